What follows belongs to an exercise in optimizing a design on an open flow for small area; a production flow would make more cautious choices.
At most, simulation tests tie the RTL to the original design; equivalence was not proved.
Runs are listed by start time; runs that overlapped did not see each other's results, and the first one shown may already differ from the original design.
Some runs may be left out. An edit can pass the tests and still lose a function that they never use.
The RTL of run 1 was laid out without a check of its function.
Power and IR drop assume default switching activity.

`flow/config.mk`:
```
export PLATFORM = sky130hd
export DESIGN_NAME = main_mem_responder
export DESIGN_NICKNAME = main_mem_responder
export VERILOG_FILES = /design/flow/design.v
export SDC_FILE = /design/flow/constraint.sdc
export NUM_CORES = 4
export LEC_CHECK = 0
export CAP_MARGIN = 20
export CORE_MARGIN = 2
export CORE_UTILIZATION = 30
export PLACE_DENSITY = 0.38
export SLEW_MARGIN = 20
```
`flow/constraint.sdc`:
```
create_clock -name core_clock -period 8.0 [get_ports {clk}]
set_input_delay 1.6000 -clock core_clock [delete_from_list [all_inputs] [get_ports {clk}]]
set_output_delay 1.6000 -clock core_clock [all_outputs]
set_load 0.01 [all_outputs]
```
`flow/design.v`:
```
module main_mem_responder #(
  parameter int unsigned AW          = 8,
  parameter int unsigned DW          = 16,
  parameter int unsigned DEPTH       = 256,
  parameter int unsigned TURN_CYCLES = 1
) (
  input  logic          clk,
  input  logic          rst,
  input  logic [AW-1:0] mem_addr,
  input  logic          mem_write_en,
  input  logic [DW-1:0] bus_in,
  output logic [DW-1:0] bus_out,
  output logic          bus_oe,
  input  logic          load_valid,
  output logic          load_ready,
  input  logic [AW-1:0] load_addr,
  input  logic [DW-1:0] load_data,
  output logic [AW:0]   load_count,
  output logic          busy_turn
);
  localparam int unsigned CW = $clog2(TURN_CYCLES + 1);
  localparam logic [CW-1:0] TurnInit = CW'(TURN_CYCLES - 1);
  localparam logic [AW:0] CountMax = (AW + 1)'(DEPTH);
  typedef enum logic [1:0] {StHold, StTurn, StDrive, StWrite} state_e;
  state_e        state_q;
  logic [CW-1:0] turn_cnt_q;
  logic [DW-1:0] store [DEPTH];
  logic          load_fire;
  assign bus_oe     = (state_q == StDrive) & ~mem_write_en;
  assign busy_turn  = (state_q == StHold) | (state_q == StTurn);
  assign load_ready = ~rst & (state_q != StHold) & ~mem_write_en;
  assign load_fire  = load_valid & load_ready;
  always_ff @(posedge clk or posedge rst) begin
    if (rst) begin
      state_q    <= StHold;
      turn_cnt_q <= '0;
    end else begin
      unique case (state_q)
        StHold: begin
          if (mem_write_en) begin
            state_q <= StWrite;
          end else begin
            state_q    <= StTurn;
            turn_cnt_q <= TurnInit;
          end
        end
        StTurn: begin
          if (mem_write_en) begin
            state_q <= StWrite;
          end else if (turn_cnt_q == '0) begin
            state_q <= StDrive;
          end else begin
            turn_cnt_q <= turn_cnt_q - CW'(1);
          end
        end
        StDrive: begin
          if (mem_write_en) begin
            state_q <= StWrite;
          end
        end
        StWrite: begin
          if (!mem_write_en) begin
            state_q    <= StTurn;
            turn_cnt_q <= TurnInit;
          end
        end
        default: state_q <= StHold;
      endcase
    end
  end
  always_ff @(posedge clk or posedge rst) begin
    if (rst) begin
      for (int unsigned i = 0; i < DEPTH; i++) begin
        store[i] <= '0;
      end
    end else if (mem_write_en) begin
      store[mem_addr] <= bus_in;
    end else if (load_fire) begin
      store[load_addr] <= load_data;
    end
  end
  always_ff @(posedge clk or posedge rst) begin
    if (rst) begin
      bus_out <= '0;
    end else if (!mem_write_en) begin
      bus_out <= store[mem_addr];
    end
  end
  always_ff @(posedge clk or posedge rst) begin
    if (rst) begin
      load_count <= '0;
    end else if (load_fire && (load_count != CountMax)) begin
      load_count <= load_count + (AW + 1)'(1);
    end
  end
endmodule
```
`flow/run.sh`:
```
#!/bin/bash
# synth_recipe.tcl (not shown) runs the flow's synth.tcl, then flattens the netlist and writes it again
# the make line also repeats each setting of config.mk as NAME=value (left out here)
make -C /OpenROAD-flow-scripts/flow DESIGN_CONFIG=/design/flow/config.mk WORK_HOME=/design/flow/orfs CLKGATE_MAP_FILE= SYNTH_SCRIPT=/design/flow/synth_recipe.tcl finish
```
==> results of run 1 <==
metrics by stage:
step / TNS, ns / cell area (um2) / setup WS (ns) / hold slack, ns / instances
detailed placement: 0 / 193000 / 1.01 / 0.511 / 25600
global route: 0 / 210000 / 2.08 / 0.533 / 26600
global placement: -0.0263 / 193000 / -0.0263 / 0.500 / 25600
finish: 0 / 210000 / 1.70 / 0.522 / 26700
floorplan: - / 176000 / -51.06 / 0.487 / 18700
CTS: 0 / 210000 / 2.18 / 0.523 / 26500
worst register-to-register path: cells and delay by family (launching register included):
kind / cells / cell delay [ns]
compound gates: 2 / 0.83
buf+inv: 4 / 1.47
simple gates: 4 / 1.89
flops: 1 / 0.43
fa+ha+maj: 1 / 0.26
placed cells by master, fill, tap and decap left out, types with 12 or more instances in the layout:
| cell | netlist | layout |
|---|---|---|
| a2111oi_0 | 70 | 57 |
| nor2_1 | 4272 | 4206 |
| dfrtp_1 | 4123 | 4123 |
| a221oi_1 | 36 | 33 |
| or4_1 | 71 | 69 |
| a22o_1 | 166 | 156 |
| nor2_2 | 2 | 55 |
| clkbuf_8 | 0 | 140 |
| nor4_2 | 2 | 25 |
| mux2i_4 | 0 | 16 |
| nand2_1 | 194 | 176 |
| a32oi_1 | 267 | 267 |
| nand4_1 | 314 | 314 |
| diode_2 | 0 | 154 |
| o21ai_0 | 18 | 15 |
| o32ai_4 | 0 | 66 |
| and3_1 | 210 | 210 |
| and4_1 | 17 | 15 |
| clkinv_2 | 0 | 79 |
| nor3_1 | 38 | 36 |
| bufinv_16 | 0 | 23 |
| a22oi_1 | 879 | 879 |
| a21oi_1 | 4277 | 4272 |
| buf_4 | 22 | 814 |
| nand3_1 | 909 | 902 |
| nand2_2 | 1 | 19 |
| clkdlybuf4s50_1 | 0 | 70 |
| a222oi_1 | 45 | 45 |
| buf_12 | 0 | 181 |
| clkbuf_1 | 1221 | 120 |
| o211ai_1 | 12 | 12 |
| o22ai_4 | 0 | 106 |
| nor2_4 | 0 | 13 |
| nor4_1 | 121 | 91 |
| clkinv_16 | 0 | 13 |
| buf_16 | 0 | 12 |
| a32o_1 | 38 | 33 |
| clkbuf_16 | 0 | 482 |
| o22ai_1 | 336 | 226 |
| o21ai_4 | 0 | 59 |
report_power, final:
part | switching [W] | total [W] | leakage [nW] | internal [W]
Sequential | 0.00122 | 0.0241 | 55.9 | 0.0229
Clock | 0.00993 | 0.0230 | 7.97 | 0.0131
Combinational | 0.00338 | 0.00489 | 27.8 | 0.00150
worst min-delay path by stage:
stage / startpoint / endpoint / slack, ns / cells after the start
after floorplan: store[14][1] / store[14][1] / 0.49 / 2
after global placement: store[197][13] / store[197][13] / 0.50 / 2
after detailed placement: store[43][10] / store[43][10] / 0.51 / 2
after CTS: store[43][10] / store[43][10] / 0.52 / 2
after global routing: store[117][5] / store[117][5] / 0.53 / 2
final: store[128][10] / store[128][10] / 0.52 / 2
registers in the layout, indices dropped and copies added, names as in the netlist:
register,cells
bus_out,16
state_q,2
store,4096
load_count,9
routing by layer:
metal  vias up  share of wire
met2      9760           0.42
met3      2578           0.10
met1     82800           0.40
li1      66000              -
met4        50          0.080
met5         -        0.00044
cell type report:
type,count,area share
flip-flops and latches,4123,0.491
multi-input cells,12600,0.332
clock buffers,741,0.0686
repair buffers,1097,0.0520
well taps,7782,0.0463
clock inverters,136,0.00830
diodes,154,0.00183
inverters,9,0.000214
logic make-up after synthesis:
| family | synth area share |
|---|---|
| buf+inv | 0.0460 |
| fa+ha+maj | 0.000426 |
| simple gates | 0.154 |
| flops | 0.586 |
| mux | 0.00121 |
| xor+xnor | 0.000398 |
| compound gates | 0.212 |
==> summary.md, run 1 <==
| Metric | Value |
|---|---|
| Status | `complete, no violations` |
| CTS tree | `built` |
| Mean post-synth cell area | `roughly 9.4 um2` |
| Distinct cells, synth | `about 70` |
| Worst Max-Slew Pin Slew | `1.42 ns` |
| VDD IR max | `0.195 mV` |
| CP Launch Point | `mem_addr[4]` |
| RR Endpoint | `store[55][5]` |
| Multi-input logic area | `69800 um2` |
| Critical path data arrival time | `approximately 7.3 ns` |
| Sequential-to-total area share from yosys stat | `0.586` |
| DR DRC count | `0` |
| Crit Path Class | `input pin to flop` |
| CP endpoint kind | `flop` |
| Layout cell share with drive strength beyond 1 | `0.122` |
| Crit-path slowest cell | `nor4_1` |
| Met3 Use GR | `0.109` |
| Synth top area cells | `dfrtp_1, a21oi_1, nor2_1` |
| DRT iter0 DRCs | `23100` |
| Register area | `103000 um2` |
| Worst Path Max Fanout | `20` |
| Clk buf depth | `4` |
| H-tree depth | `5` |
| Die area | `593000 um2` |
| Gr busiest metal | `met2` |
| Num rows | `281` |
| Antenna Nets Post-Route | `0` |
| Grt ovf | `0` |
| WL/cell | `roughly 43 um` |
| Reg2Reg Depth | `11` |
| Die width | `770 um` |
| Hold WC Path Type | `flop to flop` |
| Hold buffer count at cts | `0` |
| All-Layer GR Usage | `0.372` |
| Global Route met2 Usage | `0.538` |
| Die extent in y | `around 770 um` |
| Max-slew headroom at the worst pin | `0.0504` |
| Synth top area share | `0.586` |
| Initial Util | `0.301` |
| Initial antenna violation count | `139` |
| CP endpoint | `bus_out[14]` |
| Area grow syn2layout | `19.3%` |
| Final Critical Period | `6.30 ns` |
| WP buf/inv | `4` |
| GR Util met1 | `0.484` |
| Most common cell on crit path | `buf_4` |
| Flop2flop setup slack | `3.00 ns` |
| Number of standard cells after synthesis | `approximately 19000` |
| Cts bufs inserted | `480` |
| Total stage count of the critical path | `11` |
| Pleak | `91.7 nW` |
| Clock Skew | `0.117 ns` |
| Vias post-DR | `161000` |
| Cells along the critical path | `buf_2, buf_4, or4b_4, nor2_2, buf_4, a22oi_1, nand4_1, or4_1, nor4_1, buf_4, a21oi_1` |
| Final estimated routing congestion in global placement | `1.01` |
| First-pass GRT wire length | `1480000 um` |
| Slew Viols, Final | `0` |
| Delay-heaviest family, CP | `simple AND/OR/NAND/NOR gates` |
| Vias in the first global route | `148000` |
| Post-Syn Nets | `18800` |
| R2r startpoint | `state_q[0]` |
| Tcrit/Tclk final | `0.787` |
| Worst-path clk slew | `roughly 0.060 ns` |
| Final nets | `18400` |
| DR pass1 iterations | `7` |
| Skew-Pair Late Insertion Delay | `1.14 ns` |
| FMAX | `approximately 160 MHz` |
| Post_cts resized | `0` |
| Setup Viol. Count Final | `0` |
| Core area | `roughly 600000 um2` |
| Mapped Area | `176000 um2` |
| Required time of the critical path | `8.99 ns` |
| Unrepaired setup endpoints after global routing | `false` |
| Synth warn | `2` |
| Largest net degree at the start of global routing | `between 150 and 200` |
| Clock sinks | `4123` |
| Startpoint types | `input pin` |
| Max Cap Viol | `0` |
| Final count of hold timing violations | `0` |
| Vias per cell | `6.04` |
| Final Power | `0.0520 W` |
| CTS root buffer | `clkbuf_16` |
| Post-detail-place hpwl | `779000 um` |
| Flops & latches, synth | `4123` |
| Final Util | `0.359` |
| Cell taking the most area after synthesis | `dfrtp_1` |
| IO Port Bufs | `79` |
| Most frequent cells after synthesis | `a21oi_1, nor2_1, dfrtp_1` |
| Post CTS Setup Buffer Count | `0` |
| Top Ports | `80` |
| Number of synthesized flops with an enable pin | `0` |
| Max incr delay on CP | `between 0.9 and 1 ns` |
| Most frequent cell after synthesis | `a21oi_1` |
| Fillers | `approximately 59000` |
| Ys flop type | `dfrtp_1` |
| Routed WL | `roughly 1100000 um` |
| Post-synth ARST share | `1.00` |
| Cell area power density | `247 nW/um2` |
==> run 2: changes to the inputs <==
--- a/flow/design.v
+++ b/flow/design.v
@@ -1,2 +1,37 @@
+module mmr_ao22 (
+  input  logic a1, a2, b1, b2,
+  output logic y
+);
+  assign y = (a1 & a2) | (b1 & b2);
+endmodule
+module mmr_oai22 (
+  input  logic a1, a2, b1, b2,
+  output logic y
+);
+  assign y = ~((a1 | a2) & (b1 | b2));
+endmodule
+module mmr_nand2 (
+  input  logic a, b,
+  output logic y
+);
+  assign y = ~(a & b);
+endmodule
+module mmr_nor2 (
+  input  logic a, b,
+  output logic y
+);
+  assign y = ~(a | b);
+endmodule
+module mmr_rd16 (
+  input  logic [15:0] x,
+  output logic        y
+);
+  logic [3:0] p;
+  assign p[0] = ~|x[3:0];
+  assign p[1] = ~|x[7:4];
+  assign p[2] = ~|x[11:8];
+  assign p[3] = ~|x[15:12];
+  assign y = ~&p;
+endmodule
 module main_mem_responder #(
   parameter int unsigned AW          = 8,
@@ -23,8 +58,10 @@
   localparam logic [AW:0] CountMax = (AW + 1)'(DEPTH);
   typedef enum logic [1:0] {StHold, StTurn, StDrive, StWrite} state_e;
-  state_e        state_q;
-  logic [CW-1:0] turn_cnt_q;
-  logic [DW-1:0] store [DEPTH];
-  logic          load_fire;
+  state_e              state_q;
+  logic [CW-1:0]       turn_cnt_q;
+  logic [DEPTH*DW-1:0] store_q;
+  logic [DEPTH*DW-1:0] store_d;
+  logic                valid_q;
+  logic                load_fire;
   assign bus_oe     = (state_q == StDrive) & ~mem_write_en;
   assign busy_turn  = (state_q == StHold) | (state_q == StTurn);
@@ -69,14 +106,71 @@
     end
   end
+  logic [AW-1:0]    waddr;
+  logic [DW-1:0]    wdata;
+  logic             wact;
+  logic             wclr;
+  logic [DEPTH-1:0] whit;
+  logic [DEPTH-1:0] wkeep;
+  assign waddr = mem_write_en ? mem_addr : load_addr;
+  assign wdata = mem_write_en ? bus_in : load_data;
+  assign wact  = mem_write_en | load_fire;
+  assign wclr  = wact & ~valid_q;
+  logic [15:0] wlo_n, whi_n;
+  always_comb begin
+    for (int unsigned k = 0; k < 16; k++) begin
+      wlo_n[k] = ~(wact & (waddr[3:0] == 4'(k)));
+      whi_n[k] = ~(waddr[7:4] == 4'(k));
+    end
+  end
+  for (genvar i = 0; i < DEPTH; i++) begin : g_wdec
+    mmr_nor2 u_hit  (.a(whi_n[i/16]), .b(wlo_n[i%16]), .y(whit[i]));
+    mmr_nor2 u_keep (.a(whit[i]), .b(wclr), .y(wkeep[i]));
+  end
+  for (genvar i = 0; i < DEPTH; i++) begin : g_word
+    for (genvar b = 0; b < DW; b++) begin : g_bit
+      mmr_ao22 u_next (
+        .a1(whit[i]), .a2(wdata[b]), .b1(wkeep[i]), .b2(store_q[i*DW+b]),
+        .y(store_d[i*DW+b])
+      );
+    end
+  end
+  always_ff @(posedge clk) begin
+    store_q <= store_d;
+  end
   always_ff @(posedge clk or posedge rst) begin
     if (rst) begin
-      for (int unsigned i = 0; i < DEPTH; i++) begin
-        store[i] <= '0;
-      end
-    end else if (mem_write_en) begin
-      store[mem_addr] <= bus_in;
-    end else if (load_fire) begin
-      store[load_addr] <= load_data;
+      valid_q <= 1'b0;
+    end else if (wact) begin
+      valid_q <= 1'b1;
     end
+  end
+  logic [DEPTH-1:0] rsel_n;
+  logic [15:0]      rlo, rhi;
+  always_comb begin
+    for (int unsigned k = 0; k < 16; k++) begin
+      rlo[k] = (mem_addr[3:0] == 4'(k));
+      rhi[k] = (mem_addr[7:4] == 4'(k));
+    end
+  end
+  for (genvar i = 0; i < DEPTH; i++) begin : g_rdec
+    mmr_nand2 u_sel (.a(rhi[i/16]), .b(rlo[i%16]), .y(rsel_n[i]));
+  end
+  localparam int unsigned N1 = DEPTH / 2;    
+  localparam int unsigned N3 = N1 / 16;      
+  logic [DW-1:0] rdata;
+  for (genvar b = 0; b < DW; b++) begin : g_rbit
+    logic [N1-1:0] l1;
+    logic [N3-1:0] l3;
+    for (genvar j = 0; j < N1; j++) begin : g_l1
+      mmr_oai22 u_l1 (
+        .a1(store_q[(2*j)*DW+b]),   .a2(rsel_n[2*j]),
+        .b1(store_q[(2*j+1)*DW+b]), .b2(rsel_n[2*j+1]),
+        .y(l1[j])
+      );
+    end
+    for (genvar j = 0; j < N3; j++) begin : g_l3
+      mmr_rd16 u_l3 (.x(l1[16*j +: 16]), .y(l3[j]));
+    end
+    assign rdata[b] = ~|l3;
   end
   always_ff @(posedge clk or posedge rst) begin
@@ -84,5 +178,5 @@
       bus_out <= '0;
     end else if (!mem_write_en) begin
-      bus_out <= store[mem_addr];
+      bus_out <= rdata & {DW{valid_q}};
     end
   end
--- a/flow/config.mk
+++ b/flow/config.mk
@@ -8,5 +8,6 @@
 export CAP_MARGIN = 20
 export CORE_MARGIN = 2
-export CORE_UTILIZATION = 30
-export PLACE_DENSITY = 0.38
+export CORE_UTILIZATION = 50
+export PLACE_DENSITY = 0.55
 export SLEW_MARGIN = 20
+export SYNTH_HIERARCHICAL = 1
==> run 2 against run 1 <==
  * Still clean
  * Synthesized cell count down 36%
  * Clock skew fell by 0.076 ns
  * Sequential power decreased by 5%
  * First-iteration DRC count decreased by 28%
  * Critical path type unchanged
  * Critical endpoint is now bus_out[10]
  * Largest power group unchanged
==> summary.md, run 2 <==
| Metric | Value |
|---|---|
| Crit Path Class | `input pin to flop` |
| Number of standard cells after synthesis | `12000` |
| Cell area power density | `282 nW/um2` |
| Final Hold Slack | `0.470 ns` |
| Most frequent cell after synthesis | `a22o_1` |
| Number of synthesized flops with an enable pin | `0` |
| Vias per cell | `7.30` |
| Max reg flops | `4096` |
| Worst hold path cell count | `1` |
| Cts bufs inserted | `roughly 420` |
| Post-detail-place hpwl | `~360000 um` |
| Startpoint types | `input pin` |
| Final estimated routing congestion in global placement | `0.967` |
| Worst Path Max Fanout | `16` |
| Setup Viol. Count Final | `0` |
| WL/cell | `around 34 um` |
| Cell taking the most area after synthesis | `dfxtp_1` |
| Reg2Reg Depth | `9` |
| Clock Skew | `slightly above 0.04 ns` |
| Biggest regs | `store_q (4096), bus_out (16), load_count (9)` |
| Initial antenna violation count | `48` |
| Vias post-DR | `124000` |
| Skew-Pair Late Insertion Delay | `approximately 0.98 ns` |
| RR Endpoint | `store_q[1639]` |
| CTS tree | `built` |
| IO Port Bufs | `79` |
| Tcrit/Tclk final | `0.817` |
| Clk buf depth | `4` |
| Required time of the critical path | `8.85 ns` |
| Final Critical Period | `6.54 ns` |
| Worst Max-Slew Pin Slew | `1.40 ns` |
| Synth top area cells | `dfxtp_1, a22o_1, o22ai_1` |
| Final count of hold timing violations | `0` |
| Setup TNS | `0 ns` |
| Pleak | `~67 nW` |
| Synth top area share | `0.586` |
| Initial Util | `0.502` |
| All-Layer GR Usage | `0.389` |
| Hold buffer count at cts | `0` |
| Sequential-to-total area share from yosys stat | `0.591` |
| Mapped Area | `roughly 140000 um2` |
| First-pass GRT wire length | `833000 um` |
| Finished Layout Cells | `17000` |
| Commonest non-fill, non-tap cell in the layout | `a22o_1` |
| Top sig layer | `met5` |
| WL met1 | `241000 um` |
| Worst-path clk slew | `0.07 ns` |
| Core area | `279000 um2` |
| Area grow syn2layout | `17.5%` |
| Final instance area | `164000 um2` |
| Mean post-synth cell area | `11.7 um2` |
| CP endpoint kind | `flop` |
| Post-Syn Nets | `about 12000` |
| Most frequent cells after synthesis | `a22o_1, dfxtp_1, o22ai_1` |
| Synth warn | `7` |
| VDD IR max | `0.205 mV` |
| Endpoint, Worst Hold | `store_q[2397]` |
| Final nets | `13000` |
| Post-synth ARST share | `0.00679` |
| H-tree depth | `5` |
| CTS root buffer | `clkbuf_16` |
| Metal3 WL | `64200 um` |
| Placed cell area | `about 150000 um2` |
| DR DRC count | `0` |
| Fillers | `22900` |
| Met2 routed WL | `between 200000 and 250000 um` |
| Largest Register | `store_q` |
| Die width | `533 um` |
| Flop2flop setup slack | `3.05 ns` |
| Slew Viols, Final | `0` |
| Largest net degree at the start of global routing | `roughly 140` |
| Hold WC Path Type | `flop to flop` |
| Max Cap Viol | `0` |
| Min-delay src | `store_q[2397]` |
| DRT iter0 DRCs | `16700` |
| Most frequent cells in the layout | `a22o_1, dfxtp_1, o22ai_1` |
| Die extent in y | `533 um` |
| Top Ports | `80` |
| Unrepaired setup endpoints after global routing | `false` |
| DP Cell Count | `roughly 16000` |
| Flops & latches, synth | `4124` |
| Distinct cells, synth | `40` |
| Post_cts resized | `0` |
| Num rows | `194` |
| Critical path data arrival time | `7.39 ns` |
| Routed WL | `584000 um` |
| Vias in the first global route | `116000` |
| Clock sinks | `approximately 4100` |
| Max-slew headroom at the worst pin | `0.0590` |
| Status | `complete, no violations` |
| Ys flop type | `dfxtp_1` |
| Die area | `284000 um2` |
| Layout cell share with drive strength beyond 1 | `0.106` |
| DR pass1 iterations | `8` |
| Grt ovf | `0` |
| Antenna Nets Post-Route | `0` |
| Post CTS Setup Buffer Count | `0` |
| R2r startpoint | `state_q[1]` |
| CP Launch Point | `mem_addr[1]` |
| FMAX | `153 MHz` |
run 2: worst max-delay path by stage:
stage / end / slack, ns / cells past startpoint
3_3_place_gp: bus_out[13] / 0.03 / 11
6_report: bus_out[10] / 1.46 / 12
5_1_grt: bus_out[10] / 1.48 / 11
2_1_floorplan: store_q[0] / 1.78 / 6
3_5_place_dp: bus_out[10] / 0.62 / 11
4_1_cts: bus_out[10] / 1.61 / 11
run 2: layout make-up:
| type | count | area (um2) | area share |
|---|---|---|---|
| inverters | 10 | 37.5 | 0.000228 |
| clock inverters | 155 | 2040 | 0.0124 |
| clock buffers | 596 | 12100 | 0.0735 |
| well taps | 3724 | 4660 | 0.0283 |
| diodes | 25 | 62.6 | 0.000381 |
| flip-flops and latches | 4124 | 82700 | 0.503 |
| repair buffers | 545 | 4630 | 0.0282 |
| multi-input cells | 7817 | 58100 | 0.354 |
run 2: cell families after synthesis:
logic type      count (synthesis)  synth area share
fa+ha+maj                       6          0.000537
xor+xnor                        7          0.000438
mux                            17           0.00137
flops                        4124             0.591
buf+inv                        21          0.000599
compound gates               6187             0.350
simple gates                 1600            0.0556
run 2: through the flow:
step,utilization,power (W),setup slack (ns)
2_1_floorplan,-,0.0247,1.78
3_3_place_gp,0.535,0.0262,0.0292
3_5_place_dp,0.536,0.0263,0.618
4_1_cts,0.587,0.0463,1.61
5_1_grt,0.589,0.0475,1.48
6_report,0.589,0.0464,1.46
run 2: modules after synthesis (local to each module, per instance):
| module | flops+latches | cell area, um2 | copies in the design |
|---|---|---|---|
| mmr_rd16 | 0 | 31.3 | 128 |
| mmr_ao22 | 0 | 8.76 | 4096 |
| main_mem_responder | 4124 | 84300 | 1 |
| mmr_nor2 | 0 | 3.75 | 512 |
| mmr_nand2 | 0 | 3.75 | 256 |
| mmr_oai22 | 0 | 6.26 | 2048 |
run 2: worst max-delay path, cell delays in order:
cell	delay, ns
clkdlybuf4s50_1	0.84
nand2b_1	0.47
nor2_4	0.17
buf_4	0.34
nand2_1	0.55
o22ai_1	0.33
nor4_1	0.96
nand4_1	0.58
nor4_1	0.86
buf_4	0.23
nand2_1	0.14
o41ai_1	0.27
run 2: routing by layer:
| metal | vias to the layer above | global-route usage |
|---|---|---|
| li1 | 52400 | - |
| met1 | 62300 | 0.545 |
| met2 | 7827 | 0.562 |
| met3 | 1404 | 0.0943 |
| met4 | 50 | 0.188 |
| met5 | - | 0 |
run 2: power by group:
group          switching (W)  internal [W]  total (W)
combinational        0.00190       0.00128    0.00318
sequential          0.000939        0.0220     0.0229
clock                0.00835        0.0119     0.0203
==> run 3: changes to the inputs <==
--- a/flow/design.v
+++ b/flow/design.v
@@ -16,4 +16,10 @@
 );
   assign y = ~(a & b);
+endmodule
+module mmr_and2 (
+  input  logic a, b,
+  output logic y
+);
+  assign y = a & b;
 endmodule
 module mmr_nor2 (
@@ -116,13 +122,13 @@
   assign wact  = mem_write_en | load_fire;
   assign wclr  = wact & ~valid_q;
-  logic [15:0] wlo_n, whi_n;
+  logic [15:0] wlo, whi;
   always_comb begin
     for (int unsigned k = 0; k < 16; k++) begin
-      wlo_n[k] = ~(wact & (waddr[3:0] == 4'(k)));
-      whi_n[k] = ~(waddr[7:4] == 4'(k));
+      wlo[k] = wact & (waddr[3:0] == 4'(k));
+      whi[k] = (waddr[7:4] == 4'(k));
     end
   end
   for (genvar i = 0; i < DEPTH; i++) begin : g_wdec
-    mmr_nor2 u_hit  (.a(whi_n[i/16]), .b(wlo_n[i%16]), .y(whit[i]));
+    mmr_and2 u_hit  (.a(whi[i/16]), .b(wlo[i%16]), .y(whit[i]));
     mmr_nor2 u_keep (.a(whit[i]), .b(wclr), .y(wkeep[i]));
   end
--- a/flow/config.mk
+++ b/flow/config.mk
@@ -8,6 +8,9 @@
 export CAP_MARGIN = 20
 export CORE_MARGIN = 2
-export CORE_UTILIZATION = 50
-export PLACE_DENSITY = 0.55
+export CORE_UTILIZATION = 60
+export CTS_BUF_LIST = sky130_fd_sc_hd__clkbuf_8
+export CTS_CLUSTER_DIAMETER = 70
+export CTS_CLUSTER_SIZE = 14
+export PLACE_DENSITY = 0.65
 export SLEW_MARGIN = 20
 export SYNTH_HIERARCHICAL = 1
==> run 3 against run 2 <==
  * Combinational power about the same
  * Register-to-register slack is essentially flat
  * Non-clock buffer count is 279 lower
  * Synthesized cell count barely moved
  * Critical endpoint is now bus_out[9]
  * Setup slack lost 0.55 ns
  * Clock skew increased by 0.015 ns
  * Area after synthesis is 0.49% higher
  * Wire length is 5.8% lower
  * Critical path depth did not move
  * Largest cell class unchanged
  * Utilization increased by 6.9 points
==> summary.md, run 3 <==
| Metric | Value |
|---|---|
| Tcrit/Tclk final | `0.886` |
| Critical path data arrival time | `8.06 ns` |
| Synth warn | `7` |
| Worst-path clk slew | `0.09 ns` |
| Final nets | `between 10000 and 15000` |
| Initial Util | `0.604` |
| Distinct cells, synth | `41` |
| Synth top area cells | `dfxtp_1, a22o_1, o22ai_1` |
| FMAX | `between 100 and 150 MHz` |
| Number of synthesized flops with an enable pin | `0` |
| Largest Register | `store_q` |
| Routed WL | `550000 um` |
| Finished Layout Cells | `15900` |
| Status | `complete, no violations` |
| Layout cell share with drive strength beyond 1 | `0.0610` |
| Mapped Area | `roughly 140000 um2` |
| WL/cell | `around 35 um` |
| XOR/XNOR Fraction of Synth Area | `0.000436` |
| Clock sinks | `4124` |
| Post_cts resized | `0` |
| Required time of the critical path | `~9.0 ns` |
| Worst Max-Slew Pin Slew | `1.38 ns` |
| Flops & latches, synth | `4124` |
| CTS tree | `built` |
| Vias per cell | `7.81` |
| Initial antenna violation count | `59` |
| DRT iter0 DRCs | `19600` |
| DP Cell Count | `15300` |
| Post-Syn Nets | `12000` |
| Compound-cell area share of the yosys netlist | `0.349` |
| Crit Path Class | `input pin to flop` |
| Placed cell area | `147000 um2` |
| Cells along the critical path | `clkdlybuf4s50_1, inv_1, nand2_1, nor3_2, buf_4, nand2_1, o22ai_1, nor4_1, nand4_1, nor4_2, nand2_1, o41ai_1` |
| Final Hold Slack | `between 0.4 and 0.5 ns` |
| CP endpoint kind | `flop` |
| Max Cap Viol | `0` |
| Worst Path Max Fanout | `18` |
| Multiplexer share of the synthesized area | `0.00128` |
| Largest net degree at the start of global routing | `156` |
| Die extent in y | `slightly below 500 um` |
| Final Critical Period | `between 7 and 8 ns` |
| Top Ports | `80` |
| Unrepaired setup endpoints after global routing | `false` |
| Final instance area | `153000 um2` |
| Post-synth ARST share | `0.00679` |
| Mean post-synth cell area | `11.7 um2` |
| Max reg flops | `4096` |
| Skew-Pair Late Insertion Delay | `1.11 ns` |
| Final count of hold timing violations | `0` |
| Final Power | `about 0.037 W` |
| Max-slew headroom at the worst pin | `0.0782` |
| Most common cell on crit path | `nand2_1` |
| Cts bufs inserted | `344` |
| Hold buffer count at cts | `0` |
| Crit-path slowest cell | `nor4_1` |
| Post-detail-place hpwl | `339000 um` |
| H-tree depth | `5` |
| Setup Viol. Count Final | `0` |
| Biggest regs | `store_q (4096), bus_out (16), load_count (9)` |
| Pleak | `61.6 nW` |
| Hold WC Path Type | `flop to flop` |
| Grt ovf | `0` |
| Setup TNS | `0 ns` |
| Post CTS Setup Buffer Count | `0` |
| VDD IR max | `about 0.18 mV` |
| DR DRC count | `0` |
| Vias in the first global route | `~110k` |
| Die width | `approximately 500 um` |
| Num rows | `177` |
| Most frequent cells after synthesis | `a22o_1, dfxtp_1, o22ai_1` |
| Area share of and/or/nand/nor cells after synthesis | `0.0599` |
| Most frequent cells in the layout | `a22o_1, dfxtp_1, o22ai_1` |
| Ys flop type | `dfxtp_1` |
| Largest family of logic cells by synthesized area | `compound AO/OA/AOI/OAI gates` |
| Number of standard cells after synthesis | `12000` |
| Antenna Nets Post-Route | `0` |
| Cell taking the most area after synthesis | `dfxtp_1` |
| All-Layer GR Usage | `0.440` |
| CTS root buffer | `clkbuf_8` |
| Startpoint types | `input pin` |
| Vias post-DR | `between 100k and 150k` |
| DR pass1 iterations | `9` |
| Clock Skew | `0.0570 ns` |
| Die area | `around 240000 um2` |
| Final estimated routing congestion in global placement | `a little over 1` |
| IO Port Bufs | `between 70 and 80` |
| Area grow syn2layout | `8.94%` |
| First-pass GRT wire length | `around 790000 um` |
| Core area | `233000 um2` |
| Slew Viols, Final | `0` |
| Clk buf depth | `4` |
| Max incr delay on CP | `1.01 ns` |
| Fillers | `around 18000` |
| Cell area power density | `239 nW/um2` |
| Sequential-to-total area share from yosys stat | `0.588` |
| Synth top area share | `0.583` |
| Adder-cell share of the synthesized area | `0.000534` |
## run 3: changes by cell type in the layout (fill, tap and decap cells not counted), sizes merged, moves of 45 or more
cell    change
buf       -279
and2      +256
clkbuf    -245
nor2      -218
diode     +100
clkinv     -86
bufinv     -45
## run 3: where the power goes
part | internal [W] | total [W] | switching, W
Sequential | 0.0219 | 0.0228 | 0.000889
Clock | 0.00399 | 0.0107 | 0.00667
Combinational | 0.00126 | 0.00318 | 0.00192
## run 3: modules after synthesis (local to each module, per instance)
module	times used	cells inside
mmr_nand2	256	1
mmr_ao22	4096	1
mmr_and2	256	1
mmr_nor2	256	1
mmr_rd16	128	5
main_mem_responder	1	4421
mmr_oai22	2048	1
## run 3: cell families after synthesis
kind of cell	after synthesis
AO/OA/AOI/OAI	6188
XOR/XNOR	7
adder cells (fa/ha/maj)	6
buffers and inverters	28
flip-flops	4124
multiplexers	16
AND/OR/NAND/NOR	1604
## run 3: worst max-delay path, delay by kind of cell
family	cells	cell delay [ns]
AO/OA/AOI/OAI	2	0.67
buffers and inverters	3	1.39
AND/OR/NAND/NOR	7	4.28
## run 3: worst paths after layout
kind / from / to / slack [ns] / cells past startpoint
setup / recovery: mem_addr[2] / bus_out[9] / 0.92 / 12
hold / removal: store_q[3890] / store_q[3890] / 0.48 / 1
max in group asynchronous: rst / bus_out[13] / 6.04 / 2
min in group asynchronous: rst / state_q[1] / 1.22 / 2
setup reg to reg: state_q[1] / store_q[3771] / 3.05 / 10
hold reg to reg: store_q[3890] / store_q[3890] / 0.48 / 1
## run 3: area by class of cell
| class | count | area (um2) | share of cell area |
|---|---|---|---|
| flip-flops and latches | 4124 | 82700 | 0.540 |
| inverters | 12 | 45.0 | 0.000294 |
| clock inverters | 27 | 149 | 0.000972 |
| repair buffers | 266 | 2460 | 0.0161 |
| well taps | 3132 | 3920 | 0.0256 |
| multi-input cells | 7821 | 58700 | 0.383 |
| diodes | 125 | 313 | 0.00204 |
| clock buffers | 351 | 4830 | 0.0315 |
## run 3: per-stage QoR
| stage | utilization | setup WS [ns] |
|---|---|---|
| 2_1_floorplan | - | 1.55 |
| 3_3_place_gp | 0.632 | -0.275 |
| 6_report | 0.658 | 0.916 |
| 4_1_cts | 0.654 | 1.44 |
| 3_5_place_dp | 0.633 | 0.280 |
| 5_1_grt | 0.657 | 1.31 |
## run 3: per-layer routing
metal | track usage | up-vias | part of all wire
met1 | 0.603 | 61000 | 0.39
met3 | 0.139 | 1701 | 0.14
li1 | - | 51500 | -
met4 | 0.270 | 28 | 0.066
met5 | 0 | - | 0.00037
met2 | 0.600 | 9639 | 0.41
==> run 4: changes to the inputs <==
==> flow/config.mk (replaced) <==
export PLATFORM = sky130hd
export DESIGN_NAME = main_mem_responder
export DESIGN_NICKNAME = main_mem_responder
export VERILOG_FILES = /design/flow/design.v
export SDC_FILE = /design/flow/constraint.sdc
export NUM_CORES = 4
export LEC_CHECK = 0
export CAP_MARGIN = 5
export CORE_MARGIN = 2
export CORE_UTILIZATION = 72
export CTS_BUF_LIST = sky130_fd_sc_hd__clkbuf_8
export CTS_CLUSTER_DIAMETER = 70
export CTS_CLUSTER_SIZE = 16
export PLACE_DENSITY = 0.76
export SLEW_MARGIN = 5
export SYNTH_HIERARCHICAL = 1
==> run 4 against run 3 <==
  * Now fails the layout checks on max-capacitance violations, max-slew violations
  * Combinational power is 2% lower
  * Area after synthesis stayed put
  * Fmax is 3.9% higher
  * Non-clock buffer count is 54 lower
  * Worst hold slack better by 0.0029 ns
  * Global-route usage is 7.0 points higher
  * Sequential share of layout area is 0.72 points higher
  * Setup slack better by 0.26 ns
  * Register-to-register slack worse by 0.93 ns
  * Wire length is 2.9% lower
  * Largest power group unchanged
  * Highest routed layer unchanged
==> summary.md, run 4 <==
| Metric | Value |
|---|---|
| Status | `finished with violations` |
| Violated Checks | `max-capacitance violations, max-slew violations` |
| CTS root buffer | `clkbuf_8` |
| Skew-Pair Late Insertion Delay | `1.14 ns` |
| Vias post-DR | `127000` |
| Sequential-to-total area share from yosys stat | `0.588` |
| Final count of hold timing violations | `0` |
| Vias in the first global route | `approximately 120k` |
| Hold buffer count at cts | `0` |
| Worst slack at placement | `0.811 ns` |
| Initial Util | `0.723` |
| Placed cell area | `around 150000 um2` |
| VDD IR max | `0.206 mV` |
| Setup TNS | `0 ns` |
| DR DRC count | `0` |
| Startpoint types | `input pin` |
| Endpoint, Worst Hold | `store_q[1051]` |
| FMAX | `147 MHz` |
| DR pass1 iterations | `10` |
| Hold WC Path Type | `flop to flop` |
| Unrepaired setup endpoints after global routing | `false` |
| Cell taking the most area after synthesis | `dfxtp_1` |
| Antenna Nets Post-Route | `0` |
| Reg2Reg Depth | `10` |
| Tcrit/Tclk final | `0.853` |
| Cell-internal power | `0.0268 W` |
| Max-slew headroom at the worst pin | `-0.0438` |
| Final Hold Slack | `0.479 ns` |
| Adder-cell share of the synthesized area | `0.000534` |
| Number of standard cells after synthesis | `12000` |
| Post CTS Setup Buffer Count | `0` |
| Cts bufs inserted | `308` |
| Setup Viol. Count Final | `0` |
| Clock Skew | `0.0601 ns` |
| Synth top area cells | `dfxtp_1, a22o_1, o22ai_1` |
| Min-delay src | `store_q[1051]` |
| Register area | `82700 um2` |
| R2r startpoint | `state_q[1]` |
| Multiplexer share of the synthesized area | `0.00128` |
| Die area | `199000 um2` |
| Worst hold path cell count | `1` |
| Cell area power density | `roughly 240 nW/um2` |
| Flop2flop setup slack | `2.12 ns` |
| H-tree depth | `5` |
| Post-detail-place hpwl | `327000 um` |
| Multi-input logic area | `58300 um2` |
| P_sw | `0.00932 W` |
| Grt ovf | `0` |
| Most frequent cells after synthesis | `a22o_1, dfxtp_1, o22ai_1` |
| Routed WL | `534000 um` |
| Clock sinks | `4124` |
| Largest net degree at the start of global routing | `159` |
| Worst Max-Slew Pin Slew | `1.55 ns` |
| Die extent in y | `446 um` |
| Largest family of logic cells by synthesized area | `compound AO/OA/AOI/OAI gates` |
| Most frequent cells in the layout | `a22o_1, dfxtp_1, o22ai_1` |
| Post_cts resized | `0` |
| Area share of and/or/nand/nor cells after synthesis | `0.0599` |
| Synth warn | `7` |
| Flops & latches, synth | `4124` |
| CP endpoint kind | `flop` |
| Max incr delay on CP | `1.25 ns` |
| WL/cell | `35.1 um` |
| Worst Path Max Fanout | `16` |
| First-pass GRT wire length | `773000 um` |
| Combinational power share | `0.086` |
| Core area | `194000 um2` |
| Layout cell share with drive strength beyond 1 | `0.0420` |
| Crit Path Class | `input pin to flop` |
| Vias per cell | `8.38` |
| XOR/XNOR Fraction of Synth Area | `0.000436` |
| Final nets | `about 13000` |
| Reg power frac | `0.634` |
| Crit-path slowest cell | `nor4_1` |
| Max Cap Viol | `3` |
| Post-Syn Nets | `approximately 12000` |
| Area grow syn2layout | `7.52%` |
| Mean post-synth cell area | `11.7 um2` |
| Initial antenna violation count | `61` |
| Ys flop type | `dfxtp_1` |
| All-Layer GR Usage | `0.510` |
| Mapped Area | `141000 um2` |
| Clock share of power | `0.280` |
| Num rows | `162` |
| Worst-path clk slew | `~0.10 ns` |
| Cells along the critical path | `clkdlybuf4s50_1, nand2b_1, nor3_2, buf_4, nand2_1, o22ai_1, nor4_1, nand4_1, nor4_1, nand2_1, o41ai_1` |
| Top Ports | `80` |
| Synth top area share | `0.583` |
| Largest Register | `store_q` |
| Final Util | `0.778` |
| Required time of the critical path | `8.97 ns` |
| Biggest regs | `store_q (4096), bus_out (16), load_count (9)` |
| Critical path data arrival time | `7.79 ns` |
| Fillers | `12400` |
| Final estimated routing congestion in global placement | `1.09` |
| Final Critical Period | `6.82 ns` |
| IO Port Bufs | `79` |
| Number of synthesized flops with an enable pin | `0` |
| Final Worst Setup Slack | `1.18 ns` |
| RR Endpoint | `store_q[1712]` |
| Distinct cells, synth | `41` |
| Clk buf depth | `4` |
| DRT iter0 DRCs | `approximately 26000` |
| Sw frac | `0.258` |
| Compound-cell area share of the yosys netlist | `0.349` |
| Slew Viols, Final | `23` |
| Pleak | `61.0 nW` |
| Max reg flops | `~4100` |
| Final instance area | `151000 um2` |
| CTS tree | `built` |
| Post-synth ARST share | `0.00679` |
| Die width | `around 450 um` |
[run 4: cell counts after synthesis]
Identical to the previous run, type by type.
[run 4: worst max-delay path by stage]
stage | start | endpoint | slack, ns | cells after the start
final | mem_addr[1] | bus_out[8] | 1.18 | 11
after CTS | mem_addr[1] | bus_out[2] | 1.94 | 11
after detailed placement | mem_addr[1] | bus_out[2] | 0.81 | 11
after global placement | mem_addr[1] | bus_out[2] | 0.80 | 11
after floorplan | mem_write_en | store_q[1005] | 1.55 | 7
after global routing | mem_addr[0] | bus_out[2] | 1.50 | 11
[run 4: cell type report]
| type | count | share of cell area |
|---|---|---|
| sequential | 4124 | 0.547 |
| multi-input combinational | 7821 | 0.386 |
| clock buffer | 318 | 0.0290 |
| tap | 2542 | 0.0210 |
| timing repair buffer | 212 | 0.0134 |
| antenna | 161 | 0.00267 |
| clock inverter | 19 | 0.000778 |
| inverter | 12 | 0.000298 |
[run 4: per-module statistics from Yosys (local to each module, per instance)]
module              times used  cell area, um2  cells inside
main_mem_responder           1           84400          4421
mmr_and2                   256            6.26             1
mmr_ao22                  4096            8.76             1
mmr_nand2                  256            3.75             1
mmr_nor2                   256            3.75             1
mmr_oai22                 2048            6.26             1
mmr_rd16                   128            31.3             5
[run 4: power by group through the flow]
stage / sequential [W] / combinational, W / clock (W)
final: 0.0229 / 0.00312 / 0.0101
after CTS: 0.0228 / 0.00292 / 0.00998
after global placement: 0.0232 / 0.00278 / 0
after global routing: 0.0230 / 0.00315 / 0.0107
after detailed placement: 0.0233 / 0.00291 / 0
after floorplan: 0.0230 / 0.00174 / 0
[run 4: per-layer routing]
| layer | up-vias | GRT usage | wire length (um) |
|---|---|---|---|
| li1 | 51500 | - | - |
| met4 | 46 | 0.323 | 42000 |
| met2 | 12200 | 0.693 | 212000 |
| met3 | 2767 | 0.209 | 90100 |
| met5 | - | 0.000977 | 379 |
| met1 | 60900 | 0.669 | 190000 |
[run 4: through the flow]
step,cells,power (W)
floorplan,12000,0.0247
global placement,14700,0.0260
detailed placement,14700,0.0262
CTS,15000,0.0357
global route,15100,0.0369
finish,15200,0.0361
[run 4: kinds of logic (layout without fill, tap and decap cells)]
kind of cell,Yosys count,after routing
fa+ha+maj,6,6
mux,16,16
compound gates,6188,6188
simple gates,1604,1604
buf+inv,28,561
flops,4124,4124
xor+xnor,7,7
other cells,0,161
[run 4: critical path, delay by kind of cell]
family	cells	cell delay, ns
buffers and inverters	2	1.16
and+or+nand+nor	7	4.36
AOI/OAI and AO/OA	2	0.57
==> run 5: changes to the inputs <==
--- a/flow/config.mk
+++ b/flow/config.mk
@@ -6,5 +6,5 @@
 export NUM_CORES = 4
 export LEC_CHECK = 0
-export CAP_MARGIN = 5
+export CAP_MARGIN = 20
 export CORE_MARGIN = 2
 export CORE_UTILIZATION = 72
@@ -13,4 +13,4 @@
 export CTS_CLUSTER_SIZE = 16
 export PLACE_DENSITY = 0.76
-export SLEW_MARGIN = 5
+export SLEW_MARGIN = 20
 export SYNTH_HIERARCHICAL = 1
==> run 5 against run 4 <==
  * The run now finishes clean
  * Wire length grew 0.14%
  * Worst hold slack hardly changed
  * Clock power hardly changed
  * Critical path type unchanged
  * Critical path depth rose by 2
  * Utilization rose by 0.29 points
==> summary.md, run 5 <==
| Metric | Value |
|---|---|
| Final nets | `12600` |
| Status | `complete, no violations` |
| Most frequent cells after synthesis | `a22o_1, dfxtp_1, o22ai_1` |
| Worst-path clk slew | `0.10 ns` |
| Vias per cell | `8.41` |
| Clock sinks | `4124` |
| Max Cap Viol | `0` |
| Setup Viol. Count Final | `0` |
| First-pass GRT wire length | `between 700000 and 800000 um` |
| Min-delay src | `store_q[169]` |
| Synth warn | `7` |
| Reg2Reg Depth | `10` |
| Max reg flops | `4096` |
| Slew Viols, Final | `0` |
| Distinct cells, synth | `41` |
| Skew-Pair Late Insertion Delay | `1.14 ns` |
| Vias in the first global route | `116000` |
| Sequential-to-total area share from yosys stat | `0.588` |
| Required time of the critical path | `9.00 ns` |
| Antenna Nets Post-Route | `0` |
| Worst Max-Slew Pin Slew | `approximately 1.4 ns` |
| Synth top area cells | `dfxtp_1, a22o_1, o22ai_1` |
| Post-Syn Nets | `between 10000 and 15000` |
| Biggest regs | `store_q (4096), bus_out (16), load_count (9)` |
| Routed WL | `535000 um` |
| Largest net degree at the start of global routing | `159` |
| All-Layer GR Usage | `0.510` |
| Cell area power density | `238 nW/um2` |
| Die width | `~450 um` |
| Layout cell share with drive strength beyond 1 | `0.0538` |
| Startpoint types | `input pin` |
| Post-detail-place hpwl | `approximately 330000 um` |
| Tcrit/Tclk final | `0.827` |
| Unrepaired setup endpoints after global routing | `false` |
| Cell taking the most area after synthesis | `dfxtp_1` |
| Flops & latches, synth | `about 4100` |
| Post_cts resized | `0` |
| GR Util met1 | `0.666` |
| Finished Layout Cells | `15200` |
| Most frequent cells in the layout | `a22o_1, dfxtp_1, o22ai_1` |
| R2r startpoint | `state_q[1]` |
| Grt ovf | `0` |
| Final estimated routing congestion in global placement | `1.09` |
| Synth top area share | `0.583` |
| Global Route met2 Usage | `0.694` |
| Largest Register | `store_q` |
| Max-slew headroom at the worst pin | `0.0374` |
| Worst Path Max Fanout | `16` |
| Post CTS Setup Buffer Count | `0` |
| Worst slack at placement | `0.823 ns` |
| Flop2flop setup slack | `2.72 ns` |
| Mapped Area | `between 100000 and 150000 um2` |
| Final count of hold timing violations | `0` |
| Worst hold path cell count | `1` |
| Clk buf depth | `4` |
| Critical path data arrival time | `7.62 ns` |
| Initial Util | `0.723` |
| Hold WC Path Type | `flop to flop` |
| Area grow syn2layout | `7.91%` |
| Die extent in y | `around 450 um` |
| Multi-input logic area | `58700 um2` |
| FMAX | `151 MHz` |
| Initial antenna violation count | `64` |
| DR pass1 iterations | `30` |
| Gr busiest metal | `met2` |
| H-tree depth | `5` |
| Number of standard cells after synthesis | `12000` |
| Num rows | `162` |
| VDD IR max | `around 0.2 mV` |
| Endpoint, Worst Hold | `store_q[169]` |
| Number of synthesized flops with an enable pin | `0` |
| Top Ports | `80` |
| Core area | `roughly 200000 um2` |
| Final Critical Period | `6.62 ns` |
| Setup TNS | `0 ns` |
| Ys flop type | `dfxtp_1` |
| Register area | `slightly above 80000 um2` |
| CP endpoint kind | `flop` |
| Post-synth ARST share | `0.00679` |
| DR DRC count | `0` |
| Met3 Use GR | `0.210` |
| DP Cell Count | `14700` |
| Hold buffer count at cts | `0` |
| CTS root buffer | `clkbuf_8` |
| CTS tree | `built` |
| Crit Path Class | `input pin to flop` |
| Final Worst Setup Slack | `1.38 ns` |
| WL/cell | `35.1 um` |
| IO Port Bufs | `79` |
| Pleak | `61.2 nW` |
| Vias post-DR | `between 100k and 150k` |
| Cts bufs inserted | `307` |
| Clock Skew | `~0.063 ns` |
| RR Endpoint | `store_q[2763]` |
| Mean post-synth cell area | `11.7 um2` |
| DRT iter0 DRCs | `24700` |
| Fillers | `12300` |
| Die area | `199000 um2` |
run 5: cell counts after synthesis:
No cell type changed its count.
run 5: layer usage:
layer | part of all wire | vias to the layer above | routed length (um)
li1 | - | 51500 | -
met1 | 0.36 | 61300 | 190000
met2 | 0.40 | 12500 | 213000
met3 | 0.17 | 2782 | 89800
met4 | 0.078 | 43 | 41700
met5 | 0.00061 | - | 325
run 5: per-stage QoR:
step	utilization	area, um2	power [W]	hold WS, ns
5_1_grt	0.779	151000	0.0368	0.489
6_report	0.780	152000	0.0361	0.478
3_3_place_gp	0.752	146000	0.0260	0.452
3_5_place_dp	0.753	146000	0.0262	0.454
2_1_floorplan	-	141000	0.0247	0.440
4_1_cts	0.775	151000	0.0356	0.481
run 5: worst max-delay path: stages:
cell and delay (ns):
clkdlybuf4s50_1 0.85, inv_1 0.17, nand2_1 0.36, nor2_4 0.05
buf_4 0.38, nand2_1 0.39, buf_4 0.24, o22ai_1 0.10
nor4_1 1.09, nand4_1 0.66, nor4_2 1.10, nand2_1 0.24
o41ai_1 0.33
run 5: worst max path at each step:
stage | depth (start not counted) | to | start
6_report | 13 | bus_out[2] | mem_addr[2]
5_1_grt | 11 | bus_out[5] | mem_addr[1]
4_1_cts | 12 | bus_out[8] | mem_addr[3]
3_5_place_dp | 12 | bus_out[8] | mem_addr[3]
3_3_place_gp | 11 | bus_out[2] | mem_addr[1]
2_1_floorplan | 7 | store_q[1005] | mem_write_en
run 5: layout make-up:
cell class	instances	share of cell area
diodes	148	0.00244
clock buffers	313	0.0284
clock inverters	24	0.000792
inverters	12	0.000297
multi-input cells	7821	0.387
flip-flops and latches	4124	0.545
well taps	2542	0.0210
repair buffers	237	0.0151
run 5: modules after synthesis, one instance, submodules excluded:
module,flip-flops and latches,times used
main_mem_responder,4124,1
mmr_and2,0,256
mmr_ao22,0,4096
mmr_nand2,0,256
mmr_nor2,0,256
mmr_oai22,0,2048
mmr_rd16,0,128
run 5: cell families after synthesis:
group                      after synthesis  share of synthesized area
and+or+nand+nor                       1604                     0.0599
buffers and inverters                   28                   0.000828
muxes                                   16                    0.00128
adders and majority gates                6                   0.000534
DFF                                   4124                      0.588
xor gates and xnor gates                 7                   0.000436
AOI/OAI and AO/OA                     6188                      0.349
run 5: report_power, final:
group / total (W) / internal [W] / switching (W)
Combinational: 0.00313 / 0.00126 / 0.00187
Clock: 0.0101 / 0.00355 / 0.00651
Sequential: 0.0229 / 0.0219 / 0.000951
Total: 0.0361 / 0.0268 / 0.00933
==> run 6: changes to the inputs <==
--- a/flow/design.v
+++ b/flow/design.v
@@ -1,7 +1,7 @@
-module mmr_ao22 (
+module mmr_oa22 (
   input  logic a1, a2, b1, b2,
   output logic y
 );
-  assign y = (a1 & a2) | (b1 & b2);
+  assign y = (a1 | a2) & (b1 | b2);
 endmodule
 module mmr_oai22 (
@@ -16,16 +16,4 @@
 );
   assign y = ~(a & b);
-endmodule
-module mmr_and2 (
-  input  logic a, b,
-  output logic y
-);
-  assign y = a & b;
-endmodule
-module mmr_nor2 (
-  input  logic a, b,
-  output logic y
-);
-  assign y = ~(a | b);
 endmodule
 module mmr_rd16 (
@@ -113,13 +101,13 @@
   end
   logic [AW-1:0]    waddr;
-  logic [DW-1:0]    wdata;
+  logic [DW-1:0]    wdata_n;
   logic             wact;
-  logic             wclr;
-  logic [DEPTH-1:0] whit;
-  logic [DEPTH-1:0] wkeep;
-  assign waddr = mem_write_en ? mem_addr : load_addr;
-  assign wdata = mem_write_en ? bus_in : load_data;
-  assign wact  = mem_write_en | load_fire;
-  assign wclr  = wact & ~valid_q;
+  logic             wclr_n;
+  logic [DEPTH-1:0] whit_n;
+  logic [DEPTH-1:0] wkeep_n;
+  assign waddr   = mem_write_en ? mem_addr : load_addr;
+  assign wdata_n = ~(mem_write_en ? bus_in : load_data);
+  assign wact    = mem_write_en | load_fire;
+  assign wclr_n  = ~(wact & ~valid_q);
   logic [15:0] wlo, whi;
   always_comb begin
@@ -130,11 +118,11 @@
   end
   for (genvar i = 0; i < DEPTH; i++) begin : g_wdec
-    mmr_and2 u_hit  (.a(whi[i/16]), .b(wlo[i%16]), .y(whit[i]));
-    mmr_nor2 u_keep (.a(whit[i]), .b(wclr), .y(wkeep[i]));
+    mmr_nand2 u_hit  (.a(whi[i/16]), .b(wlo[i%16]), .y(whit_n[i]));
+    mmr_nand2 u_keep (.a(whit_n[i]), .b(wclr_n), .y(wkeep_n[i]));
   end
   for (genvar i = 0; i < DEPTH; i++) begin : g_word
     for (genvar b = 0; b < DW; b++) begin : g_bit
-      mmr_ao22 u_next (
-        .a1(whit[i]), .a2(wdata[b]), .b1(wkeep[i]), .b2(store_q[i*DW+b]),
+      mmr_oa22 u_next (
+        .a1(whit_n[i]), .a2(wdata_n[b]), .b1(wkeep_n[i]), .b2(store_q[i*DW+b]),
         .y(store_d[i*DW+b])
       );
@@ -178,5 +166,5 @@
       mmr_rd16 u_l3 (.x(l1[16*j +: 16]), .y(l3[j]));
     end
-    assign rdata[b] = ~|l3;
+    assign rdata[b] = |l3;
   end
   always_ff @(posedge clk or posedge rst) begin
--- a/flow/config.mk
+++ b/flow/config.mk
@@ -6,5 +6,5 @@
 export NUM_CORES = 4
 export LEC_CHECK = 0
-export CAP_MARGIN = 20
+export CAP_MARGIN = 12
 export CORE_MARGIN = 2
 export CORE_UTILIZATION = 72
@@ -13,4 +13,4 @@
 export CTS_CLUSTER_SIZE = 16
 export PLACE_DENSITY = 0.76
-export SLEW_MARGIN = 20
+export SLEW_MARGIN = 12
 export SYNTH_HIERARCHICAL = 1
==> run 6 against run 5 <==
  * The layout now fails its checks (max-capacitance violations, max-slew violations)
  * Area after synthesis down 0.44%
  * Worst hold slack better by 0.0058 ns
  * Cell count down 0.49%
  * Count of clock-buffer cells in the layout up 4
  * Flip-flop and latch count unchanged
  * First-iteration DRC count down 14%
  * Sequential share of layout area up 0.30 points
  * Combinational power up about 30%
  * Largest power group unchanged
==> summary.md, run 6 <==
| Metric | Value |
|---|---|
| Status | `finished with violations` |
| Violated Checks | `max-capacitance violations, max-slew violations` |
| Biggest regs | `store_q (4096), bus_out (16), load_count (9)` |
| Num rows | `161` |
| DRT iter0 DRCs | `21300` |
| Required time of the critical path | `8.97 ns` |
| CP endpoint kind | `flop` |
| Mean post-synth cell area | `11.7 um2` |
| DP Cell Count | `14700` |
| Largest net degree at the start of global routing | `146` |
| Synth warn | `7` |
| Post-detail-place hpwl | `between 300000 and 400000 um` |
| Most frequent cell after synthesis | `o22a_1` |
| R2r startpoint | `state_q[1]` |
| Worst-path clk slew | `0.11 ns` |
| Worst Max-Slew Pin Slew | `1.52 ns` |
| Slew Viols, Final | `3` |
| Worst Path Max Fanout | `16` |
| Antenna Nets Post-Route | `0` |
| Cts bufs inserted | `just over 300` |
| FMAX | `154 MHz` |
| Register area | `82700 um2` |
| Flops & latches, synth | `4124` |
| Clock Skew | `0.0451 ns` |
| Top Ports | `80` |
| P_sw | `0.0101 W` |
| Sequential-to-total area share from yosys stat | `0.591` |
| First-pass GRT wire length | `765000 um` |
| Combinational power share | `0.104` |
| Vias per cell | `between 8 and 9` |
| All-Layer GR Usage | `0.507` |
| Commonest non-fill, non-tap cell in the layout | `o22a_1` |
| IO Port Bufs | `just under 80` |
| Setup Viol. Count Final | `0` |
| Final nets | `~13000` |
| RR Endpoint | `store_q[2688]` |
| Min-delay src | `store_q[28]` |
| Ys flop type | `dfxtp_1` |
| Crit Path Class | `input pin to flop` |
| Pleak | `51.4 nW` |
| Skew-Pair Late Insertion Delay | `1.16 ns` |
| Global Route met2 Usage | `0.723` |
| Routed WL | `527000 um` |
| Grt ovf | `0` |
| Endpoint, Worst Hold | `store_q[28]` |
| H-tree depth | `5` |
| Post_cts resized | `0` |
| Initial Util | `0.726` |
| Max Cap Viol | `2` |
| Met3 Use GR | `0.177` |
| Unrepaired setup endpoints after global routing | `false` |
| Gr busiest metal | `met2` |
| Max-slew headroom at the worst pin | `-0.0197` |
| Die width | `approximately 440 um` |
| Final estimated routing congestion in global placement | `1.07` |
| Largest Register | `store_q` |
| Die area | `198000 um2` |
| Tcrit/Tclk final | `0.811` |
| Post CTS Setup Buffer Count | `0` |
| Reg power frac | `0.638` |
| Finished Layout Cells | `15100` |
| CTS tree | `built` |
| Reg2Reg Depth | `10` |
| WL/cell | `34.8 um` |
| Worst hold path cell count | `1` |
| DR pass1 iterations | `10` |
| Post-Syn Nets | `12000` |
| Mapped Area | `140000 um2` |
| Clk buf depth | `4` |
| Final Critical Period | `6.49 ns` |
| Most frequent cells in the layout | `o22a_1, dfxtp_1, o22ai_1` |
| GR Util met1 | `0.633` |
| Fillers | `12300` |
| Vias post-DR | `about 130k` |
| Vias in the first global route | `118000` |
| Startpoint types | `input pin` |
| Area grow syn2layout | `7.80%` |
| Synth top area share | `0.586` |
| Number of standard cells after synthesis | `12000` |
| Cell-internal power | `approximately 0.029 W` |
| Critical path data arrival time | `around 7.5 ns` |
| Distinct cells, synth | `38` |
| Final count of hold timing violations | `0` |
| Core area | `193000 um2` |
| Layout cell share with drive strength beyond 1 | `0.0476` |
| Hold buffer count at cts | `0` |
| Sw frac | `0.258` |
| Post-synth ARST share | `0.00679` |
| Setup TNS | `0 ns` |
| Flop2flop setup slack | `2.64 ns` |
| Die extent in y | `around 440 um` |
| CTS root buffer | `clkbuf_8` |
| Hold WC Path Type | `flop to flop` |
| Number of synthesized flops with an enable pin | `0` |
| VDD IR max | `around 0.21 mV` |
| Most frequent cells after synthesis | `o22a_1, dfxtp_1, o22ai_1` |
| Max reg flops | `4096` |
| Synth top area cells | `dfxtp_1, o22a_1, o22ai_1` |
| Initial antenna violation count | `61` |
| Multi-input logic area | `between 50000 and 60000 um2` |
| Cell taking the most area after synthesis | `dfxtp_1` |
| DR DRC count | `0` |
| Cell area power density | `260 nW/um2` |
| Clock share of power | `0.257` |
| Clock sinks | `4124` |
## run 6: cell count changes in the layout (fill, tap and decap cells not counted), sizes merged, moves of 96 or more
| cell | before | now |
|---|---|---|
| diode | 148 | 52 |
| and2 | 256 | 0 |
| nor2 | 342 | 70 |
| a22o | 4096 | 0 |
| nand2 | 301 | 799 |
| o22a | 2 | 4098 |
## run 6: Yosys stat by module, one instance, submodules excluded
| module | times used | cells inside | cell area, um2 |
|---|---|---|---|
| main_mem_responder | 1 | 4423 | 84400 |
| mmr_nand2 | 768 | 1 | 3.75 |
| mmr_oa22 | 4096 | 1 | 8.76 |
| mmr_oai22 | 2048 | 1 | 6.26 |
| mmr_rd16 | 128 | 5 | 31.3 |
## run 6: critical path, stage by stage
cell	delay, ns
clkdlybuf4s50_1	0.75
inv_1	0.15
nand2_1	0.33
nor3_2	0.18
buf_4	0.40
nand2_1	0.63
o22ai_1	0.20
nor4_1	0.99
nand4_1	0.91
or4_1	0.84
o21ai_0	0.26
o21ai_0	0.12
## run 6: per-stage QoR
step / cell area (um2) / util / setup slack [ns] / power (W) / hold WS [ns]
floorplan: 140000 / - / 1.68 / 0.0276 / 0.451
global placement: 146000 / 0.758 / 0.885 / 0.0288 / 0.458
detailed placement: 146000 / 0.758 / 0.899 / 0.0293 / 0.466
CTS: 151000 / 0.782 / 2.07 / 0.0388 / 0.487
global route: 151000 / 0.782 / 1.74 / 0.0401 / 0.496
finish: 151000 / 0.783 / 1.51 / 0.0392 / 0.484
## run 6: area by class of cell
| type | count | share of cell area |
|---|---|---|
| diodes | 52 | 0.000862 |
| clock buffers | 317 | 0.0289 |
| clock inverters | 25 | 0.000987 |
| inverters | 12 | 0.000299 |
| multi-input cells | 7820 | 0.383 |
| flip-flops and latches | 4124 | 0.548 |
| well taps | 2526 | 0.0209 |
| repair buffers | 270 | 0.0173 |
## run 6: per-layer routing
layer  share of wire  vias up
li1                -    51500
met1            0.35    60800
met2            0.41    10800
met3            0.15     2768
met4           0.095       44
met5         0.00053        -
## run 6: worst max path at each step
| stage | start | endpoint | slack, ns | cells after the start |
|---|---|---|---|---|
| 2_1_floorplan | mem_write_en | store_q[0] | 1.68 | 4 |
| 3_3_place_gp | mem_addr[2] | bus_out[4] | 0.89 | 12 |
| 3_5_place_dp | mem_addr[2] | bus_out[9] | 0.90 | 12 |
| 4_1_cts | mem_addr[2] | bus_out[9] | 2.07 | 12 |
| 5_1_grt | mem_addr[1] | bus_out[15] | 1.74 | 12 |
| 6_report | mem_addr[2] | bus_out[0] | 1.51 | 12 |
## run 6: power by group through the flow
| stage | Clock [W] | Sequential (W) | Combinational [W] |
|---|---|---|---|
| 2_1_floorplan | 0 | 0.0248 | 0.00273 |
| 3_3_place_gp | 0 | 0.0252 | 0.00364 |
| 3_5_place_dp | 0 | 0.0254 | 0.00391 |
| 4_1_cts | 0.00997 | 0.0249 | 0.00393 |
| 5_1_grt | 0.0107 | 0.0252 | 0.00422 |
| 6_report | 0.0101 | 0.0250 | 0.00408 |
## run 6: logic make-up (layout without fill, tap and decap cells)
family,after synthesis,in the layout,synth area share
adder cells (fa/ha/maj),6,6,0.000536
other,0,52,0
buffers and inverters,31,624,0.000885
multiplexers,16,16,0.00114
AND/OR/NAND/NOR,1585,1585,0.0556
flip-flops,4124,4124,0.591
AO/OA/AOI/OAI,6206,6206,0.351
XOR/XNOR,7,7,0.000438
==> run 7: changes to the inputs <==
--- a/flow/config.mk
+++ b/flow/config.mk
@@ -6,11 +6,11 @@
 export NUM_CORES = 4
 export LEC_CHECK = 0
-export CAP_MARGIN = 12
+export CAP_MARGIN = 30
 export CORE_MARGIN = 2
 export CORE_UTILIZATION = 72
 export CTS_BUF_LIST = sky130_fd_sc_hd__clkbuf_8
 export CTS_CLUSTER_DIAMETER = 70
-export CTS_CLUSTER_SIZE = 16
+export CTS_CLUSTER_SIZE = 14
 export PLACE_DENSITY = 0.76
-export SLEW_MARGIN = 12
+export SLEW_MARGIN = 30
 export SYNTH_HIERARCHICAL = 1
==> run 7 against run 6 <==
  * The run now finishes clean
  * Count of clock-buffer cells in the layout grew 33
  * Critical path type unchanged
  * Largest cell class unchanged
  * Total power rose by 1.2%
  * Cell count is 0.32% higher
  * Die area unchanged
==> summary.md, run 7 <==
| Metric | Value |
|---|---|
| Status | `complete, no violations` |
| Initial antenna violation count | `57` |
| Pleak | `51.8 nW` |
| Top Ports | `80` |
| Die area | `just under 200000 um2` |
| CP endpoint kind | `flop` |
| VDD IR max | `0.249 mV` |
| Worst Path Max Fanout | `16` |
| Mean post-synth cell area | `11.7 um2` |
| Clk buf depth | `4` |
| Setup TNS | `0 ns` |
| Clock sinks | `4124` |
| Critical path data arrival time | `7.45 ns` |
| H-tree depth | `5` |
| CTS tree | `built` |
| Die extent in y | `445 um` |
| Most frequent cells after synthesis | `o22a_1, dfxtp_1, o22ai_1` |
| Grt ovf | `0` |
| Delay-heaviest family, CP | `simple AND/OR/NAND/NOR gates` |
| Worst hold path cell count | `1` |
| Unrepaired setup endpoints after global routing | `false` |
| Final nets | `about 13000` |
| Flops & latches, synth | `approximately 4100` |
| Die width | `445 um` |
| Skew-Pair Late Insertion Delay | `1.18 ns` |
| DRT iter0 DRCs | `between 20000 and 25000` |
| Post-synth ARST share | `0.00679` |
| Number of synthesized flops with an enable pin | `0` |
| Most frequent cells in the layout | `o22a_1, dfxtp_1, o22ai_1` |
| Tcrit/Tclk final | `0.808` |
| First-pass GRT wire length | `between 700000 and 800000 um` |
| Largest net degree at the start of global routing | `146` |
| Final estimated routing congestion in global placement | `1.07` |
| Cts bufs inserted | `344` |
| Mapped Area | `140000 um2` |
| Max-slew headroom at the worst pin | `0.150` |
| Biggest regs | `store_q (4096), bus_out (16), load_count (9)` |
| Final Hold Slack | `0.483 ns` |
| Antenna Nets Post-Route | `0` |
| Ys flop type | `dfxtp_1` |
| Num rows | `161` |
| Crit-path slowest cell | `nor4_1` |
| Post-detail-place hpwl | `333000 um` |
| Synth top area cells | `dfxtp_1, o22a_1, o22ai_1` |
| Number of standard cells after synthesis | `12000` |
| Hold WC Path Type | `flop to flop` |
| DP Cell Count | `14800` |
| WP buf/inv | `3` |
| Routed WL | `529000 um` |
| Required time of the critical path | `8.99 ns` |
| Post-Syn Nets | `12000` |
| Area grow syn2layout | `8.41%` |
| Crit Path Class | `input pin to flop` |
| Cells along the critical path | `clkdlybuf4s50_1, inv_1, nand2_1, nor3_2, buf_4, nand2_1, o22ai_1, nor4_1, nand4_1, or4_1, o21ai_0, o21ai_0` |
| Distinct cells, synth | `38` |
| Startpoint types | `input pin` |
| Commonest non-fill, non-tap cell in the layout | `o22a_1` |
| Final Worst Setup Slack | `1.54 ns` |
| Slew Viols, Final | `0` |
| Final Critical Period | `6.46 ns` |
| DR pass1 iterations | `10` |
| Largest Register | `store_q` |
| Vias in the first global route | `118000` |
| Layout cell share with drive strength beyond 1 | `0.0530` |
| Final count of hold timing violations | `0` |
| Sequential-to-total area share from yosys stat | `0.591` |
| All-Layer GR Usage | `0.510` |
| Cell taking the most area after synthesis | `dfxtp_1` |
| Worst Max-Slew Pin Slew | `1.26 ns` |
| Hold buffer count at cts | `0` |
| Synth top area share | `0.586` |
| IO Port Bufs | `79` |
| FMAX | `155 MHz` |
| Finished Layout Cells | `15200` |
| Reg2Reg Depth | `10` |
| CTS root buffer | `clkbuf_8` |
| Vias post-DR | `127000` |
| Total stage count of the critical path | `12` |
| Fillers | `about 12000` |
| Cell area power density | `261 nW/um2` |
| Max incr delay on CP | `1.07 ns` |
| WL/cell | `roughly 35 um` |
| Vias per cell | `8.34` |
| Post_cts resized | `0` |
| Synth warn | `7` |
| Setup Viol. Count Final | `0` |
| Most frequent cell after synthesis | `o22a_1` |
| Core area | `about 190000 um2` |
| Initial Util | `0.726` |
| Flop2flop setup slack | `2.86 ns` |
| Max Cap Viol | `0` |
| Post CTS Setup Buffer Count | `0` |
| Clock Skew | `about 0.053 ns` |
| Worst-path clk slew | `0.10 ns` |
| DR DRC count | `0` |
| Worst slack at placement | `slightly above 0.9 ns` |
| Max reg flops | `around 4100` |
[run 7: cell types whose count changed in the layout (fill, tap and decap cells not counted), sizes merged]
cell,delta
clkinvlp,+2
clkbuf,+33
buf,+6
clkinv,-1
inv,-3
diode,+11
[run 7: final timing paths]
kind                          startpoint             to
max in group asynchronous            rst     bus_out[5]
max reg2reg                   state_q[1]   store_q[990]
min in group asynchronous            rst  load_count[5]
min reg2reg                store_q[2102]  store_q[2102]
max                          mem_addr[2]     bus_out[4]
min                        store_q[2102]  store_q[2102]
[run 7: kinds of logic (layout without fill, tap and decap cells)]
logic type               after synthesis  count (layout)  share of synthesized area
other                                  0              63                          0
AND/OR/NAND/NOR                     1585            1585                     0.0556
multiplexers                          16              16                    0.00114
flip-flops                          4124            4124                      0.591
buffers and inverters                 31             661                   0.000885
XOR/XNOR                               7               7                   0.000438
adder cells (fa/ha/maj)                6               6                   0.000536
AO/OA/AOI/OAI                       6206            6206                      0.351
[run 7: where the power goes]
part,leakage [nW],internal [W],switching (W),total [W]
clock,2.62,0.00397,0.00656,0.0105
sequential,34.6,0.0233,0.00169,0.0250
combinational,14.5,0.00214,0.00197,0.00411
[run 7: final cells by class]
cell class,count,area [um2],area share
Tap cell,2526,3160,0.0208
Clock inverter,23,135,0.000891
Inverter,12,45.0,0.000297
Timing Repair Buffer,276,2780,0.0183
Antenna cell,63,158,0.00104
Sequential cell,4124,82700,0.545
Multi-Input combinational cell,7820,57900,0.382
Clock buffer,350,4820,0.0317
[run 7: metal layers]
layer | up-vias | part of all wire | global-route usage
li1 | 51600 | - | -
met4 | 42 | 0.096 | 0.394
met3 | 2889 | 0.15 | 0.184
met5 | - | 0.00079 | 0.00293
met2 | 11000 | 0.41 | 0.725
met1 | 61200 | 0.34 | 0.630
[run 7: per-module statistics from Yosys (local to each module, per instance)]
module              cells  copies in the design  flops+latches  cell area [um2]
mmr_oai22               1                  2048              0             6.26
mmr_rd16                5                   128              0             31.3
mmr_nand2               1                   768              0             3.75
mmr_oa22                1                  4096              0             8.76
main_mem_responder   4423                     1           4124            84400
[run 7: through the flow]
step	instance area (um2)	total power, W	util
final	152000	0.0396	0.787
after global routing	152000	0.0406	0.786
after CTS	151000	0.0392	0.785
after detailed placement	146000	0.0293	0.760
after global placement	146000	0.0288	0.758
after floorplan	140000	0.0276	-
==> run 8: changes to the inputs <==
--- a/flow/config.mk
+++ b/flow/config.mk
@@ -6,11 +6,11 @@
 export NUM_CORES = 4
 export LEC_CHECK = 0
-export CAP_MARGIN = 30
+export CAP_MARGIN = 20
 export CORE_MARGIN = 2
-export CORE_UTILIZATION = 72
+export CORE_UTILIZATION = 60
 export CTS_BUF_LIST = sky130_fd_sc_hd__clkbuf_8
 export CTS_CLUSTER_DIAMETER = 70
 export CTS_CLUSTER_SIZE = 14
-export PLACE_DENSITY = 0.76
-export SLEW_MARGIN = 30
+export PLACE_DENSITY = 0.65
+export SLEW_MARGIN = 20
 export SYNTH_HIERARCHICAL = 1
==> run 8 against run 7 <==
  * Critical endpoint is now bus_out[14]
  * Critical path depth decreased by 1
  * Fmax fell by 3.4%
  * Flip-flop and latch count stayed put
  * Global-route usage decreased by 7.5 points
  * Clock power hardly changed
  * Combinational power decreased by 1%
  * Register-to-register slack better by 0.14 ns
  * Count of clock-buffer cells in the layout is 3 lower
  * Clock skew about the same
==> summary.md, run 8 <==
| Metric | Value |
|---|---|
| Clk buf depth | `4` |
| Final Util | `0.656` |
| Vias in the first global route | `115000` |
| Min-delay src | `store_q[3457]` |
| Setup Viol. Count Final | `0` |
| Post-Syn Nets | `12000` |
| Combinational power share | `0.102` |
| Final estimated routing congestion in global placement | `slightly above 1` |
| Number of standard cells after synthesis | `12000` |
| Post-detail-place hpwl | `343000 um` |
| DR DRC count | `0` |
| Synth warn | `7` |
| Initial antenna violation count | `50` |
| Max reg flops | `a little over 4000` |
| Die area | `237000 um2` |
| Synth top area cells | `dfxtp_1, o22a_1, o22ai_1` |
| All-Layer GR Usage | `0.435` |
| Area share of and/or/nand/nor cells after synthesis | `0.0556` |
| Compound-cell area share of the yosys netlist | `0.351` |
| First-pass GRT wire length | `780000 um` |
| Reg power frac | `0.630` |
| FMAX | `149 MHz` |
| RR Endpoint | `store_q[733]` |
| Sw frac | `0.257` |
| XOR/XNOR Fraction of Synth Area | `0.000438` |
| R2r startpoint | `state_q[1]` |
| Core area | `232000 um2` |
| Worst hold path cell count | `1` |
| Met2 routed WL | `227000 um` |
| Multiplexer share of the synthesized area | `0.00114` |
| Die width | `slightly below 500 um` |
| CTS root buffer | `clkbuf_8` |
| Max Cap Viol | `0` |
| Flops & latches, synth | `~4100` |
| Final Hold Slack | `0.480 ns` |
| CP endpoint kind | `flop` |
| Metal3 WL | `approximately 68000 um` |
| Endpoint, Worst Hold | `store_q[3457]` |
| Worst slack at placement | `0.818 ns` |
| P_sw | `0.0102 W` |
| Antenna Nets Post-Route | `0` |
| Clock sinks | `4124` |
| Synth top area share | `0.586` |
| Skew-Pair Late Insertion Delay | `1.12 ns` |
| Startpoint types | `input pin` |
| Largest family of logic cells by synthesized area | `compound AO/OA/AOI/OAI gates` |
| Worst-path clk slew | `0.10 ns` |
| Mean post-synth cell area | `11.7 um2` |
| Hold buffer count at cts | `0` |
| Cts bufs inserted | `344` |
| Setup TNS | `0 ns` |
| Post CTS Setup Buffer Count | `0` |
| Post_cts resized | `0` |
| Max-slew headroom at the worst pin | `0.0362` |
| VDD IR max | `approximately 0.22 mV` |
| Die extent in y | `487 um` |
| Initial Util | `0.602` |
| Num rows | `about 180` |
| Cell area power density | `about 260 nW/um2` |
| Placed cell area | `147000 um2` |
| Clock Skew | `0.0533 ns` |
| Required time of the critical path | `8.94 ns` |
| Unrepaired setup endpoints after global routing | `false` |
| Biggest regs | `store_q (4096), bus_out (16), load_count (9)` |
| Final Critical Period | `6.69 ns` |
| Final count of hold timing violations | `0` |
| IO Port Bufs | `79` |
| Worst Max-Slew Pin Slew | `about 1.4 ns` |
| Mapped Area | `140000 um2` |
| Crit Path Class | `input pin to flop` |
| Sequential-to-total area share from yosys stat | `0.591` |
| Adder-cell share of the synthesized area | `0.000536` |
| Top Ports | `80` |
| WL met1 | `208000 um` |
| Status | `complete, no violations` |
| Area grow syn2layout | `8.94%` |
| Largest Register | `store_q` |
| Cell-internal power | `0.0294 W` |
| DR pass1 iterations | `9` |
| Pleak | `51.8 nW` |
| CTS tree | `built` |
| Most frequent cells in the layout | `o22a_1, dfxtp_1, o22ai_1` |
| Clock share of power | `0.268` |
| Most frequent cell after synthesis | `o22a_1` |
| Slew Viols, Final | `0` |
| Final nets | `12700` |
| DRT iter0 DRCs | `17800` |
| Distinct cells, synth | `38` |
| Final Worst Setup Slack | `1.31 ns` |
| Number of synthesized flops with an enable pin | `0` |
| Worst Path Max Fanout | `16` |
| Hold WC Path Type | `flop to flop` |
| Most frequent cells after synthesis | `o22a_1, dfxtp_1, o22ai_1` |
| Flop2flop setup slack | `3.00 ns` |
| Grt ovf | `0` |
| Top sig layer | `met5` |
| Reg2Reg Depth | `10` |
| Cell taking the most area after synthesis | `dfxtp_1` |
| Commonest non-fill, non-tap cell in the layout | `o22a_1` |
| Layout cell share with drive strength beyond 1 | `0.0546` |
| Largest net degree at the start of global routing | `151` |
| Routed WL | `542000 um` |
| Vias post-DR | `~120k` |
| Ys flop type | `dfxtp_1` |
| H-tree depth | `5` |
| Vias per cell | `7.85` |
| WL/cell | `34.5 um` |
| Post-synth ARST share | `0.00679` |
| Critical path data arrival time | `7.63 ns` |
| Final instance area | `152000 um2` |
| Tcrit/Tclk final | `0.836` |
==> run 8: critical path: stages <==
cell and delay [ns]:
clkdlybuf4s50_1 0.86, nand2b_1 0.44, nor3_2 0.10, buf_4 0.27
nand2_1 0.63, o22ai_1 0.31, nor4_1 1.08, nand4_1 0.84
or4_1 1.00, o21ai_0 0.31, o21ai_0 0.10
==> run 8: worst max path at each step <==
stage | from | depth (start not counted) | endpoint | slack (ns)
after global routing | mem_addr[1] | 11 | bus_out[14] | 1.57
final | mem_addr[1] | 11 | bus_out[14] | 1.31
after detailed placement | mem_addr[1] | 11 | bus_out[14] | 0.82
after floorplan | mem_write_en | 4 | store_q[0] | 1.68
after CTS | mem_addr[1] | 11 | bus_out[14] | 1.96
after global placement | mem_addr[1] | 11 | bus_out[7] | 0.70
==> run 8: cell type report <==
type,count,area (um2)
antenna,59,148
clock buffer,347,4780
clock inverter,23,158
sequential,4124,82700
multi-input combinational,7820,57800
inverter,12,45.0
tap,3043,3810
timing repair buffer,311,3000
fill,18100,79900
==> run 8: per-stage QoR <==
stage                     cells  total power [W]
after global routing      15700           0.0407
final                     15700           0.0396
after floorplan           12000           0.0276
after CTS                 15700           0.0394
after detailed placement  15300           0.0292
after global placement    15300           0.0289
==> run 8: logic make-up (layout without fill, tap and decap cells) <==
logic type / Yosys count / count (layout)
xor gates and xnor gates: 7 / 7
other: 0 / 59
buffers and inverters: 31 / 693
muxes: 16 / 16
adders and majority gates: 6 / 6
DFF: 4124 / 4124
and+or+nand+nor: 1585 / 1585
AOI/OAI and AO/OA: 6206 / 6206
==> run 8: power by group through the flow <==
stage | clock, W | combinational [W] | sequential, W
3_5_place_dp | 0 | 0.00394 | 0.0253
6_report | 0.0106 | 0.00405 | 0.0249
5_1_grt | 0.0113 | 0.00424 | 0.0252
4_1_cts | 0.0106 | 0.00394 | 0.0248
2_1_floorplan | 0 | 0.00273 | 0.0248
3_3_place_gp | 0 | 0.00371 | 0.0252
==> run 8: per-module statistics from Yosys, one instance, submodules excluded <==
module,cell area [um2],flops+latches,copies in the design,cells inside
main_mem_responder,84400,4124,1,4423
mmr_nand2,3.75,0,768,1
mmr_rd16,31.3,0,128,5
mmr_oai22,6.26,0,2048,1
mmr_oa22,8.76,0,4096,1
==> run 8: layer usage <==
layer	track usage	vias to the layer above
met4	0.274	32
met2	0.625	8696
met1	0.572	61300
met5	0	-
li1	-	51700
met3	0.131	1848

afterwards: timing with drivers on the ports:
The flow's constraints put no driver on any port. The routed layouts listed below were extracted and timed again, unchanged, in two steps. Step 1, drivers: a clkbuf_16 drives clk and a buf_2 each remaining input, both assumed. Step 2 moves the port delays by t, midway between the first and last clock arrival at a register: inputs arrive t later, outputs are due t later. That takes back most of the time a late clock gives input paths. Three values: no drivers, after step 1, after step 2; two values: the first two.
run | shift t [ns] | setup slack, ns | worst hold slack (ns) | cell pins on the clock port's net
run 1 | 1.224 | 1.704 / 1.811 / 0.587 | 0.522 / 0.522 / 0.522 | 1
run 2 | 1.062 | 1.463 / 1.501 / 0.440 | 0.470 / 0.470 / 0.470 | 1
run 3 | 1.194 | 0.916 / 0.962 / -0.232 | 0.476 / 0.476 / 0.476 | 1
run 4 | 1.188 | 1.180 / 1.235 / 0.046 | 0.479 / 0.479 / 0.479 | 1
run 5 | 1.201 | 1.382 / 1.445 / 0.244 | 0.478 / 0.478 / 0.478 | 1
run 6 | 1.230 | 1.512 / 1.507 / 0.278 | 0.484 / 0.484 / 0.484 | 1
run 7 | 1.239 | 1.536 / 1.577 / 0.338 | 0.483 / 0.483 / 0.483 | 1
run 8 | 1.179 | 1.310 / 1.367 / 0.188 | 0.480 / 0.480 / 0.480 | 1
Met with ideal ports but missed after step 2: setup timing in run 3. For run 6, which loses most, drivers alone change the setup slack by -0.005 ns; drivers and shift together by -1.234 ns.
